Context: an optimization exercise on an open-source flow, tuned for small area. The choices shown serve that exercise and are no tape-out recipe.
At most, simulation tests tie the RTL to the original design; equivalence was not proved.
The runs stand in the order in which they began. Some may have run side by side, so a run need not build on the results above it, and the first need not be the original design.
Not every run is shown, and edits may drop behaviour that the tests do not exercise.
Function not checked in runs 1 to 3: the RTL went through the layout flow alone.
Power is estimated from default activity; no workload was simulated.

File: flow/config.mk
export PLATFORM = sky130hd
export DESIGN_NAME = seq_prog
export DESIGN_NICKNAME = seq_prog
export VERILOG_FILES = /design/flow/design.v
export SDC_FILE = /design/flow/constraint.sdc
export NUM_CORES = 4
export LEC_CHECK = 0
export CAP_MARGIN = 20
export CORE_MARGIN = 2
export CORE_UTILIZATION = 40
export SLEW_MARGIN = 20
File: flow/constraint.sdc
create_clock -name core_clock -period 5.0 [get_ports {clock}]
set_input_delay 1.0000 -clock core_clock [delete_from_list [all_inputs] [get_ports {clock}]]
set_output_delay 1.0000 -clock core_clock [all_outputs]
set_load 0.01 [all_outputs]
File: flow/design.v
module seq_prog #(
  parameter int unsigned ADDR_WIDTH = 8,
  parameter int unsigned INST_WIDTH = 12,
  parameter int unsigned DEPTH      = 256
) (
  input  logic                  clock,
  input  logic                  reset,
  input  logic [INST_WIDTH-1:0] load_data,
  input  logic                  load_wen,
  input  logic                  load_done,
  input  logic                  run,
  input  logic                  clear,
  input  logic [ADDR_WIDTH-1:0] next,
  output logic [INST_WIDTH-1:0] inst,
  output logic                  inst_wen,
  output logic [ADDR_WIDTH:0]   length,
  output logic                  overflow,
  output logic                  halted,
  output logic                  ready
);
  localparam logic [1:0] StLoad  = 2'd0;
  localparam logic [1:0] StReady = 2'd1;
  localparam logic [1:0] StRun   = 2'd2;
  localparam logic [1:0] StHalt  = 2'd3;
  localparam logic [ADDR_WIDTH:0] FullLen = (ADDR_WIDTH + 1)'(DEPTH);
  logic [1:0]            state_q, state_d;
  logic [ADDR_WIDTH:0]   length_q, length_d;
  logic                  overflow_q, overflow_d;
  logic [INST_WIDTH-1:0] inst_q, inst_d;
  logic                  inst_wen_q, inst_wen_d;
  logic                  halted_q, halted_d;
  logic                  mem_we;
  logic                  fetch;
  logic [INST_WIDTH-1:0] mem_q [DEPTH];
  always_comb begin
    state_d    = state_q;
    length_d   = length_q;
    overflow_d = overflow_q;
    inst_d     = inst_q;
    inst_wen_d = 1'b0;
    halted_d   = halted_q;
    mem_we     = 1'b0;
    fetch      = 1'b0;
    if (clear) begin
      state_d    = StLoad;
      length_d   = '0;
      overflow_d = 1'b0;
      inst_d     = '0;
      halted_d   = 1'b0;
    end else begin
      case (state_q)
        StLoad: begin
          if (load_wen) begin
            if (length_q == FullLen) begin
              overflow_d = 1'b1;
            end else begin
              mem_we   = 1'b1;
              length_d = length_q + 1'b1;
            end
          end
          if (load_done) state_d = StReady;
        end
        StReady: fetch = run;
        StRun:   fetch = run;
        StHalt:  inst_d = '0;
        default: state_d = StLoad;
      endcase
      if (fetch) begin
        if ({1'b0, next} < length_q) begin
          inst_d     = mem_q[next];
          inst_wen_d = 1'b1;
          state_d    = StRun;
        end else begin
          inst_d   = '0;
          halted_d = 1'b1;
          state_d  = StHalt;
        end
      end
    end
  end
  always_ff @(posedge clock or negedge reset) begin
    if (!reset) begin
      state_q    <= StLoad;
      length_q   <= '0;
      overflow_q <= 1'b0;
      inst_q     <= '0;
      inst_wen_q <= 1'b0;
      halted_q   <= 1'b0;
    end else begin
      state_q    <= state_d;
      length_q   <= length_d;
      overflow_q <= overflow_d;
      inst_q     <= inst_d;
      inst_wen_q <= inst_wen_d;
      halted_q   <= halted_d;
    end
  end
  always_ff @(posedge clock) begin
    if (mem_we) mem_q[length_q[ADDR_WIDTH-1:0]] <= load_data;
  end
  assign inst     = inst_q;
  assign inst_wen = inst_wen_q;
  assign length   = length_q;
  assign overflow = overflow_q;
  assign halted   = halted_q;
  assign ready    = (state_q == StReady) || (state_q == StRun);
endmodule
File: flow/run.sh
#!/bin/bash
# synth_recipe.tcl (not shown) runs the flow's synth.tcl, then flattens the netlist and writes it again
# the make line also repeats each setting of config.mk as NAME=value (left out here)
make -C /OpenROAD-flow-scripts/flow DESIGN_CONFIG=/design/flow/config.mk WORK_HOME=/design/flow/orfs CLKGATE_MAP_FILE= SYNTH_SCRIPT=/design/flow/synth_recipe.tcl finish
==> results of run 1 <==
## cell type report
cell class | instances | area (µm²) | share of cell area
Clock inverter | 162 | 1404 | 0.01023
Inverter | 25 | 93.84 | 0.0006839
Multi-Input combinational cell | 2344 | 24700 | 0.1800
Antenna cell | 6 | 15.01 | 0.0001094
Tap cell | 3939 | 4928 | 0.03592
Sequential cell | 3098 | 92900 | 0.6770
Timing Repair Buffer | 549 | 4851 | 0.03535
Clock buffer | 398 | 8320 | 0.06064
## through the flow
stage	utilization	std cells	hold slack (ns)	instance area, µm²
after global routing	0.4615	10520	0.4804	137200
after CTS	0.4614	10510	0.5018	137200
after floorplan	-	5822	0.5226	119600
after global placement	0.4286	9953	0.4862	127400
after detailed placement	0.4287	9954	0.4987	127400
final	0.4615	10520	0.5064	137200
## metal layers
layer  track usage  vias up
met1        0.2979    32630
li1              -    25320
met3       0.04020      507
met2        0.3307     2621
met4       0.07142        8
met5             0        -
## critical path, stage by stage
cell and delay, ns:
sky130_fd_sc_hd__clkdlybuf4s50_1 0.45, sky130_fd_sc_hd__buf_4 0.36, sky130_fd_sc_hd__or3_1 0.92, sky130_fd_sc_hd__o22ai_1 0.24
sky130_fd_sc_hd__nor4_1 0.92, sky130_fd_sc_hd__nor2_1 0.09, sky130_fd_sc_hd__a211oi_1 0.44, sky130_fd_sc_hd__a32oi_1 0.20
sky130_fd_sc_hd__o31ai_1 0.12
## cells in the final DEF (no fill, tap or decap), types with 13 or more instances in the layout
cell type	synthesis	routed
sky130_fd_sc_hd__a211oi_1	26	26
sky130_fd_sc_hd__a21oi_1	51	51
sky130_fd_sc_hd__a221oi_1	108	108
sky130_fd_sc_hd__a22oi_1	134	134
sky130_fd_sc_hd__a311oi_1	26	23
sky130_fd_sc_hd__a31oi_1	29	29
sky130_fd_sc_hd__a32oi_1	13	13
sky130_fd_sc_hd__and3_1	20	20
sky130_fd_sc_hd__buf_12	0	43
sky130_fd_sc_hd__buf_4	84	455
sky130_fd_sc_hd__buf_8	0	13
sky130_fd_sc_hd__bufinv_16	0	20
sky130_fd_sc_hd__clkbuf_1	135	76
sky130_fd_sc_hd__clkbuf_16	0	320
sky130_fd_sc_hd__clkdlybuf4s50_1	0	32
sky130_fd_sc_hd__clkinv_1	2	68
sky130_fd_sc_hd__clkinv_2	0	49
sky130_fd_sc_hd__dfrtp_1	26	26
sky130_fd_sc_hd__edfxtp_1	3072	3072
sky130_fd_sc_hd__ha_1	14	14
sky130_fd_sc_hd__inv_1	23	23
sky130_fd_sc_hd__mux2i_1	578	578
sky130_fd_sc_hd__mux4_2	496	496
sky130_fd_sc_hd__nand2_1	144	136
sky130_fd_sc_hd__nand3_1	21	21
sky130_fd_sc_hd__nand4_1	16	16
sky130_fd_sc_hd__nor2_1	298	297
sky130_fd_sc_hd__nor4_1	13	13
sky130_fd_sc_hd__o211ai_1	15	15
sky130_fd_sc_hd__o21ai_0	36	36
sky130_fd_sc_hd__o22ai_1	160	160
## power groups by stage
| stage | logic [mW] | registers [mW] | clock network, mW |
|---|---|---|---|
| 3_5_place_dp | 2.76 | 29.1 | 0 |
| 3_3_place_gp | 2.73 | 29.1 | 0 |
| 4_1_cts | 2.76 | 28.6 | 22.9 |
| 6_report | 2.75 | 28.6 | 22.6 |
| 5_1_grt | 2.87 | 28.6 | 23.9 |
| 2_1_floorplan | 1.33 | 29.1 | 0 |
## kinds of logic after synthesis
family                     count (synthesis)
AOI/OAI and AO/OA                        664
DFF                                     3098
muxes                                   1086
buffers and inverters                    380
xor gates and xnor gates                   8
and+or+nand+nor                          572
adders and majority gates                 14
## flip-flops by register name, indices dropped and copies added (netlist names)
name        count
inst_wen_q      1
length_q        9
halted_q        1
state_q         2
mem_q        3072
overflow_q      1
inst_q         12
## final timing paths
path	to	start	slack, ns
worst max-delay path	inst_q[5]	next[3]	0.97
worst min-delay path	halted_q	halted_q	0.51
worst max register to register	mem_q[114][2]	length_q[0]	1.33
worst min register to register	halted_q	halted_q	0.51
max in group asynchronous	inst_q[8]	reset	4.09
min in group asynchronous	length_q[5]	reset	0.55
==> impl_metrics.tcl, run 1 <==
set metrics [dict create \
    place_worst_setup_slack_ns 0.2263 \
    synth_seq_area_share 0.7764 \
    total_switching_power_mw 11.60 \
    layout-area-overhead-vs-synth_pct 14.68 \
    numClockSinks 3098 \
    synth_async_sr_flop_share 0.008393 \
    tritoncts "built" \
    slew_headroom 0.1150 \
    critPathMaxFanout 22 \
    clock_skews_ns 0.05456 \
    cts_buffers 316 \
    via_count 61080 \
    ys_warn_count 1 \
    hold_path.class "register to register" \
    viasPerCell 5.806 \
    cts_setup_buffers 0 \
    rsz0062_at_grt "false" \
    worst-endpoint-arrival_ns 4.81 \
    layout_fillers 24720 \
    yosys.area.top_type "sky130_fd_sc_hd__edfxtp_1" \
    max-vdd-ir-drop_v 0.0003073 \
    synth_adder_area_share 0.001464 \
    power.total_mw 53.89 \
    leakagePower_nw 44.37 \
    cts.reportedPaths.clkPinSlew_ns 0.06 \
    ctsLongestPathBuffers 4 \
    transition_time_at_the_pin_with_the_least_slew_margin_ns 1.319 \
    wl_mm 323.4 \
    globalRoute.totalOverflow 0 \
    cts.root.buffer_cell "sky130_fd_sc_hd__clkbuf_16" \
    whs_path_depth 2 \
    number_of_flops_mapped_to_enable_cells_by_yosys 3072 \
    htree_num_levels 5 \
    synth_comb_area_leader "multiplexers" \
    final-max-slew-violation-count 0 \
    syn_avg_cell_area_um2 20.55 \
    initial_core_utilization 0.4025 \
    number_of_placement_rows 200 \
    wl_met1_mm 132.9 \
    syn_area_um2 119600 \
    number_of_global_route_vias_before_repair 60560 \
    final.setup.worst_slack_ns 0.9693 \
    grt_antenna_before_repair 13 \
    finalSetupViolCount 0 \
    ys_top_cells_by_area "sky130_fd_sc_hd__edfxtp_1 (77%), sky130_fd_sc_hd__mux4_2 (9.3%), sky130_fd_sc_hd__mux2i_1 (4.8%), sky130_fd_sc_hd__nor2_1 (0.93%), sky130_fd_sc_hd__a22oi_1 (0.84%)" \
    timing.final.crit_share 0.8061 \
    drtAntennaViolNets 0 \
    routabilityCongestion 0.9205 \
    worstSkewPairLatency_ns 0.89 \
    report.final.hold_viol_count 0 \
    max_freq_mhz 248.1 \
    synth.ff_latch_count 3098 \
    intPower_mw 42.29 \
    first_iter_violations 7836 \
    final_net_count 6374 \
    status "no timing/DRC/antenna violations" \
    die_area_um2 303500 \
    holdBufCountCts 0 \
    share_clk_of_total_power 0.419 \
    placeableCoreArea_um2 297300 \
    muxShareOfSynthArea 0.1428 \
    post-dp-hpwl_mm 200.1 \
    combinationalPowerShare 0.051 \
    die_height_um 550.9 \
    synthDominantCellAreaShare 0.7710 \
    final.min_clock_period_ns 4.031 \
    synth_cell_types 56 \
    sw_frac_of_total 0.2153 \
    ctsResizeCount 0 \
    grt_usage 0.2113 \
    grt_max_degree 128 \
    pd_cells_nw_per_um2 392.8 \
    cp_data_required_time_ns 5.78 \
    drive_above_1_share 0.2235 \
    synth_compound_area_frac 0.04007 \
    share_seq_of_total_power 0.531 \
    drv_cap 0 \
    dr_wl_met2_mm 152.3 \
    path_type_of_the_worst_setup_path "input port to register" \
    ys_dominant_reg_cell "sky130_fd_sc_hd__edfxtp_1" \
    yosysMostFrequentCell "sky130_fd_sc_hd__edfxtp_1" \
    top_level_i_o_count 51 \
    critPathLaunchType "input port" \
    route.top_layer_used "met5" \
    post_synth_inst_count 5822 \
    wl_per_cell_um 30.73 \
    detail_route.first_pass.iterations 6 \
    synth_commonest_cells "sky130_fd_sc_hd__edfxtp_1 (3,072), sky130_fd_sc_hd__mux2i_1 (578), sky130_fd_sc_hd__mux4_2 (496), sky130_fd_sc_hd__nor2_1 (298), sky130_fd_sc_hd__o22ai_1 (160)" \
    drt_drc_violations_left 0 \
    routed-wl-met3_mm 26.20 \
    grt_pass1_wl_mm 460.1 \
    worstRegToRegCells 8 \
    synth_xor_area_frac 0.0005856 \
    synth-simple-area-share 0.02089 \
    die_x_um 550.9 \
    numPortBuffers 50 \
    timing.critical_path.to_type "register" \
    setup_tns_ns 0 \
]
==> run 2: changes to the inputs <==
--- a/flow/design.v
+++ b/flow/design.v
@@ -31,4 +31,6 @@
   logic                  halted_q, halted_d;
+  logic                  pol_q;
   logic                  mem_we;
   logic                  fetch;
+  logic [INST_WIDTH-1:0] rd_word;
   logic [INST_WIDTH-1:0] mem_q [DEPTH];
@@ -69,3 +71,3 @@
         if ({1'b0, next} < length_q) begin
-          inst_d     = mem_q[next];
+          inst_d     = rd_word;
           inst_wen_d = 1'b1;
@@ -88,2 +90,3 @@
       halted_q   <= 1'b0;
+      pol_q      <= 1'b0;
     end else begin
@@ -95,7 +98,85 @@
       halted_q   <= halted_d;
-    end
+      pol_q      <= ~pol_q;
+    end
+  end
+  localparam int unsigned Half = ADDR_WIDTH / 2;
+  localparam int unsigned NHi  = DEPTH >> Half;
+  localparam int unsigned NLo  = 1 << Half;
+  logic [INST_WIDTH-1:0] wr_data;
+  logic [NHi-1:0]        w_hi, w_hi_n;
+  logic [NLo-1:0]        w_lo, w_lo_we_n;
+  logic [DEPTH-1:0]      row_wr, row_nsel;
+  assign wr_data = load_data ^ {INST_WIDTH{pol_q}};
+  always_comb begin
+    for (int g = 0; g < NHi; g++) begin
+      w_hi[g]   = (length_q[ADDR_WIDTH:Half] == (ADDR_WIDTH + 1 - Half)'(g));
+      w_hi_n[g] = ~w_hi[g];
+    end
+    for (int j = 0; j < NLo; j++) begin
+      w_lo[j]      = (length_q[Half-1:0] == Half'(j));
+      w_lo_we_n[j] = ~(w_lo[j] & mem_we);
+    end
+  end
+  for (genvar r = 0; r < DEPTH; r++) begin : g_wrow
+    seq_prog_nor2  u_wr   (.a(w_hi_n[r / NLo]), .b(w_lo_we_n[r % NLo]), .y(row_wr[r]));
+    seq_prog_nand2 u_nsel (.a(w_hi[r / NLo]),   .b(w_lo[r % NLo]),      .y(row_nsel[r]));
   end
   always_ff @(posedge clock) begin
-    if (mem_we) mem_q[length_q[ADDR_WIDTH-1:0]] <= load_data;
-  end
+    for (int r = 0; r < DEPTH; r++) begin
+      mem_q[r] <= ~((mem_q[r] | {INST_WIDTH{row_wr[r]}}) &
+                    ({INST_WIDTH{row_nsel[r]}} | wr_data));
+    end
+  end
+  localparam int unsigned N1 = (DEPTH + 2) / 3;    
+  localparam int unsigned N2 = (N1 + 3) / 4;       
+  localparam int unsigned N3 = (N2 + 1) / 2;       
+  localparam int unsigned N4 = (N3 + 3) / 4;       
+  logic [NHi-1:0]        r_hi_n;
+  logic [NLo-1:0]        r_lo_n;
+  logic [DEPTH-1:0]      rd_sel;
+  logic [INST_WIDTH-1:0] rd_raw;
+  always_comb begin
+    for (int g = 0; g < NHi; g++) r_hi_n[g] = (next[ADDR_WIDTH-1:Half] != (ADDR_WIDTH - Half)'(g));
+    for (int j = 0; j < NLo; j++) r_lo_n[j] = (next[Half-1:0] != Half'(j));
+  end
+  for (genvar r = 0; r < DEPTH; r++) begin : g_rrow
+    seq_prog_nor2 u_sel (.a(r_hi_n[r / NLo]), .b(r_lo_n[r % NLo]), .y(rd_sel[r]));
+  end
+  for (genvar b = 0; b < INST_WIDTH; b++) begin : g_rd
+    logic [3*N1-1:0] s1, d1;
+    logic [N1-1:0]   t1;
+    logic [4*N2-1:0] t1p;
+    logic [N2-1:0]   t2;
+    logic [2*N3-1:0] t2p;
+    logic [N3-1:0]   t3;
+    logic [4*N4-1:0] t3p;
+    logic [N4-1:0]   t4;
+    for (genvar i = 0; i < 3 * N1; i++) begin : g_in
+      if (i < DEPTH) begin : g_row
+        assign s1[i] = rd_sel[i];
+        assign d1[i] = mem_q[i][b];
+      end else begin : g_pad
+        assign s1[i] = 1'b0;
+        assign d1[i] = 1'b0;
+      end
+    end
+    for (genvar k = 0; k < N1; k++) begin : g_l1
+      seq_prog_aoi222 u (.a0(s1[3*k]), .b0(d1[3*k]), .a1(s1[3*k+1]), .b1(d1[3*k+1]),
+                         .a2(s1[3*k+2]), .b2(d1[3*k+2]), .y(t1[k]));
+    end
+    assign t1p = {{(4*N2-N1){1'b1}}, t1};
+    for (genvar k = 0; k < N2; k++) begin : g_l2
+      seq_prog_nand4 u (.a(t1p[4*k]), .b(t1p[4*k+1]), .c(t1p[4*k+2]), .d(t1p[4*k+3]), .y(t2[k]));
+    end
+    assign t2p = {{(2*N3-N2){1'b0}}, t2};
+    for (genvar k = 0; k < N3; k++) begin : g_l3
+      seq_prog_nor2 u (.a(t2p[2*k]), .b(t2p[2*k+1]), .y(t3[k]));
+    end
+    assign t3p = {{(4*N4-N3){1'b1}}, t3};
+    for (genvar k = 0; k < N4; k++) begin : g_l4
+      seq_prog_nand4 u (.a(t3p[4*k]), .b(t3p[4*k+1]), .c(t3p[4*k+2]), .d(t3p[4*k+3]), .y(t4[k]));
+    end
+    assign rd_raw[b] = |t4;
+  end
+  assign rd_word = rd_raw ^ {INST_WIDTH{pol_q}};
   assign inst     = inst_q;
@@ -107 +188,13 @@
 endmodule
+module seq_prog_nor2 (input logic a, b, output logic y);
+  assign y = ~(a | b);
+endmodule
+module seq_prog_nand2 (input logic a, b, output logic y);
+  assign y = ~(a & b);
+endmodule
+module seq_prog_nand4 (input logic a, b, c, d, output logic y);
+  assign y = ~(a & b & c & d);
+endmodule
+module seq_prog_aoi222 (input logic a0, b0, a1, b1, a2, b2, output logic y);
+  assign y = ~((a0 & b0) | (a1 & b1) | (a2 & b2));
+endmodule
--- a/flow/config.mk
+++ b/flow/config.mk
@@ -9,3 +9,7 @@
 export CORE_MARGIN = 2
-export CORE_UTILIZATION = 40
+export CORE_UTILIZATION = 60
+export CTS_CLUSTER_DIAMETER = 60
+export CTS_CLUSTER_SIZE = 30
 export SLEW_MARGIN = 20
+export SYNTH_HIERARCHICAL = 1
+export SYNTH_MINIMUM_KEEP_SIZE = 0
==> run 2 against run 1 <==
  * Fmax is 21% lower
  * Clock skew is 0.010 ns lower
  * Area after synthesis is 15% lower
  * Non-clock buffer count is 3 lower
  * The layout now fails its checks (negative setup slack)
  * Critical path type unchanged
  * Largest power group unchanged
  * Global-route usage is 24 points higher
  * Synthesized cell count is 64% higher
  * Power is 20% lower
==> impl_metrics.tcl, run 2 <==
set metrics [dict create \
    min-delay-start "mem_q[218][0]" \
    cts.reportedPaths.clkPinSlew_ns 0.09 \
    via_count 94640 \
    synth_cell_types 40 \
    pd_cells_nw_per_um2 382.2 \
    synth_seq_area_share 0.6096 \
    drive_above_1_share 0.09033 \
    leakagePower_nw 39.69 \
    timing.final.crit_share 1.019 \
    post-dp-hpwl_mm 262.5 \
    final_net_count 9500 \
    ys_top_cells_by_area "sky130_fd_sc_hd__dfxtp_1 (60%), sky130_fd_sc_hd__o22ai_1 (19%), sky130_fd_sc_hd__a222oi_1 (10%), sky130_fd_sc_hd__clkbuf_1 (2.5%), sky130_fd_sc_hd__nor2_1 (2.5%)" \
    synth_async_sr_flop_share 0.008712 \
    timing.critical_path.to_type "register" \
    ys_warn_count 8 \
    syn_area_um2 102000 \
    die_height_um 416.3 \
    detail_route.first_pass.iterations 11 \
    routabilityCongestion 0.9946 \
    cts_buffers 167 \
    grt_antenna_before_repair 40 \
    cts.root.buffer_cell "sky130_fd_sc_hd__clkbuf_16" \
    yosys.area.top_type "sky130_fd_sc_hd__dfxtp_1" \
    timing.critical_path.cells "clkdlybuf4s50_1, buf_4, nor2b_1, nand2_2, buf_4, nor2_1, a222oi_1, nand4_1, nor2_1, nand4_1, nor3_1, xnor2_1, a22o_1" \
    final-max-slew-violation-count 0 \
    report.final.hold_viol_count 0 \
    critPathLaunchType "input port" \
    hold_path.class "register to register" \
    wl_per_cell_um 34.70 \
    syn_avg_cell_area_um2 10.71 \
    tritoncts "built" \
    grt_pass1_wl_mm 592.1 \
    initial_core_utilization 0.6032 \
    critPathMaxFanout 12 \
    cts_setup_buffers 0 \
    ctsResizeCount 0 \
    layout-area-overhead-vs-synth_pct 10.69 \
    worst-endpoint-arrival_ns 5.87 \
    critical_path.reg2reg.startpoint "length_q[0]" \
    max-vdd-ir-drop_v 0.0003679 \
    holdBufCountCts 0 \
    die_x_um 416.3 \
    viasPerCell 7.984 \
    number_of_flops_mapped_to_enable_cells_by_yosys 0 \
    globalRoute.totalOverflow 0 \
    most_common_cell_after_layout_fill_and_taps_aside "sky130_fd_sc_hd__o22ai_1" \
    number_of_placement_rows 151 \
    slowest_stage "sky130_fd_sc_hd__nor2_1" \
    drv_cap 0 \
    yosysMostFrequentCell "sky130_fd_sc_hd__o22ai_1" \
    synthDominantCellAreaShare 0.6030 \
    layout_common_cells "sky130_fd_sc_hd__o22ai_1 (3,073), sky130_fd_sc_hd__dfxtp_1 (3,072), sky130_fd_sc_hd__a222oi_1 (1,032), sky130_fd_sc_hd__nor2_1 (660), sky130_fd_sc_hd__buf_4 (447)" \
    synth.ff_latch_count 3099 \
    max_freq_mhz 196.2 \
    numClockSinks 3099 \
    ctsLongestPathBuffers 3 \
    multi_input_area_um2 36950 \
    grt_usage 0.4526 \
    critPathMaxStageDelay_ns 0.83 \
    clock_skews_ns 0.04453 \
    placeableCoreArea_um2 169100 \
    finalSetupViolCount 2 \
    post_synth_inst_count 9525 \
    register_area_um2 62180 \
    startpoint "next[2]" \
    first_iter_violations 18140 \
    top_level_i_o_count 51 \
    status "complete, but fails checks" \
    final.setup.worst_slack_ns -0.09734 \
    htree_num_levels 4 \
    die_area_um2 173300 \
    place_worst_setup_slack_ns -0.5610 \
    transition_time_at_the_pin_with_the_least_slew_margin_ns 1.286 \
    grt_max_degree 146 \
    layout_utilization 0.6677 \
    path_type_of_the_worst_setup_path "input port to register" \
    worstSkewPairLatency_ns 0.91 \
    final.min_clock_period_ns 5.097 \
    ys_dominant_reg_cell "sky130_fd_sc_hd__dfxtp_1" \
    largest_register_ff_count 3072 \
    rsz0062_at_grt "false" \
    synth_commonest_cells "sky130_fd_sc_hd__o22ai_1 (3,073), sky130_fd_sc_hd__dfxtp_1 (3,072), sky130_fd_sc_hd__a222oi_1 (1,032), sky130_fd_sc_hd__clkbuf_1 (677), sky130_fd_sc_hd__nor2_1 (666)" \
    drt_drc_violations_left 0 \
    drtAntennaViolNets 0 \
    number_of_global_route_vias_before_repair 85710 \
    layout_fillers 13280 \
    slew_headroom 0.1429 \
    power.total_mw 43.15 \
    wl_mm 411.3 \
    check.faults "negative setup slack" \
    numPortBuffers 50 \
    cp_data_required_time_ns 5.77 \
]
-- run 2: changes by cell type after synthesis, sizes merged, moves of 134 or more --
cell,change
clkbuf,+539
nor2,+368
nand4,+288
nand2,+152
o22ai,+2913
a222oi,+1032
mux2i,-577
edfxtp,-3072
mux4,-496
a22oi,-134
dfxtp,+3072
-- run 2: worst max-delay path: cells and delay by family --
| kind | cells | cell delay (ns) |
|---|---|---|
| and+or+nand+nor | 7 | 2.84 |
| buffers and inverters | 3 | 1.30 |
| AOI/OAI and AO/OA | 2 | 0.58 |
| xor gates and xnor gates | 1 | 0.11 |
-- run 2: through the flow --
| stage | hold slack [ns] | instances | cell area (µm²) | TNS, ns |
|---|---|---|---|---|
| 2_1_floorplan | 0.4206 | 9607 | 102300 | 0 |
| 3_3_place_gp | 0.4280 | 11510 | 106800 | -4.426 |
| 3_5_place_dp | 0.4358 | 11510 | 106800 | -4.454 |
| 4_1_cts | 0.4478 | 11820 | 112800 | 0 |
| 5_1_grt | 0.4536 | 11820 | 112800 | 0 |
| 6_report | 0.4462 | 11850 | 112900 | -0.1433 |
-- run 2: cells by family after synthesis --
group,synth area share
AO/OA/AOI/OAI,0.2922
other,0.00007364
AND/OR/NAND/NOR,0.05876
buffers and inverters,0.03504
adder cells (fa/ha/maj),0.001718
XOR/XNOR,0.002490
flip-flops,0.6096
multiplexers,0.00009815
-- run 2: per-module statistics from Yosys (local to each module, per instance) --
module	cell area [µm²]	flops+latches	cells inside
seq_prog	86400	3099	7293
seq_prog_aoi222	10.01	0	1
seq_prog_nand4	6.256	0	1
seq_prog_nand2	3.754	0	1
seq_prog_nor2	3.754	0	1
-- run 2: power breakdown --
group | leakage, nW | total, mW | internal [mW] | switching, mW
Clock | 2.88 | 16.5 | 7.30 | 9.17
Combinational | 8.30 | 1.58 | 0.427 | 1.15
Sequential | 28.5 | 25.1 | 24.9 | 0.170
Total | 39.7 | 43.1 | 32.7 | 10.5
-- run 2: final cells by class --
type                            instances  share of cell area
Sequential cell                      3099              0.5507
Clock inverter                        121             0.01314
Timing Repair Buffer                  546             0.04287
Antenna cell                           37           0.0008201
Clock buffer                          186             0.03960
Tap cell                             2218             0.02458
Multi-Input combinational cell       5616              0.3273
Inverter                               30           0.0009974
-- run 2: path summary, 6_finish.rpt --
kind,end,slack [ns],cells after the start
hold reg to reg,mem_q[218][0],0.45,1
hold / removal,mem_q[218][0],0.45,1
min in group asynchronous,pol_q,0.54,2
max in group asynchronous,inst_q[10],4.00,2
setup reg to reg,mem_q[245][8],1.02,11
setup / recovery,inst_q[2],-0.1,13
-- run 2: layer usage --
metal  up-vias  share of wire  GRT usage
li1      39300              -          -
met4        26          0.080     0.3125
met3      1510           0.13     0.1289
met2      7441           0.42     0.6529
met5         -        0.00045          0
met1     46360           0.36     0.5869
==> run 3: changes to the inputs <==
==> flow/flow/run.sh (new file) <==
#!/bin/bash
# Layout flow: the standard ORFS flow (standard synthesis, floorplan, power grid, tap
# cells, placement, CTS, routing), with two changes passed to the ORFS scripts:
#  - port buffers use buf_2 instead of the default delay buffer,
#  - clock tree synthesis clusters more flip-flops per leaf buffer and inserts no dummy loads.
# The full make output goes to flow.log in this folder.
set -euo pipefail
export BUFFER_PORTS_ARGS="-buffer_cell sky130_fd_sc_hd__buf_2"
export CTS_ARGS="-sink_clustering_enable -repair_clock_nets -sink_clustering_size 30 -sink_clustering_max_diameter 60 -dont_use_dummy_load"
bash standard.sh finish > flow.log 2>&1
==> flow/standard.sh (new file) <==
#!/bin/bash
# synth_recipe.tcl (not shown) runs the flow's synth.tcl, then flattens the netlist and writes it again
# the make line also repeats each setting of config.mk as NAME=value (left out here)
make -C /OpenROAD-flow-scripts/flow DESIGN_CONFIG=/design/flow/config.mk WORK_HOME=/design/flow/orfs CLKGATE_MAP_FILE= SYNTH_SCRIPT=/design/flow/synth_recipe.tcl "${@:-finish}"
--- a/flow/config.mk
+++ b/flow/config.mk
@@ -9,5 +9,3 @@
 export CORE_MARGIN = 2
-export CORE_UTILIZATION = 60
-export CTS_CLUSTER_DIAMETER = 60
-export CTS_CLUSTER_SIZE = 30
+export CORE_UTILIZATION = 50
 export SLEW_MARGIN = 20
removed: flow/run.sh
==> run 3 against run 2 <==
  * Design area decreased by 2.1%
  * Register-to-register slack lost 0.44 ns
  * Highest routed layer unchanged
  * Largest cell class unchanged
  * Global-route usage down 7.1 points
  * Critical path type unchanged
  * Sequential power barely moved
  * Worst setup slack better by 0.65 ns
  * Now clean on timing, DRC and antenna
  * Fmax up 15%
  * Cell count increased by 1.4%
  * Power fell by 5.4%
  * Via count fell by 2.0%
==> impl_metrics.tcl, run 3 <==
set metrics [dict create \
    timing.final.crit_share 0.8900 \
    path_type_of_the_worst_setup_path "input port to register" \
    sw_frac_of_total 0.2276 \
    leakagePower_nw 38.34 \
    initial_core_utilization 0.5036 \
    drt_drc_violations_left 0 \
    transition_time_at_the_pin_with_the_least_slew_margin_ns 1.285 \
    layout-area-overhead-vs-synth_pct 8.404 \
    timing.critical_path.cells "buf_2, nor2_1, nand3_2, buf_4, nor2_1, a222oi_1, nand4_1, nor2_1, nand4_1, nor3_1, xnor2_1, a22o_1" \
    cp_data_required_time_ns 5.75 \
    globalRoute.totalOverflow 0 \
    final_net_count 9372 \
    cts.root.buffer_cell "sky130_fd_sc_hd__clkbuf_16" \
    worst-endpoint-arrival_ns 5.20 \
    critPathMaxStageDelay_ns 0.94 \
    post_synth_inst_count 9525 \
    wl_mm 418.0 \
    drtAntennaViolNets 0 \
    grt_pass1_wl_mm 598.2 \
    hold_path.class "input port to asynchronous set/reset pin" \
    max_freq_mhz 224.7 \
    yosysMostFrequentCell "sky130_fd_sc_hd__o22ai_1" \
    die_height_um 455.6 \
    worst_setup_path_endpoint "inst_q[0]" \
    yosys.area.top_type "sky130_fd_sc_hd__dfxtp_1" \
    layout_common_cells "sky130_fd_sc_hd__o22ai_1 (3,073), sky130_fd_sc_hd__dfxtp_1 (3,072), sky130_fd_sc_hd__a222oi_1 (1,032), sky130_fd_sc_hd__nor2_1 (654), sky130_fd_sc_hd__buf_4 (313)" \
    detail_route.first_pass.iterations 11 \
    cpMostUsedCell "sky130_fd_sc_hd__nor2_1" \
    grt_max_degree 160 \
    ctsResizeCount 0 \
    number_of_placement_rows 165 \
    tritoncts "built" \
    ys_top_cells_by_area "sky130_fd_sc_hd__dfxtp_1 (60%), sky130_fd_sc_hd__o22ai_1 (19%), sky130_fd_sc_hd__a222oi_1 (10%), sky130_fd_sc_hd__clkbuf_1 (2.5%), sky130_fd_sc_hd__nor2_1 (2.5%)" \
    clock_skews_ns 0.09887 \
    rsz0062_at_grt "false" \
    multi_input_area_um2 36970 \
    cts_setup_buffers 0 \
    final-max-slew-violation-count 0 \
    status "no timing/DRC/antenna violations" \
    wl_per_cell_um 34.77 \
    post-dp-hpwl_mm 270.5 \
    placed_cells 11820 \
    max-vdd-ir-drop_v 0.0004091 \
    pd_cells_nw_per_um2 369.2 \
    slew_headroom 0.1436 \
    synth_cell_types 40 \
    synthDominantCellAreaShare 0.6030 \
    synth_async_sr_flop_share 0.008712 \
    cts_buffers 175 \
    first_iter_violations 17050 \
    synth_seq_area_share 0.6096 \
    total_switching_power_mw 9.291 \
    drive_above_1_share 0.07095 \
    die_area_um2 207600 \
    placeableCoreArea_um2 202500 \
    ys_dominant_reg_cell "sky130_fd_sc_hd__dfxtp_1" \
    die_x_um 455.6 \
    grt_antenna_before_repair 26 \
    critPathMaxFanout 12 \
    synth_commonest_cells "sky130_fd_sc_hd__o22ai_1 (3,073), sky130_fd_sc_hd__dfxtp_1 (3,072), sky130_fd_sc_hd__a222oi_1 (1,032), sky130_fd_sc_hd__clkbuf_1 (677), sky130_fd_sc_hd__nor2_1 (666)" \
    critical_path.reg2reg.startpoint "length_q[0]" \
    holdBufCountCts 0 \
    critPathLaunchType "input port" \
    most_common_cell_after_layout_fill_and_taps_aside "sky130_fd_sc_hd__o22ai_1" \
    worstSkewPairLatency_ns 0.89 \
    syn_area_um2 102000 \
    synth.ff_latch_count 3099 \
    via_count 92740 \
    layout_fillers 17650 \
    reg2reg_setup_slack_ns 0.58 \
    startpoint "next[0]" \
    intPower_mw 31.53 \
    timing.critical_path.to_type "register" \
    grt_usage 0.3812 \
    final.min_clock_period_ns 4.450 \
    share_clk_of_total_power 0.347 \
    htree_num_levels 4 \
    share_seq_of_total_power 0.615 \
    largest_register_ff_count 3072 \
    r2r_end "mem_q[162][11]" \
    cts.reportedPaths.clkPinSlew_ns 0.10 \
    register_area_um2 62180 \
    finalSetupViolCount 0 \
    combinationalPowerShare 0.038 \
    worstRegToRegCells 9 \
    numPortBuffers 50 \
    drv_cap 0 \
    ctsLongestPathBuffers 3 \
    final.setup.worst_slack_ns 0.5502 \
    report.final.hold_viol_count 0 \
    place_worst_setup_slack_ns -0.1145 \
    numClockSinks 3099 \
    number_of_global_route_vias_before_repair 84730 \
    post_layout_nonfiller_instances 12020 \
    top_level_i_o_count 51 \
    viasPerCell 7.715 \
    number_of_flops_mapped_to_enable_cells_by_yosys 0 \
    syn_avg_cell_area_um2 10.71 \
    ys_warn_count 8 \
    slowest_stage "sky130_fd_sc_hd__nor2_1" \
    routabilityCongestion 0.9662 \
]
[run 3: cell counts after synthesis]
No cell type changed its count.
[run 3: cells by family (layout without fill, tap and decap cells)]
kind of cell,count (synthesis),count (layout),share of synthesized area
adders and majority gates,14,14,0.001718
muxes,1,1,0.00009815
and+or+nand+nor,1350,1350,0.05876
buffers and inverters,892,615,0.03504
xor gates and xnor gates,29,29,0.002490
DFF,3099,3099,0.6096
AOI/OAI and AO/OA,4138,4138,0.2922
other,2,103,0.00007364
[run 3: power groups by stage]
stage | combinational, mW | sequential [mW] | clock (mW)
after floorplan | 0.778 | 25.6 | 0
after global placement | 1.46 | 25.6 | 0
after detailed placement | 1.49 | 25.6 | 0
after CTS | 1.49 | 25.1 | 14.2
after global routing | 1.56 | 25.1 | 15.0
final | 1.55 | 25.1 | 14.2
[run 3: cell type report]
type                            instances  share of cell area
Timing Repair Buffer                  410             0.03198
Sequential cell                      3099              0.5624
Tap cell                             2672             0.03024
Clock buffer                          175             0.03961
Antenna cell                           19           0.0004300
Inverter                               30            0.001019
Multi-Input combinational cell       5616              0.3343
[run 3: stage by stage]
stage               instance area [µm²]  TNS (ns)  hold WS, ns  utilization  power [mW]
floorplan                        102300         0       0.4206            -       26.38
global placement                 106000  -0.08786       0.4276       0.5236       27.10
detailed placement               106100   -0.1145       0.4358       0.5239       27.13
CTS                              110500         0       0.2499       0.5455       40.78
global route                     110500         0       0.2760       0.5457       41.69
finish                           110600         0       0.2870       0.5459       40.82
[run 3: critical path: cells and delay by family]
| family | cells | cell delay, ns |
|---|---|---|
| simple gates | 7 | 2.85 |
| buf+inv | 2 | 0.67 |
| compound gates | 2 | 0.48 |
| xor+xnor | 1 | 0.15 |
[run 3: worst min path at each step]
| stage | slack, ns | start | cells after the start | to |
|---|---|---|---|---|
| after floorplan | 0.42 | mem_q[0][0] | 1 | mem_q[0][0] |
| after global placement | 0.43 | mem_q[243][1] | 1 | mem_q[243][1] |
| after detailed placement | 0.44 | mem_q[120][9] | 1 | mem_q[120][9] |
| after CTS | 0.25 | reset | 1 | inst_wen_q |
| after global routing | 0.28 | reset | 1 | inst_wen_q |
| final | 0.29 | reset | 1 | inst_wen_q |
[run 3: per-layer routing]
metal | track usage | wire, µm
met5 | 0 | 174
met4 | 0.1978 | 25480
met3 | 0.09712 | 53690
met2 | 0.5510 | 175100
met1 | 0.5246 | 163500
[run 3: per-module statistics from Yosys, one instance, submodules excluded]
module | cells | times used | flops+latches
seq_prog_nand2 | 1 | 256 | 0
seq_prog_nor2 | 1 | 644 | 0
seq_prog_nand4 | 1 | 300 | 0
seq_prog | 7293 | 1 | 3099
seq_prog_aoi222 | 1 | 1032 | 0
==> run 4: changes to the inputs <==
--- a/flow/design.v
+++ b/flow/design.v
@@ -32,3 +32,2 @@
   logic                  pol_q;
-  logic                  mem_we;
   logic                  fetch;
@@ -43,3 +42,2 @@
     halted_d   = halted_q;
-    mem_we     = 1'b0;
     fetch      = 1'b0;
@@ -58,3 +56,2 @@
             end else begin
-              mem_we   = 1'b1;
               length_d = length_q + 1'b1;
@@ -106,4 +103,4 @@
   logic [NHi-1:0]        w_hi, w_hi_n;
-  logic [NLo-1:0]        w_lo, w_lo_we_n;
-  logic [DEPTH-1:0]      row_wr, row_nsel;
+  logic [NLo-1:0]        w_lo, w_lo_n;
+  logic [DEPTH-1:0]      row_sel, row_nsel;
   assign wr_data = load_data ^ {INST_WIDTH{pol_q}};
@@ -115,4 +112,4 @@
     for (int j = 0; j < NLo; j++) begin
-      w_lo[j]      = (length_q[Half-1:0] == Half'(j));
-      w_lo_we_n[j] = ~(w_lo[j] & mem_we);
+      w_lo[j]   = (length_q[Half-1:0] == Half'(j));
+      w_lo_n[j] = ~w_lo[j];
     end
@@ -120,4 +117,4 @@
   for (genvar r = 0; r < DEPTH; r++) begin : g_wrow
-    seq_prog_nor2  u_wr   (.a(w_hi_n[r / NLo]), .b(w_lo_we_n[r % NLo]), .y(row_wr[r]));
-    seq_prog_nand2 u_nsel (.a(w_hi[r / NLo]),   .b(w_lo[r % NLo]),      .y(row_nsel[r]));
+    seq_prog_nor2  u_sel  (.a(w_hi_n[r / NLo]), .b(w_lo_n[r % NLo]), .y(row_sel[r]));
+    seq_prog_nand2 u_nsel (.a(w_hi[r / NLo]),   .b(w_lo[r % NLo]),   .y(row_nsel[r]));
   end
@@ -125,3 +122,3 @@
     for (int r = 0; r < DEPTH; r++) begin
-      mem_q[r] <= ~((mem_q[r] | {INST_WIDTH{row_wr[r]}}) &
+      mem_q[r] <= ~((mem_q[r] | {INST_WIDTH{row_sel[r]}}) &
                     ({INST_WIDTH{row_nsel[r]}} | wr_data));
@@ -145,34 +142,30 @@
   for (genvar b = 0; b < INST_WIDTH; b++) begin : g_rd
-    logic [3*N1-1:0] s1, d1;
-    logic [N1-1:0]   t1;
-    logic [4*N2-1:0] t1p;
-    logic [N2-1:0]   t2;
-    logic [2*N3-1:0] t2p;
-    logic [N3-1:0]   t3;
-    logic [4*N4-1:0] t3p;
-    logic [N4-1:0]   t4;
-    for (genvar i = 0; i < 3 * N1; i++) begin : g_in
-      if (i < DEPTH) begin : g_row
-        assign s1[i] = rd_sel[i];
-        assign d1[i] = mem_q[i][b];
-      end else begin : g_pad
-        assign s1[i] = 1'b0;
-        assign d1[i] = 1'b0;
+    logic [N1-1:0] t1;
+    logic [N2-1:0] t2;
+    logic [N3-1:0] t3;
+    logic [N4-1:0] t4;
+    for (genvar k = 0; k < N1; k++) begin : g_l1
+      localparam int unsigned R = 3 * k;
+      if (R + 3 <= DEPTH) begin : g_3
+        seq_prog_aoi222 u (.a0(rd_sel[R]),     .b0(mem_q[R][b]),
+                           .a1(rd_sel[R + 1]), .b1(mem_q[R + 1][b]),
+                           .a2(rd_sel[R + 2]), .b2(mem_q[R + 2][b]), .y(t1[k]));
+      end else if (R + 2 == DEPTH) begin : g_2
+        seq_prog_aoi22 u (.a0(rd_sel[R]),     .b0(mem_q[R][b]),
+                          .a1(rd_sel[R + 1]), .b1(mem_q[R + 1][b]), .y(t1[k]));
+      end else begin : g_1
+        seq_prog_nand2 u (.a(rd_sel[R]), .b(mem_q[R][b]), .y(t1[k]));
       end
     end
-    for (genvar k = 0; k < N1; k++) begin : g_l1
-      seq_prog_aoi222 u (.a0(s1[3*k]), .b0(d1[3*k]), .a1(s1[3*k+1]), .b1(d1[3*k+1]),
-                         .a2(s1[3*k+2]), .b2(d1[3*k+2]), .y(t1[k]));
+    for (genvar k = 0; k < N2; k++) begin : g_l2
+      seq_prog_nandn #(.N((N1 - 4 * k < 4) ? N1 - 4 * k : 4)) u (
+        .a(t1[4 * k +: ((N1 - 4 * k < 4) ? N1 - 4 * k : 4)]), .y(t2[k]));
     end
-    assign t1p = {{(4*N2-N1){1'b1}}, t1};
-    for (genvar k = 0; k < N2; k++) begin : g_l2
-      seq_prog_nand4 u (.a(t1p[4*k]), .b(t1p[4*k+1]), .c(t1p[4*k+2]), .d(t1p[4*k+3]), .y(t2[k]));
+    for (genvar k = 0; k < N3; k++) begin : g_l3
+      seq_prog_norn #(.N((N2 - 2 * k < 2) ? N2 - 2 * k : 2)) u (
+        .a(t2[2 * k +: ((N2 - 2 * k < 2) ? N2 - 2 * k : 2)]), .y(t3[k]));
     end
-    assign t2p = {{(2*N3-N2){1'b0}}, t2};
-    for (genvar k = 0; k < N3; k++) begin : g_l3
-      seq_prog_nor2 u (.a(t2p[2*k]), .b(t2p[2*k+1]), .y(t3[k]));
-    end
-    assign t3p = {{(4*N4-N3){1'b1}}, t3};
     for (genvar k = 0; k < N4; k++) begin : g_l4
-      seq_prog_nand4 u (.a(t3p[4*k]), .b(t3p[4*k+1]), .c(t3p[4*k+2]), .d(t3p[4*k+3]), .y(t4[k]));
+      seq_prog_nandn #(.N((N3 - 4 * k < 4) ? N3 - 4 * k : 4)) u (
+        .a(t3[4 * k +: ((N3 - 4 * k < 4) ? N3 - 4 * k : 4)]), .y(t4[k]));
     end
@@ -194,4 +187,10 @@
 endmodule
-module seq_prog_nand4 (input logic a, b, c, d, output logic y);
-  assign y = ~(a & b & c & d);
+module seq_prog_aoi22 (input logic a0, b0, a1, b1, output logic y);
+  assign y = ~((a0 & b0) | (a1 & b1));
+endmodule
+module seq_prog_nandn #(parameter int unsigned N = 4) (input logic [N-1:0] a, output logic y);
+  assign y = ~&a;
+endmodule
+module seq_prog_norn #(parameter int unsigned N = 2) (input logic [N-1:0] a, output logic y);
+  assign y = ~|a;
 endmodule
==> flow/flow/run.sh (replaced) <==
#!/bin/bash
# Layout flow: the standard ORFS flow (standard synthesis, floorplan, power grid, tap
# cells, placement, CTS, routing), with two changes passed to the ORFS scripts:
#  - port buffers use buf_2 instead of the default delay buffer,
#  - clock tree synthesis puts more flip-flops under each leaf buffer and inserts no dummy
#    loads.
# The full make output goes to flow.log in this folder.
set -euo pipefail
export BUFFER_PORTS_ARGS="-buffer_cell sky130_fd_sc_hd__buf_2"
export CTS_ARGS="-sink_clustering_enable -repair_clock_nets -sink_clustering_size 28 -sink_clustering_max_diameter 100 -dont_use_dummy_load"
bash standard.sh finish > flow.log 2>&1
==> run 4 against run 3 <==
  * Highest routed layer unchanged
  * Area after synthesis up 0.35%
  * Via count down 0.38%
  * Power down 4.0%
  * Register-to-register slack better by 0.64 ns
  * Worst setup slack worse by 0.090 ns
  * Sequential power about the same
  * Critical path depth unchanged
  * Largest cell class unchanged
  * Hold slack worse by 0.0064 ns
  * Cell count down 0.33%
  * Count of clock-buffer cells in the layout down 43
  * Global-route usage up 0.42 points
==> impl_metrics.tcl, run 4 <==
set metrics [dict create \
    timing.critical_path.to_type "register" \
    synth.ff_latch_count 3099 \
    layout_common_cells "sky130_fd_sc_hd__o22ai_1 (3,073), sky130_fd_sc_hd__dfxtp_1 (3,072), sky130_fd_sc_hd__a222oi_1 (1,020), sky130_fd_sc_hd__nor2_1 (656), sky130_fd_sc_hd__buf_4 (389)" \
    number_of_flops_mapped_to_enable_cells_by_yosys 0 \
    layout_fillers 17860 \
    die_area_um2 208300 \
    max_freq_mhz 220.3 \
    largest_register_ff_count 3072 \
    leakagePower_nw 37.97 \
    syn_area_um2 102300 \
    number_of_global_route_vias_before_repair 84870 \
    cts.root.buffer_cell "sky130_fd_sc_hd__clkbuf_16" \
    register_area_um2 62180 \
    slew_headroom 0.1690 \
    worst-endpoint-arrival_ns 5.29 \
    tritoncts "built" \
    synthDominantCellAreaShare 0.6009 \
    cts_buffers 132 \
    ctsLongestPathBuffers 3 \
    synth_commonest_cells "sky130_fd_sc_hd__o22ai_1 (3,073), sky130_fd_sc_hd__dfxtp_1 (3,072), sky130_fd_sc_hd__a222oi_1 (1,020), sky130_fd_sc_hd__nor2_1 (666), sky130_fd_sc_hd__clkbuf_1 (520)" \
    ctsResizeCount 0 \
    report.final.hold_viol_count 0 \
    r2r_end "mem_q[51][0]" \
    critPathLaunchType "input port" \
    final_net_count 9312 \
    die_height_um 456.4 \
    number_of_placement_rows 166 \
    globalRoute.totalOverflow 0 \
    finalSetupViolCount 0 \
    cts_setup_buffers 0 \
    timing.hold.ws_ns 0.2806 \
    power.total_mw 39.17 \
    via_count 92390 \
    path_type_of_the_worst_setup_path "input port to register" \
    yosys.area.top_type "sky130_fd_sc_hd__dfxtp_1" \
    post_layout_nonfiller_instances 11980 \
    multi_input_area_um2 36330 \
    sw_frac_of_total 0.2318 \
    drt_drc_violations_left 0 \
    grt_max_degree 149 \
    grt_usage 0.3853 \
    transition_time_at_the_pin_with_the_least_slew_margin_ns 1.246 \
    wl_per_cell_um 35.27 \
    setup_tns_ns 0 \
    cts.reportedPaths.clkPinSlew_ns 0.11 \
    wl_mm 422.6 \
    cp_data_required_time_ns 5.75 \
    share_seq_of_total_power 0.640 \
    critPathMaxFanout 12 \
    drive_above_1_share 0.07411 \
    grt_pass1_wl_mm 603.8 \
    share_clk_of_total_power 0.318 \
    critical_path.reg2reg.startpoint "length_q[8]" \
    post_dp_cell_area_um2 106100 \
    timing.final.crit_share 0.9079 \
    holdBufCountCts 0 \
    final.setup.worst_slack_ns 0.4607 \
    rsz0062_at_grt "false" \
    placed_cells 11820 \
    intPower_mw 30.09 \
    yosysMostFrequentCell "sky130_fd_sc_hd__o22ai_1" \
    drv_cap 0 \
    finalInstanceArea_um2 109500 \
    reg2reg_setup_slack_ns 1.22 \
    layout_utilization 0.5367 \
    ys_top_cells_by_area "sky130_fd_sc_hd__dfxtp_1 (60%), sky130_fd_sc_hd__o22ai_1 (19%), sky130_fd_sc_hd__a222oi_1 (10%), sky130_fd_sc_hd__nor2_1 (2.4%), sky130_fd_sc_hd__clkbuf_1 (1.9%)" \
    initial_core_utilization 0.5018 \
    final-max-slew-violation-count 0 \
    routabilityCongestion 0.9691 \
    numPortBuffers 50 \
    status "no timing/DRC/antenna violations" \
    layout-area-overhead-vs-synth_pct 6.966 \
    most_common_cell_after_layout_fill_and_taps_aside "sky130_fd_sc_hd__o22ai_1" \
    viasPerCell 7.711 \
    final.min_clock_period_ns 4.539 \
    synth_async_sr_flop_share 0.008712 \
    pd_cells_nw_per_um2 357.8 \
    max-vdd-ir-drop_v 0.0004022 \
    grt_antenna_before_repair 24 \
    place_worst_setup_slack_ns -0.1013 \
    combinationalPowerShare 0.042 \
    numClockSinks 3099 \
    post_synth_inst_count 9514 \
    hold_path.class "input port to asynchronous set/reset pin" \
    synth_cell_types 35 \
    die_x_um 456.4 \
    drtAntennaViolNets 0 \
    worstSkewPairLatency_ns 0.87 \
    htree_num_levels 4 \
    ys_dominant_reg_cell "sky130_fd_sc_hd__dfxtp_1" \
    syn_avg_cell_area_um2 10.76 \
    total_switching_power_mw 9.078 \
    first_iter_violations 16650 \
    placeableCoreArea_um2 204000 \
    ys_warn_count 9 \
    top_level_i_o_count 51 \
    clock_skews_ns 0.07475 \
    synth_seq_area_share 0.6075 \
    worstRegToRegCells 5 \
    post-dp-hpwl_mm 265.8 \
    detail_route.first_pass.iterations 15 \
]
==> run 4: worst max-delay path by stage <==
stage	start	end	cells past startpoint
floorplan	next[0]	inst_q[10]	10
global placement	next[0]	inst_q[7]	13
detailed placement	next[0]	inst_q[2]	12
CTS	next[0]	inst_q[2]	12
global route	next[0]	inst_q[2]	12
finish	next[0]	inst_q[2]	12
==> run 4: cell families after synthesis <==
group                      Yosys count  synth area share
AOI/OAI and AO/OA                 4123            0.2898
xor gates and xnor gates            30          0.003007
adders and majority gates           14          0.001712
buffers and inverters              903           0.04059
DFF                               3099            0.6075
muxes                                1        0.00009781
and+or+nand+nor                   1344           0.05730
==> run 4: layer usage <==
metal,track usage,vias to the layer above,share of wire,wire length [µm]
met5,0,-,0.00023,99
met4,0.2421,10,0.072,30440
met3,0.09751,1186,0.12,50590
met2,0.5553,6551,0.42,178200
met1,0.5159,45930,0.39,163200
li1,-,38710,-,-
==> run 4: cell type report <==
| type | instances | share of cell area |
|---|---|---|
| Tap cell | 2688 | 0.03072 |
| Sequential cell | 3099 | 0.5680 |
| Inverter | 44 | 0.001509 |
| Antenna cell | 23 | 0.0005258 |
| Clock buffer | 132 | 0.03017 |
| Timing Repair Buffer | 483 | 0.03721 |
| Multi-Input combinational cell | 5512 | 0.3319 |
==> run 4: power by group through the flow <==
stage	sequential [mW]	clock (mW)	combinational [mW]
5_1_grt	25.1	13.3	1.64
3_3_place_gp	25.6	0	1.55
3_5_place_dp	25.6	0	1.57
2_1_floorplan	25.6	0	0.823
4_1_cts	25.1	12.5	1.57
6_report	25.1	12.4	1.65
==> run 4: per-module statistics from Yosys, one instance, submodules excluded, a selection <==
| module | cells inside | times used | cell area (µm²) | flops+latches |
|---|---|---|---|---|
| seq_prog | 7282 | 1 | 86880 | 3099 |
| seq_prog_aoi222 | 1 | 1020 | 10.01 | 0 |
| seq_prog_nand2 | 1 | 268 | 3.754 | 0 |
| seq_prog_nor2 | 1 | 512 | 3.754 | 0 |
==> run 4: worst max-delay path: stages <==
cell and delay (ns):
sky130_fd_sc_hd__buf_2 0.17, sky130_fd_sc_hd__nor2_1 0.38, sky130_fd_sc_hd__nand3_2 0.67, sky130_fd_sc_hd__buf_4 0.46
sky130_fd_sc_hd__nor2_1 0.90, sky130_fd_sc_hd__a222oi_1 0.42, sky130_fd_sc_hd__nand4_1 0.22, sky130_fd_sc_hd__nor2_1 0.11
sky130_fd_sc_hd__nand4_1 0.41, sky130_fd_sc_hd__nor3_1 0.15, sky130_fd_sc_hd__xnor2_1 0.15, sky130_fd_sc_hd__a22o_1 0.21
==> run 5: changes to the inputs <==
--- a/flow/design.v
+++ b/flow/design.v
@@ -105,3 +105,5 @@
   logic [DEPTH-1:0]      row_sel, row_nsel;
-  assign wr_data = load_data ^ {INST_WIDTH{pol_q}};
+  for (genvar b = 0; b < INST_WIDTH; b++) begin : g_wd
+    seq_prog_xor2 u_wd (.a(load_data[b]), .b(pol_q), .y(wr_data[b]));
+  end
   always_comb begin
@@ -181,2 +183,5 @@
 endmodule
+module seq_prog_xor2 (input logic a, b, output logic y);
+  assign y = a ^ b;
+endmodule
 module seq_prog_nor2 (input logic a, b, output logic y);
--- a/flow/config.mk
+++ b/flow/config.mk
@@ -10,2 +10,3 @@
 export CORE_UTILIZATION = 50
+export PLACE_DENSITY = 0.75
 export SLEW_MARGIN = 20
==> run 5 against run 4 <==
  * Combinational power shrank 8%
  * Synthesized cell count is essentially flat
  * Core utilization shrank 0.070 points
  * Critical path depth is the same
  * Non-clock buffer count shrank 152
  * Area after synthesis shrank 0.70%
  * Critical path type unchanged
==> impl_metrics.tcl, run 5 <==
set metrics [dict create \
    synth_commonest_cells "sky130_fd_sc_hd__o22ai_1 (3,073), sky130_fd_sc_hd__dfxtp_1 (3,072), sky130_fd_sc_hd__a222oi_1 (1,020), sky130_fd_sc_hd__clkbuf_1 (828), sky130_fd_sc_hd__nor2_1 (665)" \
    yosys.area.top_type "sky130_fd_sc_hd__dfxtp_1" \
    largest_register_ff_count 3072 \
    status "no timing/DRC/antenna violations" \
    die_height_um 454.8 \
    drtAntennaViolNets 0 \
    placeableCoreArea_um2 202100 \
    pd_cells_nw_per_um2 358.2 \
    sw_frac_of_total 0.2290 \
    synth_async_sr_flop_share 0.008712 \
    cts_setup_buffers 0 \
    synthDominantCellAreaShare 0.6051 \
    first_iter_violations 20840 \
    die_x_um 454.8 \
    synth_seq_area_share 0.6118 \
    reg2reg_setup_slack_ns 0.63 \
    number_of_flops_mapped_to_enable_cells_by_yosys 0 \
    share_seq_of_total_power 0.647 \
    critPathMaxFanout 12 \
    final_net_count 9158 \
    top_level_i_o_count 51 \
    holdBufCountCts 0 \
    max-vdd-ir-drop_v 0.0002740 \
    via_count 93250 \
    synth_cell_types 42 \
    numClockSinks 3099 \
    worstRegToRegCells 6 \
    number_of_placement_rows 165 \
    syn_avg_cell_area_um2 10.68 \
    clock_skews_ns 0.09897 \
    synth.ff_latch_count 3099 \
    cp_data_required_time_ns 5.70 \
    numPortBuffers 50 \
    post_synth_inst_count 9513 \
    ys_dominant_reg_cell "sky130_fd_sc_hd__dfxtp_1" \
    worst-endpoint-arrival_ns 5.30 \
    post-dp-hpwl_mm 247.2 \
    cts_buffers 130 \
    detail_route.first_pass.iterations 15 \
    ctsResizeCount 0 \
    htree_num_levels 4 \
    tritoncts "built" \
    slowest_stage "sky130_fd_sc_hd__nor2_1" \
    globalRoute.totalOverflow 0 \
    total_switching_power_mw 8.884 \
    slew_headroom 0.1154 \
    grt_max_degree 153 \
    worstSkewPairLatency_ns 0.85 \
    critPathMaxStageDelay_ns 0.75 \
    final-max-slew-violation-count 0 \
    leakagePower_nw 37.74 \
    viasPerCell 7.885 \
    wl_per_cell_um 33.55 \
    share_clk_of_total_power 0.314 \
    ys_warn_count 9 \
    transition_time_at_the_pin_with_the_least_slew_margin_ns 1.325 \
    drive_above_1_share 0.05869 \
    critPathLaunchType "input port" \
    hold_path.class "input port to asynchronous set/reset pin" \
    final.min_clock_period_ns 4.604 \
    syn_area_um2 101600 \
    setup_tns_ns 0 \
    intPower_mw 29.92 \
    yosysMostFrequentCell "sky130_fd_sc_hd__o22ai_1" \
    routabilityCongestion 1.009 \
    rsz0062_at_grt "false" \
    critical_path.reg2reg.startpoint "length_q[6]" \
    ys_top_cells_by_area "sky130_fd_sc_hd__dfxtp_1 (61%), sky130_fd_sc_hd__o22ai_1 (19%), sky130_fd_sc_hd__a222oi_1 (10%), sky130_fd_sc_hd__clkbuf_1 (3.1%), sky130_fd_sc_hd__nor2_1 (2.5%)" \
    grt_pass1_wl_mm 577.0 \
    cts.root.buffer_cell "sky130_fd_sc_hd__clkbuf_16" \
    report.final.hold_viol_count 0 \
    timing.critical_path.cells "buf_2, nor2b_1, nand3_2, buf_4, nor2_1, a222oi_1, nand4_1, nor2_1, nand4_1, nor3_1, xnor2_1, a22o_1" \
    r2r_end "mem_q[224][1]" \
    die_area_um2 206900 \
    timing.final.crit_share 0.9207 \
    finalSetupViolCount 0 \
    layout-area-overhead-vs-synth_pct 6.600 \
    drt_drc_violations_left 0 \
    startpoint "next[2]" \
    ctsLongestPathBuffers 3 \
    timing.critical_path.to_type "register" \
    grt_antenna_before_repair 25 \
    wl_mm 396.8 \
    layout_common_cells "sky130_fd_sc_hd__o22ai_1 (3,073), sky130_fd_sc_hd__dfxtp_1 (3,072), sky130_fd_sc_hd__a222oi_1 (1,020), sky130_fd_sc_hd__nor2_1 (659), sky130_fd_sc_hd__nand2_1 (306)" \
    most_common_cell_after_layout_fill_and_taps_aside "sky130_fd_sc_hd__o22ai_1" \
    path_type_of_the_worst_setup_path "input port to register" \
    drv_cap 0 \
    combinationalPowerShare 0.039 \
    grt_usage 0.3654 \
    initial_core_utilization 0.5028 \
    max_freq_mhz 217.2 \
    number_of_global_route_vias_before_repair 84710 \
    cts.reportedPaths.clkPinSlew_ns 0.11 \
    layout_utilization 0.5360 \
]
## run 5: final cells by class
class	count	area (µm²)
diodes	38	95.09
clock buffers	130	3253
fillers	16960	93770
inverters	44	165.2
multi-input cells	5512	36400
flip-flops and latches	3099	62180
well taps	2672	3343
repair buffers	331	2900
## run 5: metal layers
metal	vias to the layer above	wire, µm	track usage
met3	1808	61830	0.1353
met2	8500	160400	0.5085
met5	-	657	0.01057
li1	38330	-	-
met1	44570	139500	0.4652
met4	40	34380	0.2576
## run 5: worst max path at each step
stage	end	depth (start not counted)
floorplan	inst_q[10]	10
detailed placement	inst_q[3]	12
CTS	inst_q[3]	12
finish	inst_q[3]	12
global route	inst_q[3]	12
global placement	inst_q[3]	12
## run 5: power by group through the flow
stage               Sequential [mW]  Combinational (mW)  Clock (mW)
floorplan                      25.6               0.658           0
global placement               25.6                1.35           0
detailed placement             25.6                1.39           0
CTS                            25.1                1.39        12.1
global route                   25.1                1.48        13.0
finish                         25.1                1.51        12.2
## run 5: stage by stage
step	cells	total power [mW]	worst slack [ns]	hold slack, ns	cell area [µm²]
5_1_grt	11790	39.58	0.7362	0.2380	108300
4_1_cts	11790	38.60	0.9513	0.1936	108200
3_5_place_dp	11660	27.03	0.1208	0.4358	105000
6_report	11830	38.80	0.3963	0.2093	108300
2_1_floorplan	9513	26.26	1.990	0.4206	101600
3_3_place_gp	11650	26.98	0.05881	0.4281	104900
## run 5: cells by family after synthesis
logic type,after synthesis,share of synthesized area
xor+xnor,30,0.002585
compound gates,4123,0.2921
flops,3099,0.6118
buf+inv,902,0.03355
fa+ha+maj,14,0.001724
mux,1,0.00009849
simple gates,1344,0.05821
## run 5: Yosys stat by module, one instance, submodules excluded, a selection
module | area, µm² | flops+latches | cells
seq_prog_nand2 | 3.754 | 0 | 1
seq_prog | 86060 | 3099 | 7269
seq_prog_aoi222 | 10.01 | 0 | 1
seq_prog_xor2 | 8.758 | 0 | 1
seq_prog_nor2 | 3.754 | 0 | 1
## run 5: worst max-delay path, delay by kind of cell
kind | cells | cell delay, ns
xor+xnor | 1 | 0.11
simple gates | 7 | 2.82
buf+inv | 2 | 0.70
compound gates | 2 | 0.62
==> run 6: changes to the inputs <==
--- a/flow/design.v
+++ b/flow/design.v
@@ -105,5 +105,3 @@
   logic [DEPTH-1:0]      row_sel, row_nsel;
-  for (genvar b = 0; b < INST_WIDTH; b++) begin : g_wd
-    seq_prog_xor2 u_wd (.a(load_data[b]), .b(pol_q), .y(wr_data[b]));
-  end
+  assign wr_data = load_data ^ {INST_WIDTH{pol_q}};
   always_comb begin
@@ -183,5 +181,2 @@
 endmodule
-module seq_prog_xor2 (input logic a, b, output logic y);
-  assign y = a ^ b;
-endmodule
 module seq_prog_nor2 (input logic a, b, output logic y);
==> run 6 against run 5 <==
  * Global-route usage fell by 0.31 points
  * Design area hardly changed
  * Highest routed layer unchanged
  * Register-to-register slack improved by 0.38 ns
  * First-iteration DRC count fell by 7.4%
  * Worst setup slack worse by 0.11 ns
  * Clock power hardly changed
  * Fmax decreased by 2.2%
  * Cell count grew 0.16%
  * Wire length up 0.62%
  * Count of clock-buffer cells in the layout is the same
  * Combinational power is essentially flat
==> impl_metrics.tcl, run 6 <==
set metrics [dict create \
    critPathMaxFanout 12 \
    synth_seq_area_share 0.6075 \
    wl_mm 399.2 \
    ys_dominant_reg_cell "sky130_fd_sc_hd__dfxtp_1" \
    drive_above_1_share 0.05720 \
    die_area_um2 208300 \
    path_type_of_the_worst_setup_path "input port to register" \
    ctsLongestPathBuffers 3 \
    cp_data_required_time_ns 5.75 \
    syn_area_um2 102300 \
    routabilityCongestion 1.011 \
    cts_setup_buffers 0 \
    setup_tns_ns 0 \
    post_layout_nonfiller_instances 11850 \
    finalInstanceArea_um2 108300 \
    placeableCoreArea_um2 204000 \
    max_freq_mhz 212.4 \
    ctsResizeCount 0 \
    timing.final.crit_share 0.9418 \
    layout-area-overhead-vs-synth_pct 5.777 \
    tritoncts "built" \
    ys_top_cells_by_area "sky130_fd_sc_hd__dfxtp_1 (60%), sky130_fd_sc_hd__o22ai_1 (19%), sky130_fd_sc_hd__a222oi_1 (10%), sky130_fd_sc_hd__nor2_1 (2.4%), sky130_fd_sc_hd__clkbuf_1 (1.9%)" \
    number_of_placement_rows 166 \
    intPower_mw 30.01 \
    critPathMaxStageDelay_ns 0.88 \
    yosysMostFrequentCell "sky130_fd_sc_hd__o22ai_1" \
    clock_skews_ns 0.09282 \
    final.setup.worst_slack_ns 0.2911 \
    cts_buffers 130 \
    synth.ff_latch_count 3099 \
    via_count 93140 \
    placed_cells 11670 \
    drtAntennaViolNets 0 \
    timing.critical_path.cells "buf_2, nor2b_1, nand2_2, buf_4, nor2_1, a222oi_1, nand4_1, nor2_1, nand4_1, nor3_1, xnor2_1, a22o_1" \
    share_clk_of_total_power 0.315 \
    rsz0062_at_grt "false" \
    first_iter_violations 19310 \
    die_height_um 456.4 \
    pd_cells_nw_per_um2 359.3 \
    final_net_count 9151 \
    numPortBuffers 50 \
    layout_fillers 17570 \
    layout_common_cells "sky130_fd_sc_hd__o22ai_1 (3,073), sky130_fd_sc_hd__dfxtp_1 (3,072), sky130_fd_sc_hd__a222oi_1 (1,020), sky130_fd_sc_hd__nor2_1 (654), sky130_fd_sc_hd__nand2_1 (307)" \
    die_x_um 456.4 \
    synthDominantCellAreaShare 0.6009 \
    transition_time_at_the_pin_with_the_least_slew_margin_ns 1.320 \
    report.final.hold_viol_count 0 \
    most_common_cell_after_layout_fill_and_taps_aside "sky130_fd_sc_hd__o22ai_1" \
    post-dp-hpwl_mm 254.9 \
    wl_per_cell_um 33.70 \
    multi_input_area_um2 36340 \
    synth_commonest_cells "sky130_fd_sc_hd__o22ai_1 (3,073), sky130_fd_sc_hd__dfxtp_1 (3,072), sky130_fd_sc_hd__a222oi_1 (1,020), sky130_fd_sc_hd__nor2_1 (666), sky130_fd_sc_hd__clkbuf_1 (520)" \
    cts.root.buffer_cell "sky130_fd_sc_hd__clkbuf_16" \
    total_switching_power_mw 8.885 \
    drv_cap 0 \
    number_of_global_route_vias_before_repair 84560 \
    max-vdd-ir-drop_v 0.0003010 \
    drt_drc_violations_left 0 \
    synth_async_sr_flop_share 0.008712 \
    post_dp_cell_area_um2 104800 \
    leakagePower_nw 37.21 \
    yosys.area.top_type "sky130_fd_sc_hd__dfxtp_1" \
    largest_register_ff_count 3072 \
    final-max-slew-violation-count 0 \
    place_worst_setup_slack_ns -0.2712 \
    htree_num_levels 4 \
    finalSetupViolCount 0 \
    grt_usage 0.3623 \
    grt_antenna_before_repair 28 \
    combinationalPowerShare 0.040 \
    detail_route.first_pass.iterations 17 \
    critPathLaunchType "input port" \
    viasPerCell 7.863 \
    worstSkewPairLatency_ns 0.87 \
    worst-endpoint-arrival_ns 5.46 \
    synth_cell_types 35 \
    top_level_i_o_count 51 \
    initial_core_utilization 0.5018 \
    slowest_stage "sky130_fd_sc_hd__nor2_1" \
    grt_pass1_wl_mm 577.7 \
    final.min_clock_period_ns 4.709 \
    ys_warn_count 9 \
    grt_max_degree 136 \
    register_area_um2 62180 \
    syn_avg_cell_area_um2 10.76 \
    hold_path.class "input port to asynchronous set/reset pin" \
    status "no timing/DRC/antenna violations" \
    post_synth_inst_count 9514 \
    cts.reportedPaths.clkPinSlew_ns 0.12 \
    globalRoute.totalOverflow 0 \
    numClockSinks 3099 \
    number_of_flops_mapped_to_enable_cells_by_yosys 0 \
    timing.critical_path.to_type "register" \
    slew_headroom 0.1187 \
    holdBufCountCts 0 \
    share_seq_of_total_power 0.645 \
    sw_frac_of_total 0.2284 \
]
## run 6: changes by cell type after synthesis, moves of 6 or more
cell	change
sky130_fd_sc_hd__buf_4	+131
sky130_fd_sc_hd__xor2_2	+6
sky130_fd_sc_hd__clkbuf_1	-308
sky130_fd_sc_hd__buf_1	-23
sky130_fd_sc_hd__xor2_1	-6
sky130_fd_sc_hd__buf_2	+202
## run 6: worst paths after layout
kind                               from      endpoint  slack (ns)  cells after the start
min in group core_clock        load_wen    overflow_q        0.42                      3
setup / recovery                next[2]     inst_q[7]        0.29                     12
hold reg to reg            mem_q[91][1]  mem_q[91][1]        0.45                      1
max in group asynchronous         reset         pol_q        4.09                      1
hold / removal                    reset   length_q[0]        0.27                      1
setup reg to reg            length_q[2]  mem_q[71][5]        1.01                      8
## run 6: logic make-up after synthesis
group | synth area share
xor+xnor | 0.003007
compound gates | 0.2898
simple gates | 0.05730
mux | 0.00009781
fa+ha+maj | 0.001712
flops | 0.6075
buf+inv | 0.04059
## run 6: critical path: cells and delay by family
kind / cells / cell delay [ns]
compound gates: 2 / 0.81
xor+xnor: 1 / 0.10
buf+inv: 2 / 0.75
simple gates: 7 / 2.70
## run 6: per-stage QoR
step	power, mW	utilization	hold slack (ns)
after floorplan	26.42	-	0.4206
after global placement	27.06	0.5139	0.4276
after detailed placement	27.11	0.5141	0.4358
after CTS	38.76	0.5300	0.2404
after global routing	39.68	0.5302	0.2822
final	38.90	0.5308	0.2675
## run 6: metal layers
layer | vias up | wire length [µm] | global-route usage
met4 | 18 | 32760 | 0.2561
met1 | 45100 | 142500 | 0.4625
li1 | 38350 | - | -
met3 | 1635 | 57650 | 0.1175
met2 | 8032 | 166200 | 0.5157
met5 | - | 125 | 0.003215
## run 6: final cells by class
type,count,area share
well taps,2688,0.03107
inverters,44,0.001549
repair buffers,324,0.02616
flip-flops and latches,3099,0.5744
multi-input cells,5512,0.3357
diodes,48,0.001110
clock buffers,130,0.03005
## run 6: per-module statistics from Yosys (local to each module, per instance), excerpt
module,cells,area [µm²],flip-flops and latches,copies in the design
seq_prog,7282,86880,3099,1
seq_prog_nand2,1,3.754,0,268
seq_prog_nor2,1,3.754,0,512
seq_prog_aoi222,1,10.01,0,1020
## run 6: power groups by stage
stage,Clock [mW],Sequential (mW),Combinational (mW)
floorplan,0,25.6,0.823
global placement,0,25.6,1.41
detailed placement,0,25.7,1.45
CTS,12.2,25.1,1.45
global route,13.0,25.1,1.53
finish,12.3,25.1,1.54

-- what the ideal ports hide --
How much do the figures lean on ideal ports? The routed layouts below were timed once more, with nothing changed but the port constraints.
Step 1 assumes that a clkbuf_16 drives the clock port and a buf_2 every other input.
Step 2, shift: input delay + t, output delay - t, t = (earliest + latest rising clock arrival at the registers) / 2. This alone moves slack from input paths to output paths.
Slacks: ideal / step 1 / step 2; pairs: ideal / step 1.
| run | t (ns) | slack for setup (ns) | worst hold slack (ns) | worst setup path after step 2 |
|---|---|---|---|---|
| run 1 | 0.952 | 0.969 / 1.028 / 0.076 | 0.506 / 0.475 / 0.506 | input to register |
| run 2 | 0.970 | -0.097 / -0.041 / -1.011 | 0.446 / 0.446 / 0.446 | input to register |
| run 3 | 0.925 | 0.550 / 0.579 / -0.335 | 0.287 / 0.224 / 0.441 | input to register |
| run 4 | 0.927 | 0.461 / 0.529 / -0.398 | 0.281 / 0.211 / 0.445 | input to register |
| run 5 | 0.903 | 0.396 / 0.474 / -0.429 | 0.209 / 0.128 / 0.452 | input to register |
| run 6 | 0.920 | 0.291 / 0.341 / -0.580 | 0.267 / 0.196 / 0.447 | input to register |
Met with ideal ports but missed after step 2: setup timing in run 3, run 4, run 5 and run 6. For run 2, which loses most, drivers alone change the setup slack by +0.056 ns; drivers and shift together by -0.914 ns.
